Source: an optimization exercise on an open RTL-to-GDS flow (aim: small area). Production flows keep margins and buffers that such runs may drop. At most, simulation tests tie the RTL to the original design; equivalence was not proved. The runs stand in the order in which they began. Some may have run side by side, so a run need not build on the results above it, and the first need not be the original design. The series may have gaps, and a smaller design here may also do less where the tests do not look. Function not checked in runs 1 and 3: the RTL went through the layout flow alone. Power and IR drop assume default switching activity.

==> flow/constraint.sdc <==
create_clock -name core_clock -period 7.5 [get_ports {clk}]
set_input_delay 1.5000 -clock core_clock [delete_from_list [all_inputs] [get_ports {clk}]]
set_output_delay 1.5000 -clock core_clock [all_outputs]
set_load 0.01 [all_outputs]
==> flow/design.v <==
package iq_pkg;
	typedef enum logic [2:0] {
		class_alu       = 3'd0,  
		class_lui_auipc = 3'd1,
		class_branch    = 3'd2,
		class_jal       = 3'd3,
		class_jalr      = 3'd4,
		class_load      = 3'd5,
		class_store     = 3'd6,
		class_illegal   = 3'd7   
	} inst_class_e;
	typedef logic [$clog2(16)-1:0] rob_tag_t;
	typedef logic [$clog2(8)-1:0] rs_idx_t;
	typedef struct packed {
		logic [32-1:0] inst;
		logic [32-1:0] pc;
		inst_class_e      cls;
		logic [4:0]       rd;  
		logic [32-1:0] imm;
		logic [32-1:0] target;  
		logic             pred_taken;
		logic             needs_rs1;  
		logic             needs_rs2;
	} iq_entry_t;
endpackage
`timescale 1ns/1ns
module inst_decode (
	input  logic [32-1:0]   inst,
	output iq_pkg::inst_class_e inst_class,
	output logic [4:0]         rd,
	output logic [32-1:0]   imm,
	output logic               needs_rs1,
	output logic               needs_rs2
);
	logic [6:0]       opcode;
	logic [32-1:0] imm_i;
	logic [32-1:0] imm_s;
	logic [32-1:0] imm_b;
	logic [32-1:0] imm_u;
	logic [32-1:0] imm_j;
	logic             has_rd;
	assign opcode = inst[6:0];
	assign imm_i = {{20{inst[31]}}, inst[31:20]};
	assign imm_s = {{20{inst[31]}}, inst[31:25], inst[11:7]};
	assign imm_b = {{19{inst[31]}}, inst[31], inst[7], inst[30:25], inst[11:8], 1'b0};
	assign imm_u = {inst[31:12], 12'h000};
	assign imm_j = {{11{inst[31]}}, inst[31], inst[19:12], inst[20], inst[30:21], 1'b0};
	always_comb begin
		inst_class = iq_pkg::class_illegal;
		imm        = '0;
		case (opcode)
			7'b0110011: inst_class = iq_pkg::class_alu;  
			7'b0010011: begin
				inst_class = iq_pkg::class_alu;
				imm        = imm_i;
			end
			7'b0110111, 7'b0010111: begin  
				inst_class = iq_pkg::class_lui_auipc;
				imm        = imm_u;
			end
			7'b1100011: begin
				inst_class = iq_pkg::class_branch;
				imm        = imm_b;
			end
			7'b1101111: begin
				inst_class = iq_pkg::class_jal;
				imm        = imm_j;
			end
			7'b1100111: begin
				inst_class = iq_pkg::class_jalr;
				imm        = imm_i;
			end
			7'b0000011: begin
				inst_class = iq_pkg::class_load;
				imm        = imm_i;
			end
			7'b0100011: begin
				inst_class = iq_pkg::class_store;
				imm        = imm_s;
			end
			default: ;  
		endcase
	end
	assign has_rd = (inst_class != iq_pkg::class_branch) &&
		(inst_class != iq_pkg::class_store) && (inst_class != iq_pkg::class_illegal);
	assign rd = has_rd ? inst[11:7] : 5'd0;
	assign needs_rs1 = (inst_class != iq_pkg::class_lui_auipc) &&
		(inst_class != iq_pkg::class_jal);
	assign needs_rs2 = (opcode == 7'b0110011) || (inst_class == iq_pkg::class_branch) ||
		(inst_class == iq_pkg::class_store);
endmodule
`timescale 1ns/1ns
module fetch_unit (
	input  logic                        clk,
	input  logic                        rst,
	input  logic                        flush,
	input  logic [32-1:0]            flush_pc,
	output logic [32-1:0]            icache_addr,
	input  logic                        icache_hit,
	input  logic [32-1:0]            icache_data,
	output logic                        icache_fill,
	output logic [32-1:0]            icache_fill_addr,
	output logic [32-1:0]            icache_fill_data,
	output logic                        mem_req,
	output logic [32-1:0]            mem_addr,
	input  logic                        mem_ok,
	input  logic [32-1:0]            mem_data,
	output logic [12-1:0]  bht_index,
	input  logic                        bht_taken,
	input  logic                        iq_full,
	output logic                        push,
	output iq_pkg::iq_entry_t           push_entry
);
	logic [32-1:0]    pc;
	logic [32-1:0]    req_addr;    
	logic                waiting;     
	logic                discard;     
	logic                can_fetch;
	logic                take_hit;
	logic                take_mem;
	logic [32-1:0]    fetch_inst;
	logic [32-1:0]    pc_plus4;
	logic [32-1:0]    pc_plus_imm;
	logic [32-1:0]    next_pc;
	iq_pkg::inst_class_e dec_class;
	logic [4:0]          dec_rd;
	logic [32-1:0]    dec_imm;
	logic                dec_rs1;
	logic                dec_rs2;
	assign can_fetch = !rst && !waiting && !iq_full && !flush;
	assign take_hit  = can_fetch && icache_hit;
	assign take_mem  = mem_ok && waiting && !discard && !flush;
	assign push      = take_hit || take_mem;
	assign icache_addr = pc;
	assign mem_req     = can_fetch && !icache_hit;  
	assign mem_addr    = pc;
	assign icache_fill      = mem_ok && waiting;
	assign icache_fill_addr = req_addr;
	assign icache_fill_data = mem_data;
	assign fetch_inst = take_mem ? mem_data : icache_data;
	assign bht_index  = fetch_inst[12-1:0];
	inst_decode i_inst_decode (
		.inst       (fetch_inst),
		.inst_class (dec_class),
		.rd         (dec_rd),
		.imm        (dec_imm),
		.needs_rs1  (dec_rs1),
		.needs_rs2  (dec_rs2)
	);
	assign pc_plus4    = pc + 32'(4);
	assign pc_plus_imm = pc + dec_imm;
	always_comb begin
		case (dec_class)
			iq_pkg::class_jal:    next_pc = pc_plus_imm;
			iq_pkg::class_branch: next_pc = bht_taken ? pc_plus_imm : pc_plus4;
			default:              next_pc = pc_plus4;
		endcase
	end
	always_comb begin
		push_entry            = '0;
		push_entry.inst       = fetch_inst;
		push_entry.pc         = pc;
		push_entry.cls        = dec_class;
		push_entry.rd         = dec_rd;
		push_entry.imm        = dec_imm;
		push_entry.needs_rs1  = dec_rs1;
		push_entry.needs_rs2  = dec_rs2;
		if (dec_class == iq_pkg::class_branch) begin
			push_entry.target     = pc_plus_imm;
			push_entry.pred_taken = bht_taken;
		end
	end
	always_ff @(posedge clk) begin
		if (rst) begin
			pc      <= 32'h0000_0000;
			waiting <= 1'b0;
			discard <= 1'b0;
		end else if (flush) begin
			pc      <= flush_pc;
			waiting <= waiting && !mem_ok;  
			discard <= waiting && !mem_ok;
		end else begin
			if (mem_req)
				waiting <= 1'b1;
			if (mem_ok) begin
				waiting <= 1'b0;
				discard <= 1'b0;
			end
			if (push)
				pc <= next_pc;
		end
	end
	always_ff @(posedge clk) begin
		if (mem_req)
			req_addr <= pc;
	end
endmodule
`timescale 1ns/1ns
module inst_queue (
	input  logic              clk,
	input  logic              rst,
	input  logic              flush,
	input  logic              push,
	input  iq_pkg::iq_entry_t push_entry,
	input  logic              pop,
	output iq_pkg::iq_entry_t head,
	output logic              not_empty,
	output logic              full
);
	localparam int PTR_W = $clog2(16);
	logic [4*32+10:0] mem [0:16-1];  
	logic [PTR_W-1:0]  rd_ptr;
	logic [PTR_W-1:0]  wr_ptr;
	logic [PTR_W:0]    count;  
	assign head      = mem[rd_ptr];
	assign not_empty = (count != '0) && !flush;  
	assign full      = (count == (PTR_W+1)'(16));
	always_ff @(posedge clk) begin
		if (rst || flush) begin
			rd_ptr <= '0;
			wr_ptr <= '0;
			count  <= '0;
		end else begin
			if (push)
				wr_ptr <= wr_ptr + 1'b1;  
			if (pop)
				rd_ptr <= rd_ptr + 1'b1;
			case ({push, pop})
				2'b10:   count <= count + 1'b1;
				2'b01:   count <= count - 1'b1;
				default: ;  
			endcase
		end
	end
	always_ff @(posedge clk) begin
		if (push && !flush)
			mem[wr_ptr] <= push_entry;
	end
endmodule
`timescale 1ns/1ns
module dispatch_unit (
	input  iq_pkg::iq_entry_t   head,
	input  logic                not_empty,
	output logic                pop,
	input  logic                rob_full,
	input  iq_pkg::rob_tag_t    rob_tail_tag,
	output logic                rob_alloc,
	output logic [32-1:0]    rob_pc,
	output logic [32-1:0]    rob_inst,
	output iq_pkg::inst_class_e rob_class,
	output logic [4:0]          rob_dest,
	output logic [32-1:0]    rob_target,
	output logic                rob_pred_taken,
	input  logic                rs_free,
	input  iq_pkg::rs_idx_t     rs_free_idx,
	output logic                rs_alloc,
	output iq_pkg::rs_idx_t     rs_idx,
	output logic [32-1:0]    rs_inst,
	output logic [32-1:0]    rs_pc,
	output logic [32-1:0]    rs_imm,
	output logic [32-1:0]    rs_target,
	output iq_pkg::rob_tag_t    rs_tag,
	input  logic                slb_full,
	output logic                slb_alloc,
	output logic [32-1:0]    slb_inst,
	output logic [32-1:0]    slb_pc,
	output logic [32-1:0]    slb_imm,
	output iq_pkg::rob_tag_t    slb_tag,
	output logic                rename_we,
	output logic [4:0]          rename_rd,
	output iq_pkg::rob_tag_t    rename_tag
);
	logic is_mem;    
	logic no_rd;     
	logic slot_ok;   
	logic issue;
	assign is_mem = (head.cls == iq_pkg::class_load) || (head.cls == iq_pkg::class_store);
	assign no_rd  = (head.cls == iq_pkg::class_branch) || (head.cls == iq_pkg::class_store);
	assign slot_ok = is_mem ? !slb_full : rs_free;
	assign issue   = not_empty && !rob_full && slot_ok;
	assign pop       = issue;  
	assign rob_alloc = issue;
	assign rs_alloc  = issue && !is_mem;
	assign slb_alloc = issue && is_mem;
	assign rename_we = issue && !no_rd;
	assign rob_pc         = head.pc;
	assign rob_inst       = head.inst;
	assign rob_class      = head.cls;
	assign rob_dest       = head.rd;
	assign rob_target     = head.target;
	assign rob_pred_taken = head.pred_taken;
	assign rs_idx    = rs_free_idx;
	assign rs_inst   = head.inst;
	assign rs_pc     = head.pc;
	assign rs_imm    = head.imm;
	assign rs_target = head.target;
	assign rs_tag    = rob_tail_tag;
	assign slb_inst = head.inst;
	assign slb_pc   = head.pc;
	assign slb_imm  = head.imm;
	assign slb_tag  = rob_tail_tag;
	assign rename_rd  = head.rd;
	assign rename_tag = rob_tail_tag;
endmodule
`timescale 1ns/1ns
module iq_top (
	input  logic                       clk,
	input  logic                       rst,
	input  logic                       flush,
	input  logic [32-1:0]           flush_pc,
	output logic [32-1:0]           icache_addr,
	input  logic                       icache_hit,
	input  logic [32-1:0]           icache_data,
	output logic                       icache_fill,
	output logic [32-1:0]           icache_fill_addr,
	output logic [32-1:0]           icache_fill_data,
	output logic                       mem_req,
	output logic [32-1:0]           mem_addr,
	input  logic                       mem_ok,
	input  logic [32-1:0]           mem_data,
	output logic [12-1:0] bht_index,
	input  logic                       bht_taken,
	input  logic                       rob_full,
	input  logic [3:0]                 rob_tail_tag,
	output logic                       rob_alloc,
	output logic [32-1:0]           rob_pc,
	output logic [32-1:0]           rob_inst,
	output logic [2:0]                 rob_class,
	output logic [4:0]                 rob_dest,
	output logic [32-1:0]           rob_target,
	output logic                       rob_pred_taken,
	input  logic                       rs_free,
	input  logic [2:0]                 rs_free_idx,
	output logic                       rs_alloc,
	output logic [2:0]                 rs_idx,
	output logic [32-1:0]           rs_inst,
	output logic [32-1:0]           rs_pc,
	output logic [32-1:0]           rs_imm,
	output logic [32-1:0]           rs_target,
	output logic [3:0]                 rs_tag,
	input  logic                       slb_full,
	output logic                       slb_alloc,
	output logic [32-1:0]           slb_inst,
	output logic [32-1:0]           slb_pc,
	output logic [32-1:0]           slb_imm,
	output logic [3:0]                 slb_tag,
	output logic                       rename_we,
	output logic [4:0]                 rename_rd,
	output logic [3:0]                 rename_tag
);
	logic              push;
	iq_pkg::iq_entry_t push_entry;
	logic              iq_full;
	logic              pop;
	iq_pkg::iq_entry_t head;
	logic              not_empty;
	fetch_unit i_fetch_unit (
		.clk, .rst, .flush, .flush_pc,
		.icache_addr, .icache_hit, .icache_data,
		.icache_fill, .icache_fill_addr, .icache_fill_data,
		.mem_req, .mem_addr, .mem_ok, .mem_data,
		.bht_index, .bht_taken,
		.iq_full, .push, .push_entry
	);
	inst_queue i_inst_queue (
		.clk, .rst, .flush,
		.push, .push_entry,
		.pop, .head, .not_empty,
		.full (iq_full)
	);
	dispatch_unit i_dispatch_unit (
		.head, .not_empty, .pop,
		.rob_full, .rob_tail_tag, .rob_alloc, .rob_pc, .rob_inst, .rob_class,
		.rob_dest, .rob_target, .rob_pred_taken,
		.rs_free, .rs_free_idx, .rs_alloc, .rs_idx, .rs_inst, .rs_pc, .rs_imm,
		.rs_target, .rs_tag,
		.slb_full, .slb_alloc, .slb_inst, .slb_pc, .slb_imm, .slb_tag,
		.rename_we, .rename_rd, .rename_tag
	);
endmodule
==> flow/run.sh <==
#!/bin/bash
# synth_recipe.tcl (not shown) runs the flow's synth.tcl, then flattens the netlist and writes it again
# the make line also repeats each setting of config.mk as NAME=value (left out here)
make -C /OpenROAD-flow-scripts/flow DESIGN_CONFIG=/design/flow/config.mk WORK_HOME=/design/flow/orfs CLKGATE_MAP_FILE= SYNTH_SCRIPT=/design/flow/synth_recipe.tcl finish
==> flow/config.mk <==
export PLATFORM = sky130hd
export DESIGN_NAME = iq_top
export DESIGN_NICKNAME = iq_top
export VERILOG_FILES = /design/flow/design.v
export SDC_FILE = /design/flow/constraint.sdc
export NUM_CORES = 4
export LEC_CHECK = 0
export CAP_MARGIN = 20
export CORE_MARGIN = 2
export CORE_UTILIZATION = 40
export SLEW_MARGIN = 20
==> summary.txt, run 1 <==
Cells and area
  • Final core utilization: about 47%
  • Final cell count without fillers: 8063
  • Share of layout cells above drive strength 1: 24.23%
  • Layout filler cell count: 18600
  • Synthesis-to-layout area growth: 17.04%
  • Fin area: 107100 sq um
  • Total Nets Final: 5022

Pwr
  • Clock share of power: 42.1%
  • Combinational share of power: 3.5%
  • Maximum VDD drop: 0.0002477 V
  • Sw Share: 20.71%
  • Internal power: 20.36 mW
  • Reg power frac: between 50% and 60%
  • Leakage: about 35 nW
  • PD cells: 239.8 nW/um^2
  • Sw Pwr: between 5 and 6 mW

Clock tree
  • Clock transition at path regs: approximately 0.06 ns
  • CTS Sinks: 2275
  • Clock Tree Buf Depth: 3
  • Post-CTS setup buffers: 0
  • CTS resizes: 0
  • Total CTS buffers: 220
  • CTS HTree Levels: 4
  • Hold Buf Count CTS: 0
  • CTS root buffer: clkbuf_16
  • Clock latency (worst-skew pair): between 0.8 and 0.9 ns
  • CTS tree: done

Synthesis
  • Yosys reg bits: roughly 2300
  • Sequential-to-total area share from yosys stat: between 70 and 80%
  • Ranking of synthesized cells by area: edfxtp_1 73%, mux4_2 16%, buf_4 2.6%
  • Commonest cells in the netlist: 2224 x edfxtp_1, 653 x mux4_2, 322 x buf_4
  • Syn Std Cell Area: approximately 91000 sq um
  • Synthesized area per cell: 20.85 sq um
  • Ys async rst share: 0%
  • Syn Nets: ~4500
  • Post-synth EDFFs: around 2200
  • Primary FF master, synth: edfxtp_1
  • Share of the synthesized area in the top cell type: 73.00%
  • YS warnings: 3
  • Yosys top cell by area: edfxtp_1
  • Syn Inst Count: 4387
  • Most frequent cell after synthesis: edfxtp_1
  • Synth cell types: 77

Global routing
  • First-pass GRT wire length: between 300000 and 400000 microns
  • Initial antenna violation count: 23
  • Vias in the first global route: 46250
  • Overall routing resource usage: 21.63%
  • Grt ovf: 0
  • Largest net degree at the start of global routing: 124

Run status
  • Status: no timing/DRC/antenna violations

Place
  • HPWL after DPL: 146900 microns
  • Cells after DPL: 7653
  • Port bufs: between 500 and 600
  • Dpl cell area: 100100 sq um
  • GPL Wtd Cong: ~0.91

Worst setup path
  • CP Launch Type: primary input
  • Crit. End Element: register
  • Reg2reg setup slack: 1.14 ns
  • CP max FO: 16
  • R2R cell count: 18
  • CP arrival: 7.50 ns
  • CP Class: primary input to register
  • WP data required: 8.02 ns

Run
  • MaxCap Viol Count: 0

Floorplanning
  • Initial Util: 40.22%
  • Die X-Extent: 482.3 microns
  • Die Y: between 400 and 500 microns
  • # IOs: approximately 610
  • Core Region: about 230000 sq um
  • Row cnt: 175
  • Die area: about 230000 sq um

STA
  • Max-slew headroom: 21.95%
  • Final setup fails: 0
  • Tcrit/Tclk final: 93.08%
  • Worst slew pin tran: 1.171 ns
  • Final hold violation count: 0
  • RSZ-0062 raised after global routing: false
  • Fmax: 0.1433 GHz
  • Worst setup skew after layout: 0.02871 ns
  • Max-slew violations: 0
  • Tmin final: 6.981 ns

Route
  • Drt wl/cell: 31.45 microns
  • Via count: ~46000
  • WL final: 253600 microns
  • Final ANT Viol Nets: 0
  • Drt first-iter violations: 5017
  • Drt first pass iters: 6
  • Vias/cell: 5.727
  • # DRC: 0

Worst hold path
  • Worst Hold Class: register to register
  • Hold depth: 2
==> area by class of cell <==
class	instances	area, sq um	area share [%]
antenna	6	15.01	0.01402
clock buffer	272	5773	5.391
clock inverter	131	1212	1.132
inverter	49	183.9	0.1718
multi-input combinational	1526	20410	19.06
sequential	2275	67820	63.33
tap	3009	3765	3.516
timing repair buffer	795	7908	7.385
==> flip-flops by register name (all words and copies together) (netlist names), named ones only <==
register               cells
i_fetch_unit.discard       1
i_inst_queue.mem        2192
i_inst_queue.rd_ptr        4
i_fetch_unit.waiting       1
i_fetch_unit.req_addr     32
i_inst_queue.wr_ptr        4
i_inst_queue.count         5
i_fetch_unit.pc           32
==> stage by stage <==
| stage | setup slack, ns | power [mW] | hold WS [ns] | setup TNS (ns) |
|---|---|---|---|---|
| after floorplan | -1.846 | 14.65 | 0.4718 | -3605.45 |
| after global placement | -0.1570 | 15.12 | 0.4858 | -4.526 |
| after detailed placement | -0.2910 | 15.13 | 0.5055 | -8.590 |
| after CTS | 0.6316 | 25.87 | 0.5149 | 0 |
| after global routing | 0.2274 | 26.38 | 0.5556 | 0 |
| final | 0.5193 | 25.67 | 0.5105 | 0 |
==> power by group through the flow <==
stage	clock [mW]	sequential [mW]	combinational [mW]
final	10.8	14.0	0.898
after global routing	11.5	13.9	0.944
after CTS	11.0	14.0	0.905
after detailed placement	0	14.2	0.901
after global placement	0	14.2	0.894
after floorplan	0	14.3	0.396
==> kinds of logic after synthesis <==
logic type	after synthesis	synth area share (%)
buffers and inverters	586	3.790
AO/OA/AOI/OAI	309	2.114
XOR/XNOR	52	0.4978
multiplexers	709	16.70
flip-flops	2275	74.11
adder cells (fa/ha/maj)	43	0.6045
AND/OR/NAND/NOR	413	2.180
==> critical path, stage by stage <==
cell and delay, ns:
clkdlybuf4s50_1 0.58, and4bb_2 0.40, nor4_1 0.09, o21ai_0 0.41, buf_4 0.22, a21oi_1 0.09, nor2b_1 0.40, o22ai_1 0.28
ha_1 0.28, fa_1 0.41, a21oi_1 0.23, o211ai_1 0.21, a211oi_1 0.55, nor4_1 0.23, o41ai_1 0.47, nand2b_1 0.10
a21oi_1 0.19, xor2_1 0.09, nor2_1 0.75
==> final timing paths <==
kind | start | end
hold / removal | i_inst_queue.count[4]$_SDFFE_PP0P_ | i_inst_queue.count[4]$_SDFFE_PP0P_
setup reg to reg | i_fetch_unit.waiting$_SDFFE_PP0P_ | i_inst_queue.mem[3][33]$_DFFE_PP_
setup / recovery | mem_ok | i_inst_queue.mem[3][33]$_DFFE_PP_
hold reg to reg | i_inst_queue.count[4]$_SDFFE_PP0P_ | i_inst_queue.count[4]$_SDFFE_PP0P_
==> layer usage <==
metal  wire length, microns  part of all wire, %  global-route usage, %
met1                 105100                   41                  29.81
met2                 123500                   49                  35.25
met3                  15900                  6.3                  3.205
met4                   9031                  3.6                  7.619
met5                    105                0.041                      0
==> cells in the final DEF (no fill, tap or decap), drive strengths merged, types with 18 or more instances in the layout <==
master	instances
a211oi	41
a21oi	102
buf	212
bufinv	18
clkbuf	273
clkdlybuf4s50	582
clkinv	99
dfxtp	51
edfxtp	2224
ha	41
inv	59
mux2i	55
mux4	653
nand2	114
nand4	18
nor2	122
nor2b	39
nor3	34
o21ai	65
xnor2	22
xor2	30
==> inputs of run 2 (changes only) <==
--- a/flow/design.v
+++ b/flow/design.v
@@ -14,12 +14,5 @@
 	typedef struct packed {
+		logic             pred_taken;  
 		logic [32-1:0] inst;
-		logic [32-1:0] pc;
-		inst_class_e      cls;
-		logic [4:0]       rd;  
-		logic [32-1:0] imm;
-		logic [32-1:0] target;  
-		logic             pred_taken;
-		logic             needs_rs1;  
-		logic             needs_rs2;
-	} iq_entry_t;
+	} iq_slot_t;
 endpackage
@@ -30,5 +23,3 @@
 	output logic [4:0]         rd,
-	output logic [32-1:0]   imm,
-	output logic               needs_rs1,
-	output logic               needs_rs2
+	output logic [32-1:0]   imm
 );
@@ -86,6 +77,2 @@
 	assign rd = has_rd ? inst[11:7] : 5'd0;
-	assign needs_rs1 = (inst_class != iq_pkg::class_lui_auipc) &&
-		(inst_class != iq_pkg::class_jal);
-	assign needs_rs2 = (opcode == 7'b0110011) || (inst_class == iq_pkg::class_branch) ||
-		(inst_class == iq_pkg::class_store);
 endmodule
@@ -110,9 +97,9 @@
 	input  logic                        iq_full,
+	input  logic [32-1:0]            stash_addr,  
+	output logic [32-1:0]            pc,
+	output logic                        discard,
 	output logic                        push,
-	output iq_pkg::iq_entry_t           push_entry
+	output iq_pkg::iq_slot_t            push_slot
 );
-	logic [32-1:0]    pc;
-	logic [32-1:0]    req_addr;    
 	logic                waiting;     
-	logic                discard;     
 	logic                can_fetch;
@@ -121,10 +108,6 @@
 	logic [32-1:0]    fetch_inst;
-	logic [32-1:0]    pc_plus4;
-	logic [32-1:0]    pc_plus_imm;
+	logic                is_jal;
+	logic                is_branch;
+	logic [32-1:0]    jump_imm;
 	logic [32-1:0]    next_pc;
-	iq_pkg::inst_class_e dec_class;
-	logic [4:0]          dec_rd;
-	logic [32-1:0]    dec_imm;
-	logic                dec_rs1;
-	logic                dec_rs2;
 	assign can_fetch = !rst && !waiting && !iq_full && !flush;
@@ -137,3 +120,3 @@
 	assign icache_fill      = mem_ok && waiting;
-	assign icache_fill_addr = req_addr;
+	assign icache_fill_addr = discard ? stash_addr : pc;
 	assign icache_fill_data = mem_data;
@@ -141,33 +124,10 @@
 	assign bht_index  = fetch_inst[12-1:0];
-	inst_decode i_inst_decode (
-		.inst       (fetch_inst),
-		.inst_class (dec_class),
-		.rd         (dec_rd),
-		.imm        (dec_imm),
-		.needs_rs1  (dec_rs1),
-		.needs_rs2  (dec_rs2)
-	);
-	assign pc_plus4    = pc + 32'(4);
-	assign pc_plus_imm = pc + dec_imm;
-	always_comb begin
-		case (dec_class)
-			iq_pkg::class_jal:    next_pc = pc_plus_imm;
-			iq_pkg::class_branch: next_pc = bht_taken ? pc_plus_imm : pc_plus4;
-			default:              next_pc = pc_plus4;
-		endcase
-	end
-	always_comb begin
-		push_entry            = '0;
-		push_entry.inst       = fetch_inst;
-		push_entry.pc         = pc;
-		push_entry.cls        = dec_class;
-		push_entry.rd         = dec_rd;
-		push_entry.imm        = dec_imm;
-		push_entry.needs_rs1  = dec_rs1;
-		push_entry.needs_rs2  = dec_rs2;
-		if (dec_class == iq_pkg::class_branch) begin
-			push_entry.target     = pc_plus_imm;
-			push_entry.pred_taken = bht_taken;
-		end
-	end
+	assign is_jal    = fetch_inst[6:0] == 7'b1101111;
+	assign is_branch = fetch_inst[6:0] == 7'b1100011;
+	assign jump_imm  = is_jal ?
+		{{11{fetch_inst[31]}}, fetch_inst[31], fetch_inst[19:12], fetch_inst[20], fetch_inst[30:21], 1'b0} :
+		{{19{fetch_inst[31]}}, fetch_inst[31], fetch_inst[7], fetch_inst[30:25], fetch_inst[11:8], 1'b0};
+	assign next_pc = (is_jal || (is_branch && bht_taken)) ? pc + jump_imm : pc + 32'(4);
+	assign push_slot.inst       = fetch_inst;
+	assign push_slot.pred_taken = is_branch && bht_taken;
 	always_ff @(posedge clk) begin
@@ -192,6 +152,2 @@
 	end
-	always_ff @(posedge clk) begin
-		if (mem_req)
-			req_addr <= pc;
-	end
 endmodule
@@ -203,5 +159,9 @@
 	input  logic              push,
-	input  iq_pkg::iq_entry_t push_entry,
+	input  iq_pkg::iq_slot_t  push_slot,
+	input  logic [32-1:0]  fetch_pc,    
+	input  logic              discard,     
 	input  logic              pop,
-	output iq_pkg::iq_entry_t head,
+	input  logic [32-1:0]  next_head_pc,
+	output iq_pkg::iq_slot_t  head,
+	output logic [32-1:0]  head_pc,
 	output logic              not_empty,
@@ -210,9 +170,11 @@
 	localparam int PTR_W = $clog2(16);
-	logic [4*32+10:0] mem [0:16-1];  
-	logic [PTR_W-1:0]  rd_ptr;
-	logic [PTR_W-1:0]  wr_ptr;
-	logic [PTR_W:0]    count;  
+	logic [32:0]   mem [0:16-1];  
+	logic [PTR_W-1:0] rd_ptr;
+	logic [PTR_W-1:0] wr_ptr;
+	logic [PTR_W:0]   count;  
+	logic             empty;
+	assign empty     = (count == '0);
 	assign head      = mem[rd_ptr];
-	assign not_empty = (count != '0) && !flush;  
-	assign full      = (count == (PTR_W+1)'(16));
+	assign not_empty = !empty && !flush;  
+	assign full      = count[PTR_W];
 	always_ff @(posedge clk) begin
@@ -235,4 +197,10 @@
 	always_ff @(posedge clk) begin
-		if (push && !flush)
-			mem[wr_ptr] <= push_entry;
+		if (pop)
+			head_pc <= next_head_pc;
+		else if ((empty || flush) && !discard)
+			head_pc <= fetch_pc;
+	end
+	always_ff @(posedge clk) begin
+		if (push)
+			mem[wr_ptr] <= push_slot;
 	end
@@ -241,5 +209,7 @@
 module dispatch_unit (
-	input  iq_pkg::iq_entry_t   head,
+	input  iq_pkg::iq_slot_t    head,
+	input  logic [32-1:0]    head_pc,
 	input  logic                not_empty,
 	output logic                pop,
+	output logic [32-1:0]    next_head_pc,
 	input  logic                rob_full,
@@ -272,8 +242,21 @@
 );
-	logic is_mem;    
-	logic no_rd;     
-	logic slot_ok;   
-	logic issue;
-	assign is_mem = (head.cls == iq_pkg::class_load) || (head.cls == iq_pkg::class_store);
-	assign no_rd  = (head.cls == iq_pkg::class_branch) || (head.cls == iq_pkg::class_store);
+	iq_pkg::inst_class_e cls;
+	logic [4:0]          rd;
+	logic [32-1:0]    imm;
+	logic [32-1:0]    pc_plus_imm;
+	logic                is_mem;    
+	logic                no_rd;     
+	logic                slot_ok;   
+	logic                issue;
+	inst_decode i_inst_decode (
+		.inst       (head.inst),
+		.inst_class (cls),
+		.rd         (rd),
+		.imm        (imm)
+	);
+	assign pc_plus_imm = head_pc + imm;
+	assign next_head_pc = (cls == iq_pkg::class_jal || head.pred_taken) ?
+		pc_plus_imm : head_pc + 32'(4);
+	assign is_mem = (cls == iq_pkg::class_load) || (cls == iq_pkg::class_store);
+	assign no_rd  = (cls == iq_pkg::class_branch) || (cls == iq_pkg::class_store);
 	assign slot_ok = is_mem ? !slb_full : rs_free;
@@ -285,7 +268,7 @@
 	assign rename_we = issue && !no_rd;
-	assign rob_pc         = head.pc;
+	assign rob_pc         = head_pc;
 	assign rob_inst       = head.inst;
-	assign rob_class      = head.cls;
-	assign rob_dest       = head.rd;
-	assign rob_target     = head.target;
+	assign rob_class      = cls;
+	assign rob_dest       = rd;
+	assign rob_target     = (cls == iq_pkg::class_branch) ? pc_plus_imm : '0;
 	assign rob_pred_taken = head.pred_taken;
@@ -293,11 +276,11 @@
 	assign rs_inst   = head.inst;
-	assign rs_pc     = head.pc;
-	assign rs_imm    = head.imm;
-	assign rs_target = head.target;
+	assign rs_pc     = head_pc;
+	assign rs_imm    = imm;
+	assign rs_target = rob_target;
 	assign rs_tag    = rob_tail_tag;
 	assign slb_inst = head.inst;
-	assign slb_pc   = head.pc;
-	assign slb_imm  = head.imm;
+	assign slb_pc   = head_pc;
+	assign slb_imm  = imm;
 	assign slb_tag  = rob_tail_tag;
-	assign rename_rd  = head.rd;
+	assign rename_rd  = rd;
 	assign rename_tag = rob_tail_tag;
@@ -351,6 +334,10 @@
 	logic              push;
-	iq_pkg::iq_entry_t push_entry;
+	iq_pkg::iq_slot_t  push_slot;
 	logic              iq_full;
 	logic              pop;
-	iq_pkg::iq_entry_t head;
+	iq_pkg::iq_slot_t  head;
+	logic [32-1:0]  head_pc;
+	logic [32-1:0]  next_head_pc;
+	logic [32-1:0]  fetch_pc;
+	logic              discard;
 	logic              not_empty;
@@ -362,3 +349,4 @@
 		.bht_index, .bht_taken,
-		.iq_full, .push, .push_entry
+		.iq_full, .stash_addr (head_pc), .pc (fetch_pc), .discard,
+		.push, .push_slot
 	);
@@ -366,4 +354,4 @@
 		.clk, .rst, .flush,
-		.push, .push_entry,
-		.pop, .head, .not_empty,
+		.push, .push_slot, .fetch_pc, .discard,
+		.pop, .next_head_pc, .head, .head_pc, .not_empty,
 		.full (iq_full)
@@ -371,3 +359,3 @@
 	dispatch_unit i_dispatch_unit (
-		.head, .not_empty, .pop,
+		.head, .head_pc, .not_empty, .pop, .next_head_pc,
 		.rob_full, .rob_tail_tag, .rob_alloc, .rob_pc, .rob_inst, .rob_class,
==> summary.txt, run 2 <==
Worst setup path
  • CP Launch Type: register
  • Crit. End Element: primary output
  • CP max FO: 17
  • CP Class: register to primary output
  • FF-to-FF Start: i_fetch_unit.waiting$_SDFFE_PP0P_
  • CP arrival: 5.84 ns
  • FF-to-FF End: i_fetch_unit.pc[19]$_SDFFE_PP0P_
  • WP data required: 6.00 ns
  • Reg2reg setup slack: 2.06 ns
  • R2R cell count: 16

Route
  • Top layer in use: met4
  • Drt first-iter violations: 2484
  • Wl on met1: between 40000 and 50000 microns
  • Met2 WL: 55850 microns
  • Via count: 22650
  • Drt wl/cell: between 20 and 30 microns
  • Final ANT Viol Nets: 0
  • Metal3 WL: roughly 9000 microns
  • # DRC: 0
  • Drt first pass iters: 5
  • Vias/cell: 5.791
  • WL final: 114500 microns

Place
  • Port bufs: 584
  • GPL Wtd Cong: 0.9460
  • Pre-CTS WS: -0.2011 ns
  • Cells after DPL: 3764
  • Dpl cell area: 37780 sq um
  • HPWL after DPL: 82360 microns

Pwr
  • PD cells: a little under 200 nW/um^2
  • Leakage: 14.13 nW
  • Maximum VDD drop: between 0.00015 and 0.0002 V
  • Tot Pwr: around 8 mW

Synthesis
  • Commonest cells in the netlist: 560 x edfxtp_1, 295 x buf_4, 155 x mux4_2
  • Post-synth EDFFs: 560
  • Primary FF master, synth: edfxtp_1
  • Synth cell types: 82
  • Synthesized area per cell: 13.47 sq um
  • Syn Std Cell Area: 32210 sq um
  • Ranking of synthesized cells by area: edfxtp_1 52%, mux4_2 11%, buf_4 6.9%
  • Share of the synthesized area in the top cell type: 52.21%
  • Yosys top cell by area: edfxtp_1
  • Sequential-to-total area share from yosys stat: between 50 and 60%
  • Most frequent cell after synthesis: edfxtp_1
  • Syn Nets: 2579
  • YS warnings: 3
  • Syn Inst Count: 2392
  • Ys async rst share: 0%
  • Yosys reg bits: roughly 610

Clock tree
  • CTS tree: done
  • Hold Buf Count CTS: 0
  • CTS Sinks: 611
  • CTS root buffer: clkbuf_16
  • Clock transition at path regs: 0.06 ns
  • Total CTS buffers: 69
  • CTS HTree Levels: 3
  • Clock Tree Buf Depth: 3
  • Clock latency (worst-skew pair): 0.64 ns

STA
  • Worst slew pin tran: approximately 1.0 ns
  • Setup Total Neg Slack: 0 ns
  • Final hold violation count: 0
  • Setup WS post-layout: 0.1557 ns
  • Tmin final: 7.344 ns
  • Worst hold slack: approximately 0.53 ns
  • Max-slew headroom: 32.16%
  • Final setup fails: 0
  • Worst setup skew after layout: 0.04460 ns
  • Fmax: 0.1362 GHz
  • Max-slew violations: 0
  • Tcrit/Tclk final: 97.92%

Worst hold path
  • Hold endpoint: i_inst_queue.wr_ptr[1]$_SDFFE_PP0P_
  • Worst Hold Class: register to register
  • Hold depth: 2
  • HP Start: i_inst_queue.wr_ptr[1]$_SDFFE_PP0P_

Cells and area
  • Final cell count without fillers: 3911
  • Layout filler cell count: between 6000 and 7000
  • Commonest non-fill, non-tap cell in the layout: clkdlybuf4s50_1
  • Final core utilization: 50.54%
  • Max FFs per register: 528
  • Share of layout cells above drive strength 1: roughly a fifth
  • Most frequent cells in the layout: 562 x clkdlybuf4s50_1, 560 x edfxtp_1, 155 x mux4_2
  • Synthesis-to-layout area growth: 25.78%
  • Fin area: roughly 40000 sq um
  • Total Nets Final: 2983

Global routing
  • Largest net degree at the start of global routing: 59
  • Overall routing resource usage: ~27%
  • Grt ovf: 0
  • First-pass GRT wire length: 159900 microns
  • Vias in the first global route: 21980
  • Initial antenna violation count: 3

Run status
  • Status: no timing/DRC/antenna violations

Floorplanning
  • # IOs: 607
  • Initial Util: 40.18%
  • Core Region: 80160 sq um
  • Row cnt: ~100
  • Die Y: 287.8 microns
  • Die X-Extent: 287.8 microns
  • Die area: 82810 sq um

Run
  • MaxCap Viol Count: 0
-- run 2: cell count changes after synthesis, moves of 32 or more --
| cell | previous run | this run |
|---|---|---|
| mux2i_1 | 54 | 14 |
| edfxtp_1 | 2224 | 560 |
| mux4_2 | 653 | 155 |
| buf_1 | 62 | 10 |
| clkbuf_1 | 129 | 60 |
| nand3_1 | 15 | 47 |
| mux2_2 | 1 | 81 |
-- run 2: worst max-delay path by stage --
| stage | startpoint | slack (ns) | endpoint |
|---|---|---|---|
| global route | register | -0.03 | rob_target[30] |
| detailed placement | register | -0.20 | rob_target[30] |
| CTS | register | 0.01 | rob_target[25] |
| floorplan | register | 0.16 | rs_target[24] |
| global placement | register | -0.09 | rob_target[31] |
| finish | register | 0.16 | rs_target[13] |
-- run 2: what timing repair did --
item	CTS	global route
pin swaps	9	15
endpoints found under the setup margin	39	34
gates resized for setup	61	46
setup buffers	9	10
gates cloned	1	1
-- run 2: layout make-up --
class | instances | area (sq um) | share of cell area, %
sequential | 611 | 17850 | 44.05
multi-input combinational | 1324 | 11790 | 29.11
timing repair buffer | 727 | 7102 | 17.53
clock buffer | 82 | 1795 | 4.432
tap | 1060 | 1326 | 3.274
clock inverter | 43 | 399.1 | 0.9852
inverter | 63 | 249.0 | 0.6146
antenna | 1 | 2.502 | 0.006177
-- run 2: critical path: stages (launching register included) --
cell	delay, ns
dfxtp_4	0.38
buf_4	0.12
buf_4	0.13
bufbuf_16	0.33
mux4_2	0.53
mux4_2	0.60
a22o_4	0.33
ha_1	0.29
a211oi_1	0.31
o21bai_2	0.18
o21ai_0	0.26
a21oi_1	0.13
o21ai_0	0.28
a21oi_1	0.11
a2111oi_1	0.44
buf_4	0.21
nor2_1	0.07
clkdlybuf4s50_1	0.51
-- run 2: logic make-up after synthesis --
group	after synthesis	share of synthesized area [%]
flip-flops	611	55.38
AND/OR/NAND/NOR	503	7.446
buffers and inverters	457	9.210
AO/OA/AOI/OAI	400	8.052
multiplexers	254	14.43
XOR/XNOR	92	2.502
adder cells (fa/ha/maj)	75	2.983
-- run 2: layer usage --
metal  track usage [%]  up-vias
li1                  -     9680
met1             36.24    11660
met2             44.98     1136
met3             4.192      174
met4             8.951        0
met5                 0        -
-- run 2: power by group --
part           leakage [nW]  switching [mW]  internal (mW)
registers              5.56           0.110           3.75
clock network          1.07            1.40           1.90
logic                  7.49           0.441          0.408
==> inputs of run 3 (changes only) <==
--- a/flow/design.v
+++ b/flow/design.v
@@ -129,3 +129,3 @@
 		{{19{fetch_inst[31]}}, fetch_inst[31], fetch_inst[7], fetch_inst[30:25], fetch_inst[11:8], 1'b0};
-	assign next_pc = (is_jal || (is_branch && bht_taken)) ? pc + jump_imm : pc + 32'(4);
+	assign next_pc = pc + ((is_jal || (is_branch && bht_taken)) ? jump_imm : 32'(4));
 	assign push_slot.inst       = fetch_inst;
@@ -171,10 +171,14 @@
 	logic [32:0]   mem [0:16-1];  
-	logic [PTR_W-1:0] rd_ptr;
-	logic [PTR_W-1:0] wr_ptr;
-	logic [PTR_W:0]   count;  
+	logic [PTR_W:0]   rd_ptr;  
+	logic [PTR_W:0]   wr_ptr;
 	logic             empty;
-	assign empty     = (count == '0);
-	assign head      = mem[rd_ptr];
+	assign empty     = (rd_ptr == wr_ptr);
+	always_comb begin
+		head = '0;
+		for (int i = 0; i < 16; i++)
+			if (rd_ptr[PTR_W-1:0] == PTR_W'(i))
+				head = head | mem[i];
+	end
 	assign not_empty = !empty && !flush;  
-	assign full      = count[PTR_W];
+	assign full      = (rd_ptr == {!wr_ptr[PTR_W], wr_ptr[PTR_W-1:0]});
 	always_ff @(posedge clk) begin
@@ -183,3 +187,2 @@
 			wr_ptr <= '0;
-			count  <= '0;
 		end else begin
@@ -189,7 +192,2 @@
 				rd_ptr <= rd_ptr + 1'b1;
-			case ({push, pop})
-				2'b10:   count <= count + 1'b1;
-				2'b01:   count <= count - 1'b1;
-				default: ;  
-			endcase
 		end
@@ -204,3 +202,3 @@
 		if (push)
-			mem[wr_ptr] <= push_slot;
+			mem[wr_ptr[PTR_W-1:0]] <= push_slot;
 	end
--- a/flow/config.mk
+++ b/flow/config.mk
@@ -10,2 +10,3 @@
 export CORE_UTILIZATION = 40
+export CTS_BUF_LIST = sky130_fd_sc_hd__clkbuf_8
 export SLEW_MARGIN = 20
==> summary.txt, run 3 <==
Run status
  • Status: no timing/DRC/antenna violations

Cells and area
  • Commonest non-fill, non-tap cell in the layout: edfxtp_1
  • Layout filler cell count: 6369
  • Total Nets Final: 3178
  • Seq. cell area: between 15000 and 20000 sq um
  • Share of layout cells above drive strength 1: 19.95%
  • Synthesis-to-layout area growth: 29.58%
  • Fin area: 39220 sq um
  • Multi-input gate area: just over 10000 sq um
  • Max FFs per register: 528
  • Most frequent cells in the layout: 560 x edfxtp_1, 542 x clkdlybuf4s50_1, 239 x buf_4
  • Final cell count without fillers: 4045

Route
  • Drt first-iter violations: 2651
  • Via count: 23850
  • Drt wl/cell: 31.07 microns
  • WL final: between 100000 and 150000 microns
  • Drt first pass iters: 5
  • # DRC: 0
  • Vias/cell: 5.896
  • Final ANT Viol Nets: 0

STA
  • Setup WS post-layout: 0.09146 ns
  • Max-slew headroom: 24.86%
  • Worst setup skew after layout: between 0.05 and 0.06 ns
  • Tmin final: 7.409 ns
  • Fmax: ~0.13 GHz
  • Worst hold slack: 0.5700 ns
  • Final setup fails: 0
  • Final hold violation count: 0
  • Worst slew pin tran: 1.111 ns
  • Tcrit/Tclk final: 98.78%
  • Max-slew violations: 0
  • RSZ-0062 raised after global routing: true

Worst hold path
  • HP Start: i_inst_queue.wr_ptr[1]$_SDFFE_PP0P_
  • Hold endpoint: i_inst_queue.wr_ptr[1]$_SDFFE_PP0P_
  • Worst Hold Class: register to register
  • Hold depth: 2

Synthesis
  • Commonest cells in the netlist: 560 x edfxtp_1, 292 x buf_4, 159 x nor2_1
  • Sequential-to-total area share from yosys stat: 58.47%
  • Ys async rst share: 0%
  • Yosys top cell by area: edfxtp_1
  • Syn Inst Count: around 2500
  • Synth cell types: 90
  • Multiplexer share of the synthesized area: 3.146%
  • Largest family of logic cells by synthesized area: compound AO/OA/AOI/OAI gates
  • Simple-gate share of the synthesized area: under 10%
  • Post-synth EDFFs: 560
  • Share of the synthesized area in the top cell type: 55.56%
  • Syn Nets: 2636
  • Primary FF master, synth: edfxtp_1
  • Most frequent cell after synthesis: edfxtp_1
  • XOR/XNOR Fraction of Synth Area: 2.662%
  • Ranking of synthesized cells by area: edfxtp_1 56%, buf_4 7.2%, a22oi_1 3.7%
  • Yosys reg bits: 604
  • Synthesized area per cell: 12.34 sq um
  • Adder-Cell Fraction of Synth Area: 3.026%
  • YS warnings: 3
  • Post-synthesis compound-gate area fraction: 14.62%
  • Syn Std Cell Area: 30270 sq um

Run
  • MaxCap Viol Count: 0

Clock tree
  • Hold Buf Count CTS: 0
  • CTS tree: done
  • Clock latency (worst-skew pair): approximately 0.73 ns
  • Total CTS buffers: 99
  • CTS Sinks: between 600 and 700
  • CTS HTree Levels: 3
  • Clock Tree Buf Depth: 3
  • Clock transition at path regs: 0.06 ns
  • CTS root buffer: clkbuf_8

Floorplanning
  • Die area: 77880 sq um
  • Die X-Extent: 279.1 microns
  • Initial Util: 40.52%
  • Core Region: 74700 sq um
  • Die Y: 279.1 microns
  • Row cnt: 100
  • # IOs: 607

Global routing
  • Grt ovf: 0
  • Initial antenna violation count: 4
  • Vias in the first global route: 23070
  • First-pass GRT wire length: approximately 170000 microns
  • Largest net degree at the start of global routing: 59
  • Overall routing resource usage: 31.14%

Pwr
  • Sw Share: about a quarter
  • Maximum VDD drop: 0.0001253 V
  • Combinational share of power: 10.5%
  • Leakage: 14.40 nW
  • Internal power: ~5.5 mW
  • Tot Pwr: roughly 7.3 mW
  • Clock share of power: 37.5%
  • Sw Pwr: 1.849 mW
  • Reg power frac: 52.0%
  • PD cells: roughly 190 nW/um^2

Place
  • GPL Wtd Cong: 1.003
  • Pre-CTS WS: -0.2513 ns
  • HPWL after DPL: 87690 microns
  • Dpl cell area: between 30000 and 40000 sq um
  • Port bufs: 584
  • Cells after DPL: 3818

Worst setup path
  • Crit. End Element: primary output
  • CP Launch Type: register
  • R2R cell count: 39
  • FF-to-FF End: i_inst_queue.head_pc[18]$_DFFE_PP_
  • Reg2reg setup slack: 1.31 ns
  • CP arrival: a little under 6 ns
  • CP Class: register to primary output
  • FF-to-FF Start: i_inst_queue.rd_ptr[0]$_SDFFE_PP0P_
  • CP max FO: 24
  • WP data required: 6.00 ns
-- run 3: cell count changes after synthesis, sizes merged, moves of 17 or more --
| cell | change |
|---|---|
| mux4 | -159 |
| o21ai | -21 |
| a22oi | +148 |
| a22o | +38 |
| nand3 | +19 |
| nand2 | -19 |
| a221oi | +22 |
| a221o | +17 |
-- run 3: kinds of logic (layout without fill, tap and decap cells) --
family	count (synthesis)	in the layout
AO/OA/AOI/OAI	606	606
flip-flops	604	604
AND/OR/NAND/NOR	517	517
buffers and inverters	475	1096
XOR/XNOR	92	92
multiplexers	86	86
adder cells (fa/ha/maj)	72	72
other	0	3
-- run 3: metal layers --
| layer | part of all wire, % | track usage (%) | up-vias |
|---|---|---|---|
| met4 | 5.1 | 14.24 | 4 |
| met2 | 48 | 51.73 | 1502 |
| met1 | 37 | 38.49 | 11870 |
| li1 | - | - | 10170 |
| met5 | 0.021 | 0 | - |
| met3 | 9.8 | 7.313 | 302 |
-- run 3: how the worst max path moves through the flow --
stage	start	endpoint	slack, ns	cells past startpoint
after floorplan	i_inst_queue.rd_ptr[0]$_SDFFE_PP0P_	rs_target[30]	0.23	27
after global placement	i_inst_queue.rd_ptr[1]$_SDFFE_PP0P_	rob_target[15]	-0.09	25
after detailed placement	i_inst_queue.rd_ptr[1]$_SDFFE_PP0P_	rob_target[15]	-0.25	25
after CTS	i_inst_queue.rd_ptr[0]$_SDFFE_PP0P_	rob_target[21]	-0.11	23
after global routing	i_inst_queue.rd_ptr[1]$_SDFFE_PP0P_	rob_target[31]	-0.11	28
final	i_inst_queue.rd_ptr[1]$_SDFFE_PP0P_	rs_target[11]	0.09	18
-- run 3: area by class of cell --
class / instances / share of cell area, %
antenna: 3 / 0.01914
clock buffer: 100 / 3.509
clock inverter: 80 / 1.267
inverter: 72 / 0.7083
multi-input combinational: 1373 / 26.10
sequential: 604 / 45.14
tap: 969 / 3.091
timing repair buffer: 844 / 20.17
-- run 3: critical path, stage by stage (launching register included) --
cell	delay, ns
dfxtp_2	0.37
inv_2	0.07
ha_4	0.17
buf_6	0.15
and3_1	0.20
buf_4	0.29
a22o_1	0.29
a221oi_1	0.23
nand3_1	0.10
nor2_1	0.55
o22ai_1	0.24
ha_1	0.44
o21ai_1	0.12
o21ai_1	0.22
a31oi_2	0.14
o21ai_2	0.27
xnor2_1	0.15
nor2_1	0.51
clkdlybuf4s50_1	0.67
-- run 3: power groups by stage --
stage | clock network, mW | logic, mW | registers (mW)
6_report | 2.75 | 0.772 | 3.82
5_1_grt | 2.95 | 0.814 | 3.82
4_1_cts | 2.81 | 0.751 | 3.82
3_5_place_dp | 0 | 0.731 | 3.89
3_3_place_gp | 0 | 0.727 | 3.89
2_1_floorplan | 0 | 0.374 | 3.84
-- run 3: per-stage QoR --
stage / utilization [%] / TNS [ns]
finish: 52.50 / 0
global placement: 48.85 / -0.1238
CTS: 51.78 / -0.2542
detailed placement: 48.85 / -0.6775
floorplan: - / 0
global route: 52.49 / -0.7483
-- run 3: repair_timing --
item / 4_1_cts / 5_1_grt
gates resized for setup: 110 / 128
pin swaps: 26 / 51
gates cloned: 0 / 1
setup buffers: 22 / 21
endpoints found under the setup margin: 52 / 49
==> inputs of run 4 (changes only) <==
--- a/flow/design.v
+++ b/flow/design.v
@@ -173,2 +173,3 @@
 	logic [PTR_W:0]   wr_ptr;
+	logic [16-1:0] rd_sel;  
 	logic             empty;
@@ -178,3 +179,3 @@
 		for (int i = 0; i < 16; i++)
-			if (rd_ptr[PTR_W-1:0] == PTR_W'(i))
+			if (rd_sel[i])
 				head = head | mem[i];
@@ -187,2 +188,3 @@
 			wr_ptr <= '0;
+			rd_sel <= 16'(1);
 		end else begin
@@ -190,4 +192,6 @@
 				wr_ptr <= wr_ptr + 1'b1;  
-			if (pop)
+			if (pop) begin
 				rd_ptr <= rd_ptr + 1'b1;
+				rd_sel <= {rd_sel[16-2:0], rd_sel[16-1]};
+			end
 		end
@@ -243,2 +247,4 @@
 	logic [32-1:0]    imm;
+	logic                is_jal;
+	logic [32-1:0]    jump_imm;  
 	logic [32-1:0]    pc_plus_imm;
@@ -254,4 +260,8 @@
 	);
-	assign pc_plus_imm = head_pc + imm;
-	assign next_head_pc = (cls == iq_pkg::class_jal || head.pred_taken) ?
+	assign is_jal      = head.inst[6:0] == 7'b1101111;
+	assign jump_imm    = is_jal ?
+		{{11{head.inst[31]}}, head.inst[31], head.inst[19:12], head.inst[20], head.inst[30:21], 1'b0} :
+		{{19{head.inst[31]}}, head.inst[31], head.inst[7], head.inst[30:25], head.inst[11:8], 1'b0};
+	assign pc_plus_imm = head_pc + jump_imm;
+	assign next_head_pc = (is_jal || head.pred_taken) ?
 		pc_plus_imm : head_pc + 32'(4);
==> flow/flow/run.sh (new file) <==
#!/bin/bash
# The standard layout, with every port buffered by the smallest buffer
# (sky130_fd_sc_hd__buf_1) instead of the one buffer_ports picks by itself
set -euo pipefail
bash standard.sh "BUFFER_PORTS_ARGS=-buffer_cell sky130_fd_sc_hd__buf_1" finish > make_finish.log 2>&1
==> flow/standard.sh (new file) <==
#!/bin/bash
# synth_recipe.tcl (not shown) runs the flow's synth.tcl, then flattens the netlist and writes it again
# the make line also repeats each setting of config.mk as NAME=value (left out here)
make -C /OpenROAD-flow-scripts/flow DESIGN_CONFIG=/design/flow/config.mk WORK_HOME=/design/flow/orfs CLKGATE_MAP_FILE= SYNTH_SCRIPT=/design/flow/synth_recipe.tcl "${@:-finish}"
--- a/flow/config.mk
+++ b/flow/config.mk
@@ -10,3 +10,2 @@
 export CORE_UTILIZATION = 40
-export CTS_BUF_LIST = sky130_fd_sc_hd__clkbuf_8
 export SLEW_MARGIN = 20
removed: flow/run.sh
==> summary.txt, run 4 <==
Place
  • Pre-CTS WS: around 0.37 ns
  • GPL Wtd Cong: approximately 0.94
  • Dpl cell area: around 32000 sq um
  • Port bufs: 584
  • HPWL after DPL: about 83000 microns

Synthesis
  • Synth cell types: 85
  • Primary FF master, synth: edfxtp_1
  • Synthesized area per cell: 12.23 sq um
  • Syn Nets: approximately 2700
  • Commonest cells in the netlist: 560 x edfxtp_1, 292 x buf_4, 178 x nor2_1
  • XOR/XNOR Fraction of Synth Area: 2.642%
  • Simple-gate share of the synthesized area: 8.555%
  • Ys async rst share: 0%
  • Share of the synthesized area in the top cell type: 55.15%
  • Sequential-to-total area share from yosys stat: ~59%
  • Syn Inst Count: 2493
  • Post-synth EDFFs: 560
  • Yosys top cell by area: edfxtp_1
  • Post-synthesis compound-gate area fraction: 14.44%
  • Yosys reg bits: 620
  • Syn Std Cell Area: 30490 sq um
  • Ranking of synthesized cells by area: edfxtp_1 55%, buf_4 7.2%, dfxtp_1 3.9%
  • Largest family of logic cells by synthesized area: compound AO/OA/AOI/OAI gates
  • Adder-Cell Fraction of Synth Area: 2.839%
  • Most frequent cell after synthesis: edfxtp_1
  • YS warnings: 3
  • Multiplexer share of the synthesized area: about 2.8%

Pwr
  • Combinational share of power: 8.7%
  • PD cells: between 200 and 250 nW/um^2
  • Leakage: 11.93 nW
  • Tot Pwr: 8.101 mW
  • Sw Pwr: just over 2 mW
  • Reg power frac: 48.3%
  • Internal power: around 6.1 mW
  • Maximum VDD drop: 0.0001729 V
  • Sw Share: between 20% and 30%
  • Clock share of power: 43.0%

Worst hold path
  • Worst Hold Class: register to register

Route
  • # DRC: 0
  • Final ANT Viol Nets: 0
  • Drt first-iter violations: 2632
  • Drt wl/cell: around 31 microns
  • Via count: 23260
  • Drt first pass iters: 6
  • WL final: 120800 microns
  • Vias/cell: 6.044

Cells and area
  • Max FFs per register: 528
  • Most frequent cells in the layout: 582 x buf_1, 560 x edfxtp_1, 161 x nand2_1
  • Total Nets Final: 2996
  • Share of layout cells above drive strength 1: approximately 11%
  • Final core utilization: between 40% and 50%
  • Synthesis-to-layout area growth: 12.65%
  • Layout filler cell count: 6922
  • Commonest non-fill, non-tap cell in the layout: buf_1
  • Fin area: 34350 sq um

Clock tree
  • CTS Sinks: 620
  • Clock transition at path regs: 0.07 ns
  • CTS root buffer: clkbuf_16
  • Clock Tree Buf Depth: 3
  • CTS HTree Levels: 3
  • CTS tree: done
  • Hold Buf Count CTS: 0
  • Total CTS buffers: between 60 and 70
  • Clock latency (worst-skew pair): 0.63 ns

STA
  • Final hold violation count: 0
  • Tcrit/Tclk final: 97.01%
  • Final setup fails: 0
  • Worst slew pin tran: 0.9575 ns
  • Fmax: roughly 0.14 GHz
  • Worst setup skew after layout: 0.03435 ns
  • Tmin final: approximately 7.3 ns
  • Setup WS post-layout: 0.2243 ns
  • Max-slew violations: 0
  • Max-slew headroom: 35.50%

Global routing
  • First-pass GRT wire length: 164700 microns
  • Largest net degree at the start of global routing: 49
  • Overall routing resource usage: 29.78%
  • Initial antenna violation count: 8
  • Vias in the first global route: 21640
  • Grt ovf: 0

Run
  • MaxCap Viol Count: 0

Worst setup path
  • CP Class: register to primary output
  • WP data required: about 6.0 ns
  • CP max FO: 10
  • Crit. End Element: primary output
  • CP Launch Type: register
  • CP arrival: 5.78 ns

Floorplanning
  • Die Y: ~280 microns
  • Row cnt: 101
  • Initial Util: 40.28%
  • Die area: between 70000 and 80000 sq um
  • # IOs: roughly 610
  • Core Region: about 76000 sq um
  • Die X-Extent: 280.1 microns

Run status
  • Status: no timing/DRC/antenna violations
-- run 4: routing by layer --
| layer | wire (microns) | part of all wire (%) | GRT usage (%) | vias up |
|---|---|---|---|---|
| met5 | 115 | 0.095 | 1.063 | - |
| met4 | 6985 | 5.8 | 16.66 | 2 |
| met3 | 12550 | 10 | 7.128 | 281 |
| met2 | 55240 | 46 | 46.46 | 1516 |
| met1 | 45920 | 38 | 38.00 | 11680 |
| li1 | - | - | - | 9789 |
-- run 4: layout make-up --
type                    count  area [sq um]  share of cell area (%)
diodes                      1         2.502                0.007285
clock buffers              77          1755                   5.110
clock inverters            46         560.5                   1.632
inverters                  60         225.2                  0.6556
multi-input cells        1398          9714                   28.28
flip-flops and latches    620         18020                   52.47
well taps                 978          1224                   3.562
repair buffers            669          2845                   8.283
-- run 4: cell families (layout without fill, tap and decap cells) --
| kind of cell | Yosys count | in the layout |
|---|---|---|
| other cells | 0 | 1 |
| simple gates | 557 | 557 |
| xor+xnor | 92 | 92 |
| buf+inv | 475 | 852 |
| compound gates | 605 | 605 |
| flops | 620 | 620 |
| fa+ha+maj | 68 | 68 |
| mux | 76 | 76 |
-- run 4: final timing paths --
kind                                             start                             endpoint  slack [ns]  cells past startpoint
hold / removal     i_inst_queue.rd_ptr[1]$_SDFFE_PP0P_  i_inst_queue.rd_ptr[1]$_SDFFE_PP0P_        0.51                      2
setup / recovery  i_inst_queue.rd_sel[15]$_SDFFE_PP0P_                        rs_target[28]        0.22                     18
setup reg to reg     i_fetch_unit.discard$_SDFFE_PP0P_     i_fetch_unit.pc[27]$_SDFFE_PP0N_        1.38                     21
hold reg to reg    i_inst_queue.rd_ptr[1]$_SDFFE_PP0P_  i_inst_queue.rd_ptr[1]$_SDFFE_PP0P_        0.51                      2
-- run 4: what timing repair did --
item                       CTS  global route
setup endpoints to repair    1            17
pin swaps                    1             1
gates resized for setup      0            19
setup buffers                0             2
-- run 4: power groups by stage --
stage                     sequential [mW]  combinational (mW)  clock, mW
final                                3.91               0.707       3.48
after global routing                 3.91               0.755       3.64
after CTS                            3.90               0.688       3.51
after detailed placement             3.98               0.685          0
after global placement               3.98               0.681          0
after floorplan                      3.93               0.476          0
-- run 4: metrics by stage --
| stage | hold slack [ns] | instances | setup TNS, ns |
|---|---|---|---|
| after floorplan | 0.4772 | 2493 | 0 |
| after global placement | 0.4937 | 3723 | 0 |
| after detailed placement | 0.4991 | 3723 | 0 |
| after CTS | 0.5070 | 3846 | 0 |
| after global routing | 0.5326 | 3848 | -0.03221 |
| final | 0.5069 | 3849 | 0 |
-- run 4: critical path: stages (launching register included) --
cell       delay, ns
dfxtp_1         0.66
a22oi_1         0.21
nand3_1         0.14
nor2_1          0.11
nor2_1          0.49
nand3_2         0.35
mux2i_1         0.21
ha_1            0.38
and3_1          0.24
a2111oi_4       0.44
a21oi_2         0.17
a2111oi_4       0.35
buf_4           0.20
o21ai_2         0.10
a21bo_2         0.25
a31oi_2         0.26
xor2_1          0.12
nor2_1          0.19
clkbuf_2        0.26
==> inputs of run 5 (changes only) <==
--- a/flow/config.mk
+++ b/flow/config.mk
@@ -9,3 +9,6 @@
 export CORE_MARGIN = 2
-export CORE_UTILIZATION = 40
+export CORE_UTILIZATION = 65
+export CTS_BUF_LIST = sky130_fd_sc_hd__clkbuf_8
+export CTS_CLUSTER_DIAMETER = 50
+export CTS_CLUSTER_SIZE = 16
 export SLEW_MARGIN = 20
==> summary.txt, run 5 <==
Worst setup path
  • Crit. End Element: primary output
  • WP data required: 6.00 ns
  • CP Launch Type: register
  • Reg2reg setup slack: 1.32 ns
  • FF-to-FF Start: i_fetch_unit.discard$_SDFFE_PP0P_
  • FF-to-FF End: i_fetch_unit.pc[28]$_SDFFE_PP0N_
  • R2R cell count: 17
  • CP max FO: 18
  • CP arrival: 5.86 ns
  • CP Class: register to primary output

Cells and area
  • Multi-input gate area: 9679 sq um
  • Total Nets Final: 3003
  • Final cell count without fillers: 3478
  • Seq. cell area: 18020 sq um
  • Share of layout cells above drive strength 1: 10.88%
  • Commonest non-fill, non-tap cell in the layout: buf_1
  • Layout filler cell count: about 3300
  • Synthesis-to-layout area growth: 7.837%
  • Final core utilization: a little over 70%
  • Max FFs per register: 528
  • Most frequent cells in the layout: 582 x buf_1, 560 x edfxtp_1, 164 x nor2_1

Run
  • MaxCap Viol Count: 0

Global routing
  • First-pass GRT wire length: ~160000 microns
  • Vias in the first global route: between 20000 and 25000
  • Initial antenna violation count: 15
  • Grt ovf: 0
  • Largest net degree at the start of global routing: 67
  • Overall routing resource usage: 46.33%

Route
  • Vias/cell: 6.898
  • Via count: 23990
  • WL final: 115700 microns
  • # DRC: 0
  • Drt wl/cell: 33.25 microns
  • Drt first pass iters: 6
  • Drt first-iter violations: around 3900
  • Final ANT Viol Nets: 0

Synthesis
  • Adder-Cell Fraction of Synth Area: 2.839%
  • YS warnings: 3
  • Simple-gate share of the synthesized area: 8.555%
  • Largest family of logic cells by synthesized area: compound AO/OA/AOI/OAI gates
  • Commonest cells in the netlist: 560 x edfxtp_1, 292 x buf_4, 178 x nor2_1
  • Yosys top cell by area: edfxtp_1
  • XOR/XNOR Fraction of Synth Area: 2.642%
  • Post-synthesis compound-gate area fraction: between 10 and 15%
  • Share of the synthesized area in the top cell type: 55.15%
  • Post-synth EDFFs: 560
  • Ranking of synthesized cells by area: edfxtp_1 55%, buf_4 7.2%, dfxtp_1 3.9%
  • Syn Inst Count: 2493
  • Primary FF master, synth: edfxtp_1
  • Synthesized area per cell: between 10 and 15 sq um
  • Syn Nets: 2673
  • Syn Std Cell Area: 30490 sq um
  • Multiplexer share of the synthesized area: 2.827%
  • Yosys reg bits: between 600 and 700
  • Most frequent cell after synthesis: edfxtp_1
  • Synth cell types: 85
  • Ys async rst share: 0%
  • Sequential-to-total area share from yosys stat: 59.09%

STA
  • Worst slew pin tran: 1.254 ns
  • Setup Total Neg Slack: 0 ns
  • Fmax: approximately 0.14 GHz
  • Tmin final: 7.356 ns
  • Max-slew headroom: 15.81%
  • Final hold violation count: 0
  • Tcrit/Tclk final: 98.09%
  • Setup WS post-layout: ~0.14 ns
  • Max-slew violations: 0
  • Final setup fails: 0
  • RSZ-0062 raised after global routing: false
  • Worst setup skew after layout: about 0.07 ns

Clock tree
  • Total CTS buffers: 56
  • Clock transition at path regs: 0.10 ns
  • CTS tree: done
  • CTS Sinks: 620
  • Clock Tree Buf Depth: 3
  • CTS HTree Levels: 2
  • CTS root buffer: clkbuf_8
  • Clock latency (worst-skew pair): between 0.7 and 0.8 ns
  • Hold Buf Count CTS: 0

Pwr
  • Leakage: 11.51 nW
  • Maximum VDD drop: 0.0001874 V
  • PD cells: 202.8 nW/um^2

Place
  • Pre-CTS WS: 0.5658 ns
  • HPWL after DPL: 80170 microns
  • Cells after DPL: 3370
  • Port bufs: just under 600
  • GPL Wtd Cong: roughly 1.0

Floorplanning
  • Die X-Extent: 220.6 microns
  • # IOs: 607
  • Core Region: 46460 sq um
  • Die Y: between 200 and 250 microns
  • Row cnt: 79
  • Initial Util: 65.64%
  • Die area: a little under 50000 sq um

Worst hold path
  • Hold depth: 2
  • Worst Hold Class: register to register
  • HP Start: i_inst_queue.rd_ptr[1]$_SDFFE_PP0P_
  • Hold endpoint: i_inst_queue.rd_ptr[1]$_SDFFE_PP0P_

Run status
  • Status: no timing/DRC/antenna violations
## run 5: cell counts after synthesis
No cell type changed its count.
## run 5: area by class of cell
type,instances,area share (%)
inverters,60,0.6849
multi-input cells,1398,29.44
flip-flops and latches,620,54.80
clock buffers,57,2.386
repair buffers,687,9.216
diodes,12,0.09132
clock inverters,37,1.073
well taps,607,2.310
## run 5: metal layers
layer | up-vias | global-route usage (%) | wire length (microns) | share of wire [%]
met2 | 2290 | 64.12 | 47830 | 41
met3 | 340 | 26.58 | 23720 | 21
met1 | 11570 | 59.64 | 38800 | 34
li1 | 9783 | - | - | -
met5 | - | 2.525 | 221 | 0.19
met4 | 12 | 18.80 | 5084 | 4.4
## run 5: metrics by stage
stage	cell area [sq um]	hold slack, ns	power [mW]
2_1_floorplan	30490	0.4772	4.406
3_3_place_gp	31690	0.4894	4.624
3_5_place_dp	31690	0.4974	4.632
4_1_cts	32820	0.5101	6.607
5_1_grt	32860	0.5329	6.813
6_report	32880	0.5160	6.668
## run 5: how the worst max path moves through the flow
| stage | start | end | depth (start not counted) |
|---|---|---|---|
| final | i_inst_queue.rd_sel[6]$_SDFFE_PP0P_ | rs_target[28] | 17 |
| after global routing | i_inst_queue.rd_sel[7]$_SDFFE_PP0P_ | rs_target[28] | 18 |
| after CTS | i_inst_queue.rd_sel[2]$_SDFFE_PP0P_ | rs_target[28] | 17 |
| after detailed placement | mem_ok | i_fetch_unit.pc[28]$_SDFFE_PP0N_ | 19 |
| after global placement | mem_ok | i_fetch_unit.pc[28]$_SDFFE_PP0N_ | 19 |
| after floorplan | mem_ok | i_fetch_unit.pc[17]$_SDFFE_PP0N_ | 23 |
## run 5: cell families after synthesis
logic type | after synthesis
multiplexers | 76
buffers and inverters | 475
adder cells (fa/ha/maj) | 68
XOR/XNOR | 92
AND/OR/NAND/NOR | 557
flip-flops | 620
AO/OA/AOI/OAI | 605
## run 5: what timing repair did
action	4_1_cts	5_1_grt
setup buffers	0	1
gates resized for setup	0	6
endpoints found under the setup margin	0	11
## run 5: worst max-delay path, stage by stage (launching register included)
cell and delay, ns:
dfxtp_1 0.59, buf_4 0.41, a22o_1 0.25, a221oi_1 0.21, nand3_1 0.11, nor2_1 0.47
mux2i_1 0.16, ha_1 0.40, and3_1 0.24, a2111oi_4 0.42, a21oi_2 0.16, a2111oi_4 0.42
o21ai_2 0.16, a21bo_2 0.26, a31oi_2 0.27, xor2_1 0.10, nor2_1 0.18, clkbuf_2 0.26
## run 5: power breakdown
part / total (mW) / switching, mW / internal [mW]
Combinational: 0.693 / 0.474 / 0.219
Sequential: 3.90 / 0.106 / 3.80
Clock: 2.07 / 1.27 / 0.800
==> inputs of run 6 (changes only) <==
--- a/flow/config.mk
+++ b/flow/config.mk
@@ -10,5 +10,5 @@
 export CORE_UTILIZATION = 65
-export CTS_BUF_LIST = sky130_fd_sc_hd__clkbuf_8
-export CTS_CLUSTER_DIAMETER = 50
-export CTS_CLUSTER_SIZE = 16
+export CTS_BUF_LIST = sky130_fd_sc_hd__clkbuf_16
+export CTS_CLUSTER_DIAMETER = 80
+export CTS_CLUSTER_SIZE = 30
 export SLEW_MARGIN = 20
==> summary.txt, run 6 <==
Floorplanning
  • # IOs: 607
  • Core Region: 46460 sq um
  • Row cnt: 79
  • Die X-Extent: 220.6 microns
  • Initial Util: roughly 66%
  • Die area: 48660 sq um
  • Die Y: 220.6 microns

Clock tree
  • CTS root buffer: clkbuf_16
  • Total CTS buffers: 30
  • CTS tree: done
  • Clock latency (worst-skew pair): 0.66 ns
  • Clock Tree Buf Depth: 3
  • CTS Sinks: 620
  • CTS HTree Levels: 1
  • Clock transition at path regs: between 0.1 and 0.15 ns

STA
  • Max-slew headroom: 16.72%
  • Tcrit/Tclk final: 96.79%
  • RSZ-0062 raised after global routing: false
  • Max-slew violations: 0
  • Worst setup skew after layout: around 0.042 ns
  • Worst slew pin tran: between 1 and 1.5 ns
  • Tmin final: 7.259 ns
  • Fmax: 0.1378 GHz
  • Final setup fails: 0
  • Final hold violation count: 0
  • Setup Total Neg Slack: 0 ns

Route
  • Drt wl/cell: 33.56 microns
  • # DRC: 0
  • Final ANT Viol Nets: 0
  • Via count: 23730
  • Drt first-iter violations: 3980
  • Vias/cell: 6.908
  • Drt first pass iters: 7
  • WL final: approximately 120000 microns

Global routing
  • Vias in the first global route: 21070
  • Initial antenna violation count: 15
  • Largest net degree at the start of global routing: 67
  • Overall routing resource usage: 45.99%
  • Grt ovf: 0
  • First-pass GRT wire length: between 150000 and 200000 microns

Synthesis
  • Post-synth EDFFs: 560
  • Primary FF master, synth: edfxtp_1
  • Synthesized area per cell: 12.23 sq um
  • Ys async rst share: 0%
  • Commonest cells in the netlist: 560 x edfxtp_1, 292 x buf_4, 178 x nor2_1
  • Share of the synthesized area in the top cell type: a little under three fifths
  • Yosys reg bits: 620
  • Synth cell types: 85
  • Most frequent cell after synthesis: edfxtp_1
  • Syn Std Cell Area: 30490 sq um
  • Syn Nets: 2673
  • Yosys top cell by area: edfxtp_1
  • YS warnings: 3
  • Syn Inst Count: between 2000 and 2500
  • Ranking of synthesized cells by area: edfxtp_1 55%, buf_4 7.2%, dfxtp_1 3.9%
  • Sequential-to-total area share from yosys stat: between 50% and 60%

Run status
  • Status: no timing/DRC/antenna violations

Worst setup path
  • Critical Path, Cell by Cell: a22o_1, a221oi_1, nand3_1, nor2_1, nor2_1, nand3_2, mux2i_1, ha_1, and3_1, a2111oi_4, a21oi_2, a2111oi_4, o21ai_2, a21bo_2, a31oi_2, xor2_1, nor2_1, clkbuf_2
  • CP Launch Type: register
  • CP arrival: 5.76 ns
  • FF-to-FF Start: i_fetch_unit.discard$_SDFFE_PP0P_
  • CP max-delay cell: dfxtp_2
  • WP data required: approximately 6.0 ns
  • Max incr delay on CP: roughly 0.54 ns
  • CP max FO: 17
  • Top cell by count, worst path: nor2_1
  • CP Class: register to primary output
  • Critical path startpoint: i_inst_queue.rd_sel[0]$_SDFFE_PP1P_
  • Crit. End Element: primary output

Pwr
  • Tot Pwr: 6.626 mW
  • Reg power frac: 58.9%
  • Leakage: 11.43 nW
  • Sw Pwr: between 1.5 and 2 mW
  • Internal power: 4.832 mW
  • Combinational share of power: between 10% and 20%
  • PD cells: slightly above 200 nW/um^2
  • Clock share of power: 30.6%
  • Sw Share: 27.07%
  • Maximum VDD drop: roughly 0.00024 V

Cells and area
  • Share of layout cells above drive strength 1: 9.610%
  • Synthesis-to-layout area growth: 7.488%
  • Fin area: 32780 sq um
  • Max FFs per register: 528
  • Layout filler cell count: about 3400
  • Commonest non-fill, non-tap cell in the layout: buf_1
  • Total Nets Final: 2977
  • Most frequent cells in the layout: 582 x buf_1, 560 x edfxtp_1, 164 x nor2_1

Place
  • Port bufs: approximately 580
  • HPWL after DPL: 80170 microns
  • GPL Wtd Cong: 1.023
  • Dpl cell area: approximately 32000 sq um

Worst hold path
  • Worst Hold Class: register to register
  • HP Start: i_inst_queue.rd_ptr[1]$_SDFFE_PP0P_

Run
  • MaxCap Viol Count: 0
[run 6: critical path, delay by kind of cell, from the launching register on]
family	cells	cell delay (ns)
multiplexers	1	0.34
XOR/XNOR	1	0.10
buffers and inverters	1	0.26
flip-flops	1	0.54
AO/OA/AOI/OAI	8	2.26
adder cells (fa/ha/maj)	1	0.34
AND/OR/NAND/NOR	6	1.24
[run 6: layout make-up]
cell class / instances / area [sq um] / area share (%)
sequential: 620 / 18020 / 54.98
multi-input combinational: 1398 / 9672 / 29.51
timing repair buffer: 687 / 3030 / 9.246
clock buffer: 31 / 775.7 / 2.367
tap: 607 / 759.5 / 2.317
clock inverter: 24 / 272.8 / 0.8322
inverter: 60 / 225.2 / 0.6871
antenna: 8 / 20.02 / 0.06108
[run 6: path summary, 6_finish.rpt]
path,depth (start not counted),slack (ns),endpoint
worst max-delay path,18,0.24,rs_target[28]
worst max register to register,17,1.30,i_fetch_unit.pc[28]$_SDFFE_PP0N_
worst min-delay path,2,0.53,i_inst_queue.rd_ptr[1]$_SDFFE_PP0P_
worst min register to register,2,0.53,i_inst_queue.rd_ptr[1]$_SDFFE_PP0P_
[run 6: cell families (layout without fill, tap and decap cells)]
group / after synthesis / count (layout) / share of synthesized area (%)
flip-flops: 620 / 620 / 59.09
AO/OA/AOI/OAI: 605 / 605 / 14.44
AND/OR/NAND/NOR: 557 / 557 / 8.555
buffers and inverters: 475 / 802 / 9.606
XOR/XNOR: 92 / 92 / 2.643
multiplexers: 76 / 76 / 2.827
adder cells (fa/ha/maj): 68 / 68 / 2.839
other: 0 / 8 / 0
[run 6: layer usage]
layer / wire length, microns / GRT usage [%] / part of all wire (%)
met5: 216 / 2.626 / 0.19
met4: 5334 / 16.67 / 4.6
met3: 22940 / 25.00 / 20
met2: 47760 / 64.27 / 41
met1: 39010 / 60.41 / 34
[run 6: timing repair]
action                     in CTS  in global routing
setup buffers                   0                  1
hold buffers                    0                  0
resized for setup               0                  3
setup endpoints to repair       0                  8
[run 6: power groups by stage]
stage | Combinational [mW] | Sequential, mW | Clock, mW
2_1_floorplan | 0.476 | 3.93 | 0
3_3_place_gp | 0.654 | 3.97 | 0
3_5_place_dp | 0.661 | 3.97 | 0
4_1_cts | 0.664 | 3.89 | 2.01
5_1_grt | 0.741 | 3.90 | 2.11
6_report | 0.693 | 3.90 | 2.03
[run 6: stage by stage]
step | util [%] | instances | setup slack (ns) | hold WS [ns]
after CTS | 70.46 | 3425 | 0.1705 | 0.5119
after global placement | 68.21 | 3370 | 0.6571 | 0.4894
final | 70.55 | 3435 | 0.2411 | 0.5252
after floorplan | - | 2493 | 1.319 | 0.4772
after detailed placement | 68.21 | 3370 | 0.5658 | 0.4974
after global routing | 70.54 | 3432 | 0.05208 | 0.5347
==> inputs of run 7 (changes only) <==
--- a/flow/config.mk
+++ b/flow/config.mk
@@ -11,4 +11,4 @@
 export CTS_BUF_LIST = sky130_fd_sc_hd__clkbuf_16
-export CTS_CLUSTER_DIAMETER = 80
-export CTS_CLUSTER_SIZE = 30
+export CTS_CLUSTER_DIAMETER = 60
+export CTS_CLUSTER_SIZE = 40
 export SLEW_MARGIN = 20
==> summary.txt, run 7 <==
Pwr
  • Tot Pwr: between 7 and 8 mW
  • Sw Pwr: about 2 mW
  • Combinational share of power: 9.8%
  • Leakage: 11.62 nW
  • Internal power: about 5.1 mW
  • PD cells: between 200 and 250 nW/um^2
  • Reg power frac: 55.1%
  • Clock share of power: 35.2%
  • Maximum VDD drop: around 0.00021 V
  • Sw Share: 27.42%

Floorplanning
  • Initial Util: between 60 and 70%
  • # IOs: 607
  • Die X-Extent: 220.6 microns
  • Die Y: 220.6 microns
  • Die area: 48660 sq um
  • Core Region: around 46000 sq um
  • Row cnt: 79

Synthesis
  • Syn Inst Count: 2493
  • Post-synth EDFFs: 560
  • Primary FF master, synth: edfxtp_1
  • Ys async rst share: 0%
  • Most frequent cell after synthesis: edfxtp_1
  • Syn Nets: between 2000 and 3000
  • Synth cell types: 85
  • Yosys top cell by area: edfxtp_1
  • Syn Std Cell Area: 30490 sq um
  • Yosys reg bits: 620
  • Commonest cells in the netlist: 560 x edfxtp_1, 292 x buf_4, 178 x nor2_1
  • YS warnings: 3
  • Synthesized area per cell: approximately 12 sq um
  • Sequential-to-total area share from yosys stat: 59.09%
  • Ranking of synthesized cells by area: edfxtp_1 55%, buf_4 7.2%, dfxtp_1 3.9%
  • Share of the synthesized area in the top cell type: between 50% and 60%

Route
  • WL final: about 120000 microns
  • Drt wl/cell: about 34 microns
  • Drt first pass iters: 6
  • Vias/cell: 6.932
  • # DRC: 0
  • Via count: 23920
  • Final ANT Viol Nets: 0
  • Drt first-iter violations: approximately 3800

Cells and area
  • Seq. cell area: 18020 sq um
  • Commonest non-fill, non-tap cell in the layout: buf_1
  • Most frequent cells in the layout: 582 x buf_1, 560 x edfxtp_1, 166 x nor2_1
  • Max FFs per register: 528
  • Multi-input gate area: 9668 sq um
  • Total Nets Final: 2987
  • Synthesis-to-layout area growth: 8.793%
  • Share of layout cells above drive strength 1: 10.43%
  • Fin area: about 33000 sq um
  • Final cell count without fillers: 3450
  • Layout filler cell count: 3274

Clock tree
  • Clock latency (worst-skew pair): about 0.63 ns
  • Hold Buf Count CTS: 0
  • CTS HTree Levels: 2
  • Total CTS buffers: 40
  • Clock Tree Buf Depth: 3
  • Clock transition at path regs: 0.09 ns
  • CTS tree: done
  • CTS Sinks: 620
  • CTS root buffer: clkbuf_16

Global routing
  • Vias in the first global route: between 20000 and 25000
  • Largest net degree at the start of global routing: 67
  • Overall routing resource usage: 46.45%
  • Initial antenna violation count: 11
  • First-pass GRT wire length: about 160000 microns
  • Grt ovf: 0

Worst setup path
  • CP Launch Type: register
  • CP max FO: 17
  • CP arrival: 5.81 ns
  • CP Class: register to primary output
  • Crit. End Element: primary output
  • WP data required: 6.00 ns

STA
  • Fmax: 0.1368 GHz
  • RSZ-0062 raised after global routing: false
  • Worst slew pin tran: approximately 1.2 ns
  • Worst setup skew after layout: 0.05648 ns
  • Final hold violation count: 0
  • Max-slew violations: 0
  • Tcrit/Tclk final: between 90% and 100%
  • Setup Total Neg Slack: 0 ns
  • Max-slew headroom: 21.51%
  • Tmin final: 7.309 ns
  • Final setup fails: 0

Place
  • Cells after DPL: 3370
  • HPWL after DPL: 80170 microns
  • Dpl cell area: around 32000 sq um
  • GPL Wtd Cong: ~1.0
  • Port bufs: around 580

Worst hold path
  • Worst Hold Class: register to register

Run status
  • Status: no timing/DRC/antenna violations

Run
  • MaxCap Viol Count: 0
run 7: cell counts after synthesis:
Identical to the previous run, type by type.
run 7: critical path, stage by stage (launching register included):
cell	delay, ns
dfxtp_1	0.59
buf_4	0.38
a22o_1	0.25
a221oi_1	0.22
nand3_1	0.10
nor2_1	0.51
mux2i_1	0.28
ha_1	0.40
and3_1	0.22
a2111oi_4	0.41
a21oi_2	0.16
a2111oi_4	0.42
o21ai_2	0.16
a21bo_2	0.26
a31oi_2	0.27
xor2_1	0.10
nor2_1	0.17
clkbuf_2	0.26
run 7: worst paths after layout:
path | end | cells after the start | slack, ns | startpoint
worst min register to register | i_inst_queue.rd_ptr[1]$_SDFFE_PP0P_ | 2 | 0.51 | i_inst_queue.rd_ptr[1]$_SDFFE_PP0P_
worst min-delay path | i_inst_queue.rd_ptr[1]$_SDFFE_PP0P_ | 2 | 0.51 | i_inst_queue.rd_ptr[1]$_SDFFE_PP0P_
worst max register to register | i_fetch_unit.pc[28]$_SDFFE_PP0N_ | 15 | 1.30 | i_fetch_unit.discard$_SDFFE_PP0P_
worst max-delay path | rs_target[28] | 17 | 0.19 | i_inst_queue.rd_sel[2]$_SDFFE_PP0P_
run 7: cell type report:
class	count	share of cell area (%)
Sequential cell	620	54.32
Multi-Input combinational cell	1398	29.14
Timing Repair Buffer	687	9.135
Clock buffer	42	3.168
Tap cell	607	2.289
Clock inverter	32	1.233
Inverter	60	0.6789
Antenna cell	4	0.03017
run 7: what timing repair did:
item | CTS | global route
setup buffers | 0 | 1
setup endpoints to repair | 0 | 4
resized for setup | 0 | 2
run 7: cell families (layout without fill, tap and decap cells):
| family | Yosys count | count (layout) | synth area share (%) |
|---|---|---|---|
| compound gates | 605 | 605 | 14.44 |
| xor+xnor | 92 | 92 | 2.643 |
| fa+ha+maj | 68 | 68 | 2.839 |
| buf+inv | 475 | 821 | 9.606 |
| flops | 620 | 620 | 59.09 |
| mux | 76 | 76 | 2.827 |
| other cells | 0 | 4 | 0 |
| simple gates | 557 | 557 | 8.555 |
run 7: metal layers:
layer	up-vias	global-route usage (%)	share of wire [%]
li1	9754	-	-
met1	11480	59.39	33
met2	2278	64.26	42
met3	396	26.85	20
met4	10	18.96	4.7
met5	-	4.949	0.33
run 7: power by group through the flow:
stage | Sequential [mW] | Combinational (mW) | Clock (mW)
4_1_cts | 3.89 | 0.665 | 2.48
6_report | 3.90 | 0.692 | 2.49
3_3_place_gp | 3.97 | 0.654 | 0
3_5_place_dp | 3.97 | 0.661 | 0
2_1_floorplan | 3.93 | 0.476 | 0
5_1_grt | 3.90 | 0.742 | 2.58
run 7: per-stage QoR:
stage	setup WS, ns	util [%]	hold slack (ns)
final	0.1911	71.41	0.5101
after global placement	0.6571	68.21	0.4894
after detailed placement	0.5658	68.21	0.4974
after CTS	0.1843	71.35	0.5063
after floorplan	1.319	-	0.4772
after global routing	0.04411	71.40	0.5293
==> inputs of run 8 (changes only) <==
--- a/flow/config.mk
+++ b/flow/config.mk
@@ -7,3 +7,3 @@
 export LEC_CHECK = 0
-export CAP_MARGIN = 20
+export CAP_MARGIN = 5
 export CORE_MARGIN = 2
@@ -11,4 +11,4 @@
 export CTS_BUF_LIST = sky130_fd_sc_hd__clkbuf_16
-export CTS_CLUSTER_DIAMETER = 60
-export CTS_CLUSTER_SIZE = 40
-export SLEW_MARGIN = 20
+export CTS_CLUSTER_DIAMETER = 80
+export CTS_CLUSTER_SIZE = 30
+export SLEW_MARGIN = 5
==> summary.txt, run 8 <==
Place
  • Pre-CTS WS: 0.5658 ns
  • HPWL after DPL: 80170 microns
  • Port bufs: 584
  • GPL Wtd Cong: 1.023

Global routing
  • Largest net degree at the start of global routing: 67
  • Grt ovf: 0
  • First-pass GRT wire length: around 150000 microns
  • Vias in the first global route: roughly 21000
  • Overall routing resource usage: a little under half
  • Initial antenna violation count: 15

Pwr
  • PD cells: 202.1 nW/um^2
  • Clock share of power: 30.6%
  • Internal power: 4.832 mW
  • Sw Pwr: around 1.8 mW
  • Sw Share: 27.04%
  • Maximum VDD drop: 0.0002416 V
  • Combinational share of power: 10.5%
  • Reg power frac: 58.9%
  • Leakage: 11.43 nW

STA
  • Final hold violation count: 0
  • Fmax: between 0.1 and 0.15 GHz
  • Tcrit/Tclk final: 96.62%
  • Tmin final: 7.246 ns
  • Worst setup skew after layout: between 0.04 and 0.05 ns
  • Setup Total Neg Slack: 0 ns
  • Final setup fails: 0
  • RSZ-0062 raised after global routing: false
  • Setup WS post-layout: between 0.2 and 0.3 ns
  • Max-slew headroom: approximately 15%
  • Max-slew violations: 0
  • Worst slew pin tran: 1.264 ns

Cells and area
  • Layout filler cell count: between 3000 and 4000
  • Share of layout cells above drive strength 1: 9.578%
  • Max FFs per register: around 530
  • Total Nets Final: 2976
  • Commonest non-fill, non-tap cell in the layout: buf_1
  • Most frequent cells in the layout: 582 x buf_1, 560 x edfxtp_1, 164 x nor2_1
  • Synthesis-to-layout area growth: 7.464%

Synthesis
  • Primary FF master, synth: edfxtp_1
  • Syn Std Cell Area: 30490 sq um
  • Yosys top cell by area: edfxtp_1
  • Sequential-to-total area share from yosys stat: 59.09%
  • Commonest cells in the netlist: 560 x edfxtp_1, 292 x buf_4, 178 x nor2_1
  • Share of the synthesized area in the top cell type: 55.15%
  • YS warnings: 3
  • Synthesized area per cell: between 10 and 15 sq um
  • Most frequent cell after synthesis: edfxtp_1
  • Post-synth EDFFs: 560
  • Syn Nets: 2673
  • Ys async rst share: 0%
  • Ranking of synthesized cells by area: edfxtp_1 55%, buf_4 7.2%, dfxtp_1 3.9%
  • Syn Inst Count: 2493
  • Yosys reg bits: 620
  • Synth cell types: 85

Clock tree
  • Total CTS buffers: 30
  • CTS Sinks: 620
  • Clock Tree Buf Depth: 3
  • Clock latency (worst-skew pair): 0.66 ns
  • CTS tree: done
  • Clock transition at path regs: between 0.1 and 0.15 ns
  • CTS HTree Levels: 1
  • CTS root buffer: clkbuf_16

Floorplanning
  • Die area: 48660 sq um
  • Die Y: 220.6 microns
  • Die X-Extent: 220.6 microns
  • # IOs: ~610
  • Core Region: 46460 sq um
  • Row cnt: 79
  • Initial Util: 65.64%

Worst setup path
  • CP Launch Type: register
  • R2R cell count: 17
  • WP data required: 6.00 ns
  • Crit path to: rob_target[31]
  • FF-to-FF End: i_fetch_unit.pc[28]$_SDFFE_PP0N_
  • CP max FO: 17
  • CP Class: register to primary output
  • Crit. End Element: primary output
  • CP arrival: 5.75 ns
  • Reg2reg setup slack: around 1.3 ns
  • FF-to-FF Start: i_fetch_unit.discard$_SDFFE_PP0P_
  • Critical path startpoint: i_inst_queue.rd_sel[0]$_SDFFE_PP1P_

Route
  • Vias/cell: 6.922
  • WL final: around 120000 microns
  • Drt first-iter violations: 4035
  • Via count: 23770
  • # DRC: 0
  • Final ANT Viol Nets: 0
  • Drt first pass iters: 7
  • Drt wl/cell: 33.59 microns

Worst hold path
  • Worst Hold Class: register to register

Run
  • MaxCap Viol Count: 0

Run status
  • Status: no timing/DRC/antenna violations
run 8: cell counts after synthesis:
No cell type changed its count.
run 8: layout make-up:
type | instances | area [sq um] | area share, %
diodes | 8 | 20.02 | 0.06109
clock buffers | 31 | 775.7 | 2.367
clock inverters | 24 | 272.8 | 0.8324
inverters | 60 | 225.2 | 0.6873
multi-input cells | 1398 | 9672 | 29.52
flip-flops and latches | 620 | 18020 | 54.99
well taps | 607 | 759.5 | 2.318
repair buffers | 686 | 3023 | 9.225
run 8: worst min-delay path by stage:
stage,depth (start not counted),to,slack (ns),from
6_report,2,i_inst_queue.rd_ptr[1]$_SDFFE_PP0P_,0.52,i_inst_queue.rd_ptr[1]$_SDFFE_PP0P_
5_1_grt,2,i_inst_queue.rd_ptr[1]$_SDFFE_PP0P_,0.53,i_inst_queue.rd_ptr[1]$_SDFFE_PP0P_
4_1_cts,2,i_inst_queue.rd_ptr[1]$_SDFFE_PP0P_,0.51,i_inst_queue.rd_ptr[1]$_SDFFE_PP0P_
3_5_place_dp,2,i_inst_queue.rd_ptr[1]$_SDFFE_PP0P_,0.50,i_inst_queue.rd_ptr[1]$_SDFFE_PP0P_
3_3_place_gp,2,i_inst_queue.rd_ptr[1]$_SDFFE_PP0P_,0.49,i_inst_queue.rd_ptr[1]$_SDFFE_PP0P_
2_1_floorplan,2,i_inst_queue.rd_ptr[1]$_SDFFE_PP0P_,0.48,i_inst_queue.rd_ptr[1]$_SDFFE_PP0P_
run 8: cells by family after synthesis:
| logic type | share of synthesized area (%) |
|---|---|
| flops | 59.09 |
| compound gates | 14.44 |
| simple gates | 8.555 |
| buf+inv | 9.606 |
| xor+xnor | 2.643 |
| mux | 2.827 |
| fa+ha+maj | 2.839 |
run 8: timing repair:
action / CTS / global route
endpoints found under the setup margin: 0 / 8
setup buffers: 0 / 1
resized for setup: 0 / 3
hold buffers: 0 / 0
run 8: metrics by stage:
| step | hold WS [ns] | total power [mW] | instance area, sq um | instances | utilization (%) |
|---|---|---|---|---|---|
| finish | 0.5156 | 6.623 | 32770 | 3434 | 70.54 |
| global route | 0.5347 | 6.756 | 32760 | 3431 | 70.52 |
| CTS | 0.5119 | 6.569 | 32740 | 3425 | 70.46 |
| detailed placement | 0.4974 | 4.632 | 31690 | 3370 | 68.21 |
| global placement | 0.4894 | 4.624 | 31690 | 3370 | 68.21 |
| floorplan | 0.4772 | 4.406 | 30490 | 2493 | - |
run 8: layer usage:
| metal | track usage (%) | wire length [microns] | vias up |
|---|---|---|---|
| met5 | 2.626 | 215 | - |
| met3 | 25.00 | 23130 | 308 |
| met1 | 60.41 | 39040 | 11510 |
| li1 | - | - | 9719 |
| met2 | 64.27 | 47980 | 2229 |
| met4 | 16.67 | 4977 | 8 |
run 8: critical path: stages (launching register included):
cell and delay [ns]:
dfxtp_2 0.54, a22o_1 0.30, a221oi_1 0.29, nand3_1 0.11
nor2_1 0.35, nor2_1 0.13, buf_4 0.19, and3_1 0.29
nor2_2 0.31, a21oi_1 0.10, ha_1 0.36, a21o_1 0.23
o41ai_1 0.55, nand2_1 0.16, o211ai_1 0.27, a21boi_1 0.13
o31ai_1 0.28, xnor2_1 0.18, nor2_1 0.15, buf_1 0.17
run 8: power groups by stage:
stage | sequential [mW] | clock (mW) | combinational (mW)
final | 3.90 | 2.03 | 0.693
after global routing | 3.90 | 2.11 | 0.741
after CTS | 3.89 | 2.01 | 0.664
after detailed placement | 3.97 | 0 | 0.661
after global placement | 3.97 | 0 | 0.654
after floorplan | 3.93 | 0 | 0.476

==> port drivers added, routing unchanged <==
Ports are ideal in the flow. The routed layouts listed here were re-timed in OpenROAD.
Step 1: set_driving_cell puts a clkbuf_16 on clk and a buf_2 on each other input, an assumption about the parent block.
Step 2 also shifts input and output timing later by t, the mid clock arrival at the registers, as if the neighbouring blocks saw the same clock.
Slacks: ideal ports / drivers / drivers and shift; pairs: ideal ports / drivers.
run	t (ns)	slack for setup (ns)	latest minus earliest clock arrival (ns)	worst register clock-pin slew, ns
run 1	0.936	0.519 / 0.577 / -0.359	0.031 / 0.031	0.07 / 0.07
run 2	0.681	0.156 / 0.091 / 0.343	0.045 / 0.045	0.07 / 0.07
run 3	0.763	0.091 / 0.032 / 0.134	0.055 / 0.054	0.08 / 0.08
run 4	0.680	0.224 / 0.159 / 0.218	0.036 / 0.036	0.07 / 0.07
run 5	0.786	0.144 / 0.086 / 0.402	0.071 / 0.072	0.10 / 0.10
run 6	0.702	0.241 / 0.178 / 0.367	0.043 / 0.042	0.12 / 0.12
run 7	0.660	0.191 / 0.129 / 0.381	0.058 / 0.057	0.11 / 0.11
run 8	0.702	0.254 / 0.190 / 0.387	0.044 / 0.044	0.12 / 0.12
With both steps, setup timing fails in run 1, where it was met with ideal ports. The setup slack of run 1, which loses most, moves by +0.058 ns with the drivers and by -0.878 ns with both steps.
